Source: an optimization exercise on an open RTL-to-GDS flow (aim: small area). Production flows keep margins and buffers that such runs may drop. Only simulation tests tie the RTL to the original design; equivalence was not proved. Order is by start time. A run may have started before the one above it ended, and the first run may already hold edits. Not every run is shown, and edits may drop behaviour that the tests do not exercise.

==> flow/design.v <==
module snake_body_buf
#(
  parameter int GRID_W   = 32,
  parameter int GRID_H   = 24,
  parameter int MAX_LEN  = 64,
  parameter int INIT_LEN = 3,
  parameter int IDX_W    = $clog2(MAX_LEN)
) (
  input  logic             clk,
  input  logic             reset,
  input  logic             init,
  input  logic             wr_en,
  input  logic [9:0]       wr_seg,
  input  logic [IDX_W-1:0] scan_idx,
  output logic [9:0]       scan_seg,
  output logic [9:0]       head_seg,
  input  logic [IDX_W-1:0] rd_idx,
  input  logic [IDX_W:0]   rd_len,
  output logic [9:0]       rd_seg,
  output logic             rd_valid
);
  localparam int COORD_W = 5;
  localparam logic [IDX_W-1:0] INIT_PTR = IDX_W'(INIT_LEN - 1);
  logic [MAX_LEN-1:0][9:0] mem_q;
  logic [MAX_LEN-1:0][9:0] init_mem;
  logic [IDX_W-1:0] head_ptr_q, head_ptr_d;
  logic [IDX_W-1:0] wr_ptr;
  logic [IDX_W-1:0] scan_ptr;
  logic [IDX_W-1:0] rd_ptr;
  logic [9:0]       rd_seg_q, rd_seg_d;
  logic             rd_valid_q, rd_valid_d;
  genvar j;
  generate
    for (j = 0; j < MAX_LEN; j++) begin : g_init
      if (j < INIT_LEN) begin : g_live
        assign init_mem[j] = {COORD_W'(GRID_H / 2), COORD_W'(GRID_W / 2 - (INIT_LEN - 1) + j)};
      end else begin : g_zero
        assign init_mem[j] = '0;
      end
    end
  endgenerate
  assign wr_ptr = head_ptr_q + IDX_W'(1);
  always_comb begin
    head_ptr_d = head_ptr_q;
    if (init)       head_ptr_d = INIT_PTR;
    else if (wr_en) head_ptr_d = wr_ptr;
  end
  generate
    for (j = 0; j < MAX_LEN; j++) begin : g_mem
      always_ff @(posedge clk) begin
        if (reset || init)                        mem_q[j] <= init_mem[j];
        else if (wr_en && (wr_ptr == IDX_W'(j)))  mem_q[j] <= wr_seg;
      end
    end
  endgenerate
  assign scan_ptr = head_ptr_q - scan_idx;
  assign rd_ptr   = head_ptr_q - rd_idx;
  assign scan_seg = mem_q[scan_ptr];
  assign head_seg = mem_q[head_ptr_q];
  always_comb begin
    rd_seg_d   = mem_q[rd_ptr];
    rd_valid_d = ({1'b0, rd_idx} < rd_len);
  end
  always_ff @(posedge clk) begin
    if (reset) begin
      head_ptr_q <= INIT_PTR;
      rd_seg_q   <= '0;
      rd_valid_q <= 1'b0;
    end else begin
      head_ptr_q <= head_ptr_d;
      rd_seg_q   <= rd_seg_d;
      rd_valid_q <= rd_valid_d;
    end
  end
  assign rd_seg   = rd_seg_q;
  assign rd_valid = rd_valid_q;
endmodule
module snake_engine
#(
  parameter int GRID_W   = 32,
  parameter int GRID_H   = 24,
  parameter int MAX_LEN  = 64,
  parameter int INIT_LEN = 3
) (
  input  logic                       clk_100MHz,
  input  logic                       reset,
  input  logic                       game_tick,
  input  logic                       start,
  input  logic                       btn_up,
  input  logic                       btn_down,
  input  logic                       btn_left,
  input  logic                       btn_right,
  input  logic [4:0]                 food_x,
  input  logic [4:0]                 food_y,
  input  logic [$clog2(MAX_LEN)-1:0] seg_idx,
  output logic [4:0]                 seg_x,
  output logic [4:0]                 seg_y,
  output logic                       seg_valid,
  output logic [4:0]                 head_x,
  output logic [4:0]                 head_y,
  output logic [$clog2(MAX_LEN):0]   length,
  output logic                       ate,
  output logic                       running,
  output logic                       game_over,
  output logic [2:0]                 dbg_state
);
  localparam int COORD_W = 5;
  typedef enum logic [1:0] {
    DIR_UP,
    DIR_DOWN,
    DIR_LEFT,
    DIR_RIGHT
  } dir_e;
  typedef enum logic [2:0] {
    ST_IDLE,
    ST_RUN,
    ST_SCAN,
    ST_MOVE,
    ST_OVER
  } state_e;
  typedef struct packed {
    logic [COORD_W-1:0] y;
    logic [COORD_W-1:0] x;
  } seg_t;
  function automatic dir_e reverse_dir(input dir_e d);
    case (d)
      DIR_UP:   reverse_dir = DIR_DOWN;
      DIR_DOWN: reverse_dir = DIR_UP;
      DIR_LEFT: reverse_dir = DIR_RIGHT;
      default:  reverse_dir = DIR_LEFT;
    endcase
  endfunction
  localparam int IDX_W = $clog2(MAX_LEN);
  localparam int LEN_W = IDX_W + 1;
  state_e           state_q, state_d;
  dir_e             dir_q, dir_d;
  dir_e             last_dir_q, last_dir_d;
  logic [LEN_W-1:0] length_q, length_d;
  logic [LEN_W-1:0] scan_idx_q, scan_idx_d;
  logic [LEN_W-1:0] scan_last;
  logic             grow_q, grow_d;
  seg_t             next_q, next_d;
  logic             ate_q, ate_d;
  logic             init;
  logic             wr_en;
  seg_t             head_seg;
  seg_t             scan_seg;
  seg_t             rd_seg;
  seg_t             step_seg;
  seg_t             food;
  logic             hit_wall;
  logic             btn_valid;
  dir_e             btn_dir;
  dir_e             ref_dir;
  snake_body_buf #(
    .GRID_W  (GRID_W),
    .GRID_H  (GRID_H),
    .MAX_LEN (MAX_LEN),
    .INIT_LEN(INIT_LEN)
  ) u_body (
    .clk     (clk_100MHz),
    .reset   (reset),
    .init    (init),
    .wr_en   (wr_en),
    .wr_seg  (next_q),
    .scan_idx(scan_idx_q[IDX_W-1:0]),
    .scan_seg(scan_seg),
    .head_seg(head_seg),
    .rd_idx  (seg_idx),
    .rd_len  (length_q),
    .rd_seg  (rd_seg),
    .rd_valid(seg_valid)
  );
  assign food = {food_y, food_x};
  always_comb begin
    btn_valid = 1'b1;
    btn_dir   = DIR_RIGHT;
    if (btn_up)         btn_dir = DIR_UP;
    else if (btn_down)  btn_dir = DIR_DOWN;
    else if (btn_left)  btn_dir = DIR_LEFT;
    else if (btn_right) btn_dir = DIR_RIGHT;
    else                btn_valid = 1'b0;
  end
  always_comb begin
    step_seg = head_seg;
    hit_wall = 1'b0;
    case (dir_q)
      DIR_UP: begin
        hit_wall   = (head_seg.y == '0);
        step_seg.y = head_seg.y - COORD_W'(1);
      end
      DIR_DOWN: begin
        hit_wall   = (head_seg.y == COORD_W'(GRID_H - 1));
        step_seg.y = head_seg.y + COORD_W'(1);
      end
      DIR_LEFT: begin
        hit_wall   = (head_seg.x == '0);
        step_seg.x = head_seg.x - COORD_W'(1);
      end
      default: begin
        hit_wall   = (head_seg.x == COORD_W'(GRID_W - 1));
        step_seg.x = head_seg.x + COORD_W'(1);
      end
    endcase
  end
  assign ref_dir   = game_tick ? dir_q : last_dir_q;
  assign scan_last = grow_q ? (length_q - LEN_W'(1)) : (length_q - LEN_W'(2));
  always_comb begin
    state_d    = state_q;
    dir_d      = dir_q;
    last_dir_d = last_dir_q;
    length_d   = length_q;
    scan_idx_d = scan_idx_q;
    grow_d     = grow_q;
    next_d     = next_q;
    ate_d      = 1'b0;
    init       = 1'b0;
    wr_en      = 1'b0;
    case (state_q)
      ST_IDLE, ST_OVER: begin
        if (start) begin
          init       = 1'b1;
          dir_d      = DIR_RIGHT;
          last_dir_d = DIR_RIGHT;
          length_d   = LEN_W'(INIT_LEN);
          grow_d     = 1'b0;
          state_d    = ST_RUN;
        end
      end
      ST_RUN: begin
        if (btn_valid && (btn_dir != reverse_dir(ref_dir))) dir_d = btn_dir;
        if (game_tick) begin
          last_dir_d = dir_q;
          if (hit_wall) begin
            state_d = ST_OVER;
          end else begin
            next_d     = step_seg;
            grow_d     = (step_seg == food);
            scan_idx_d = '0;
            state_d    = ST_SCAN;
          end
        end
      end
      ST_SCAN: begin
        if (scan_seg == next_q)          state_d = ST_OVER;
        else if (scan_idx_q == scan_last) state_d = ST_MOVE;
        else                              scan_idx_d = scan_idx_q + LEN_W'(1);
      end
      ST_MOVE: begin
        wr_en = 1'b1;
        if (grow_q) begin
          ate_d = 1'b1;
          if (length_q != LEN_W'(MAX_LEN)) length_d = length_q + LEN_W'(1);
        end
        state_d = ST_RUN;
      end
      default: state_d = ST_IDLE;
    endcase
  end
  always_ff @(posedge clk_100MHz) begin
    if (reset) begin
      state_q    <= ST_IDLE;
      dir_q      <= DIR_RIGHT;
      last_dir_q <= DIR_RIGHT;
      length_q   <= LEN_W'(INIT_LEN);
      scan_idx_q <= '0;
      grow_q     <= 1'b0;
      next_q     <= '0;
      ate_q      <= 1'b0;
    end else begin
      state_q    <= state_d;
      dir_q      <= dir_d;
      last_dir_q <= last_dir_d;
      length_q   <= length_d;
      scan_idx_q <= scan_idx_d;
      grow_q     <= grow_d;
      next_q     <= next_d;
      ate_q      <= ate_d;
    end
  end
  assign head_x    = head_seg.x;
  assign head_y    = head_seg.y;
  assign seg_x     = rd_seg.x;
  assign seg_y     = rd_seg.y;
  assign length    = length_q;
  assign ate       = ate_q;
  assign running   = (state_q == ST_RUN) || (state_q == ST_SCAN) || (state_q == ST_MOVE);
  assign game_over = (state_q == ST_OVER);
  assign dbg_state = state_q;
endmodule
==> flow/run.sh <==
#!/bin/bash
# synth_recipe.tcl (not shown) runs the flow's synth.tcl, then flattens the netlist and writes it again
# the make line also repeats each setting of config.mk as NAME=value (left out here)
make -C /OpenROAD-flow-scripts/flow DESIGN_CONFIG=/design/flow/config.mk WORK_HOME=/design/flow/orfs CLKGATE_MAP_FILE= SYNTH_SCRIPT=/design/flow/synth_recipe.tcl finish
==> flow/config.mk <==
export PLATFORM = sky130hd
export DESIGN_NAME = snake_engine
export DESIGN_NICKNAME = snake_engine
export VERILOG_FILES = /design/flow/design.v
export SDC_FILE = /design/flow/constraint.sdc
export NUM_CORES = 4
export LEC_CHECK = 0
export CAP_MARGIN = 20
export CORE_MARGIN = 2
export CORE_UTILIZATION = 40
export SLEW_MARGIN = 20
==> flow/constraint.sdc <==
create_clock -name core_clock -period 10.0 [get_ports {clk_100MHz}]
set_input_delay 2.0000 -clock core_clock [delete_from_list [all_inputs] [get_ports {clk_100MHz}]]
set_output_delay 2.0000 -clock core_clock [all_outputs]
set_load 0.01 [all_outputs]
==> summary.md, run 1 <==
| Metric | Value |
|---|---|
| Status | complete, no violations |
| Area Growth Syn to Fin | 10.8% |
| Syn_nets | 4,346 |
| Fin crit share | 71.2% |
| Detail Route Antenna Nets | 0 |
| Drt pass-1 iters | 7 |
| Crit. End Element | output pin |
| Port Buffers | 57 |
| 1st-iter DRT viols | ~6,200 |
| Yosys warns | 2 |
| Vias per inst | around 6.7 |
| Initial core utilization | approximately two fifths |
| Critical path launch point type | flop |
| Post-synth EDFFs | 0 |
| Routed len/inst | 31.1 µm |
| HP Class | flop to flop |
| RSZ-0062 raised after global routing | false |
| Relative slew slack | between 10 and 15% |
| Total Wirelength | approximately 170,000 µm |
| CTS Sinks | slightly below 700 |
| Fmax | between 100 and 150 MHz |
| Avg Inst Size Synth | around 9.9 µm² |
| Setup Viol. Count Final | 0 |
| Prevailing post-synth register cell | dfxtp_1 |
| H-tree levels | 3 |
| Critical path data arrival time | 5.12 ns |
| Post-route DRC violation count | 0 |
| Number of global-route vias before repair | between 30,000 and 40,000 |
| Setup CP Type | flop to output pin |
| Clock slew at reported path FFs | around 0.060 ns |
| Register area share after synthesis | roughly a third |
| Worst Path Max Fanout | 40 |
| Setup Skew | approximately 0.036 ns |
| Critical-path cell list | buf_4 > nor2b_1 > a22oi_1 > a21oi_1 > nor4_1 > mux2i_1 > inv_1 > clkdlybuf4s50_1 |
| Max cap viols | 0 |
| Gpl congestion | 1.05 |
| Final count of hold timing violations | 0 |
| Distinct cells, synth | between 70 and 80 |
| Final Max Slew Viols | 0 |
| Clock buffer depth | 3 |
| # rows | 119 |
| Core area | 105,000 µm² |
| Synth Instances | 4,285 |
| Aggregate global routing overflow | 0 |
| Cell area after synthesis | between 40,000 and 50,000 µm² |
| CP max-delay cell | nor4_1 |
| Initial antenna violation count | 9 |
| Tmin final | 7.12 ns |
| # IOs | between 50 and 60 |
| First-pass GRT wire length | 249,000 µm |
| # hold bufs at CTS | 0 |
| Horiz. Die Dim | 329 µm |
| Die H | 329 µm |
| Largest stage delay on the critical path | roughly 0.90 ns |
| Required @ worst endpoint | around 8.0 ns |
| Share of layout cells above drive strength 1 | 19.9% |
| Resized cells post-CTS | 0 |
| CP delay by family, top | buffers and inverters |
| Largest net degree at the start of global routing | around 210 |
| CTS tree | done |
| Total negative slack | 0 ns |
| Die area | approximately 110,000 µm² |
| Least-Margin Pin Slew | between 1 and 1.5 ns |
| Post-CTS setup buffers | 0 |
| Total GRT Usage | between 30% and 40% |
| Final net count | between 4,000 and 5,000 |
| CP Buf/Inv Count | 3 |
| Total CTS buffers | slightly below 80 |
| Dpl hpwl | 111,000 µm |
| Via count | about 37,000 |
| Yosys reg bits | 690 |
| Clk root buf | clkbuf_16 |
| Ys async rst share | 0% |
| Worst skew pair latency | 0.68 ns |
path summary, 6_finish.rpt:
| check | start | slack [ns] | cells past startpoint | end |
|---|---|---|---|---|
| setup / recovery | u_body.head_ptr_q[1] | 2.88 | 8 | head_x[4] |
| hold / removal | u_body.mem_q[341] | 0.48 | 2 | u_body.mem_q[341] |
| setup reg to reg | u_body.head_ptr_q[1] | 3.61 | 13 | scan_idx_q[2] |
| hold reg to reg | u_body.mem_q[341] | 0.48 | 2 | u_body.mem_q[341] |
Yosys cell counts, types with 5 or more instances:
master | count | share of area [%]
nor3_1 | 24 | 0.28
mux4_2 | 501 | 27
nor2_1 | 407 | 3.6
o31ai_1 | 6 | 0.11
a22o_1 | 5 | 0.10
nand2_1 | 675 | 6.0
nand2b_1 | 9 | 0.13
mux2i_1 | 402 | 9.5
a22oi_1 | 53 | 0.94
nand3b_1 | 6 | 0.11
buf_4 | 31 | 0.55
nand4_1 | 15 | 0.22
and2_1 | 12 | 0.18
mux2_2 | 5 | 0.13
nor4_1 | 11 | 0.16
o211ai_1 | 9 | 0.16
dfxtp_1 | 690 | 33
nand3_1 | 260 | 3.1
or2_2 | 8 | 0.12
inv_1 | 36 | 0.32
buf_6 | 8 | 0.21
buf_2 | 49 | 0.58
xor2_1 | 24 | 0.50
or3_1 | 13 | 0.19
o22ai_1 | 9 | 0.13
clkbuf_1 | 262 | 2.3
o21ai_0 | 24 | 0.28
a211oi_1 | 29 | 0.51
ha_1 | 33 | 0.98
a21oi_1 | 425 | 5.0
a31oi_1 | 9 | 0.13
and3_1 | 14 | 0.21
buf_1 | 60 | 0.53
xnor2_1 | 48 | 0.99
a21o_1 | 9 | 0.16
nor2b_1 | 27 | 0.40
state kept, by name, indices dropped and copies added, names as in the netlist:
register,count
dir_q,2
grow_q,1
u_body.head_ptr_q,6
state_q,3
u_body.rd_seg_q,10
last_dir_q,2
u_body.rd_valid_q,1
ate_q,1
length_q,7
u_body.mem_q,640
next_q,10
scan_idx_q,7
kinds of logic (layout without fill, tap and decap cells):
| kind of cell | Yosys count | after routing | synth area share, % |
|---|---|---|---|
| XOR/XNOR | 73 | 73 | 1.53 |
| flip-flops | 690 | 690 | 32.6 |
| buffers and inverters | 450 | 346 | 4.55 |
| multiplexers | 908 | 908 | 36.3 |
| adder cells (fa/ha/maj) | 37 | 37 | 1.17 |
| AND/OR/NAND/NOR | 1499 | 1499 | 15.0 |
| other | 0 | 1 | 0 |
| AO/OA/AOI/OAI | 628 | 628 | 8.76 |
per-stage QoR:
| stage | hold slack, ns | worst slack [ns] | instances | utilization (%) | area (µm²) |
|---|---|---|---|---|---|
| 2_1_floorplan | 0.437 | 4.84 | 4285 | - | 42300 |
| 3_3_place_gp | 0.464 | 3.14 | 5427 | 41.9 | 44000 |
| 4_1_cts | 0.482 | 3.12 | 5571 | 44.6 | 46900 |
| 3_5_place_dp | 0.473 | 3.38 | 5430 | 42.0 | 44100 |
| 5_1_grt | 0.501 | 2.84 | 5572 | 44.6 | 46900 |
| 6_report | 0.483 | 2.88 | 5573 | 44.6 | 46900 |
tightest hold or removal path: stages, from the launching register on:
cell and delay [ns]:
dfxtp_1 0.33, nand2_1 0.06, a21oi_1 0.05
routing by layer:
metal,up-vias,routed length [µm],global-route usage [%]
met5,-,65,0
met4,10,11600,18.0
met3,571,25700,11.0
met2,2965,72000,44.4
met1,18500,64000,41.6
li1,15400,-,-
placed cells by master, fill, tap and decap left out, types with 26 or more instances in the layout:
cell type          n
xnor2_1           44
inv_1             36
dfxtp_1          675
clkbuf_16         81
nand2_1          674
ha_1              31
nand3_1          260
buf_4             99
a211oi_1          27
mux4_2           501
clkdlybuf4s50_1   57
a21oi_1          425
nor2b_1           26
a22oi_1           53
nor2_1           392
mux2i_1          402
final cells by class:
| class | count | area [µm²] |
|---|---|---|
| Clock inverter | 24 | 393 |
| Timing Repair Buffer | 165 | 1480 |
| Multi-Input combinational cell | 3145 | 26900 |
| Clock buffer | 117 | 2370 |
| Antenna cell | 1 | 2.50 |
| Inverter | 40 | 150 |
| Fill cell | 9992 | 58200 |
| Sequential cell | 690 | 13800 |
| Tap cell | 1391 | 1740 |
Power of run 1 is not shown: the default activity estimate is doubtful for this run.
==> run 2: changes to the inputs <==
==> flow/design.v (replaced) <==
module snake_body_buf
#(
  parameter int MAX_LEN = 64,
  parameter int G       = 16
) (
  input  logic       clk,
  input  logic       reset,
  input  logic       init,        
  input  logic       mv,          
  input  logic [1:0] mv_dir,      
  input  logic [9:0] mv_head,     
  input  logic       mv_grow,
  input  logic [6:0] len,
  input  logic       scan_load,   
  input  logic       scan_step,   
  input  logic [5:0] scan_idx,
  output logic [9:0] scan_seg,    
  output logic [9:0] head_seg,
  input  logic [5:0] rd_idx,
  output logic [9:0] rd_seg,
  output logic       rd_valid
);
  localparam int NG = MAX_LEN / G;
  localparam int GB = $clog2(G);
  function automatic logic [9:0] fwd(input logic [9:0] s, input logic [1:0] d);
    logic [4:0] x, y;
    x = s[4:0];
    y = s[9:5];
    if (d[1]) x = d[0] ? x + 5'd1 : x - 5'd1;
    else      y = d[0] ? y + 5'd1 : y - 5'd1;
    fwd = {y, x};
  endfunction
  function automatic logic [9:0] back(input logic [9:0] s, input logic [1:0] d);
    back = fwd(s, {d[1], ~d[0]});
  endfunction
  logic [MAX_LEN-2:0][1:0] dir_q;
  logic [NG-1:0][9:0]      cp_q;
  logic [9:0]              walk_q;
  logic [9:0]              rd_seg_q;
  logic                    rd_valid_q;
  always_ff @(posedge clk) begin
    if (reset || init) begin
      dir_q[0] <= 2'b11;
      dir_q[1] <= 2'b11;
    end else if (mv) begin
      dir_q[0] <= mv_dir;
      dir_q[1] <= dir_q[0];
    end
  end
  genvar i;
  generate
    for (i = 2; i < MAX_LEN - 1; i++) begin : g_dir
      always_ff @(posedge clk) begin
        if (mv) dir_q[i] <= dir_q[i-1];
      end
    end
  endgenerate
  always_ff @(posedge clk) begin
    if (reset || init) cp_q[0] <= {5'd12, 5'd16};
    else if (mv)       cp_q[0] <= mv_head;
  end
  generate
    for (i = 1; i < NG; i++) begin : g_cp
      always_ff @(posedge clk) begin
        if (mv) begin
          if (mv_grow && len == 7'(i * G)) cp_q[i] <= walk_q;
          else                             cp_q[i] <= fwd(cp_q[i], dir_q[i*G-1]);
        end
      end
    end
  endgenerate
  always_ff @(posedge clk) begin
    if (scan_load)      walk_q <= cp_q[0];
    else if (scan_step) walk_q <= back(walk_q, dir_q[scan_idx]);
  end
  assign scan_seg = walk_q;
  assign head_seg = cp_q[0];
  logic [GB-1:0]     rd_b;
  logic [9:0]        rd_cp;
  logic [G-2:0][1:0] rd_dirs;
  logic [G-2:0]      rd_m;
  logic [4:0]        xp, xn, yp, yn;
  logic [9:0]        rd_seg_d;
  logic [1:0]        dd;
  assign rd_b  = rd_idx[GB-1:0];
  always_comb begin
    rd_cp = cp_q[0];
    for (int g = 0; g < G - 1; g++) rd_dirs[g] = dir_q[g];
    for (int n = 1; n < NG; n++) begin
      if (rd_idx[5:GB] == (6-GB)'(n)) begin
        rd_cp = cp_q[n];
        for (int g = 0; g < G - 1; g++) rd_dirs[g] = dir_q[n*G + g];
      end
    end
    xp = '0; xn = '0; yp = '0; yn = '0;
    for (int g = 0; g < G - 1; g++) begin
      rd_m[g] = (GB'(g) < rd_b);
      dd = rd_dirs[g];
      xp = xp + 5'(rd_m[g] &  dd[1] &  dd[0]);
      xn = xn + 5'(rd_m[g] &  dd[1] & ~dd[0]);
      yp = yp + 5'(rd_m[g] & ~dd[1] &  dd[0]);
      yn = yn + 5'(rd_m[g] & ~dd[1] & ~dd[0]);
    end
    rd_seg_d = {rd_cp[9:5] - yp + yn, rd_cp[4:0] - xp + xn};
  end
  always_ff @(posedge clk) begin
    rd_seg_q <= rd_seg_d;
    if (reset) rd_valid_q <= 1'b0;
    else       rd_valid_q <= ({1'b0, rd_idx} < len);
  end
  assign rd_seg   = rd_seg_q;
  assign rd_valid = rd_valid_q;
endmodule
module snake_engine
#(
  parameter int GRID_W   = 32,
  parameter int GRID_H   = 24,
  parameter int MAX_LEN  = 64,
  parameter int INIT_LEN = 3
) (
  input  logic                       clk_100MHz,
  input  logic                       reset,
  input  logic                       game_tick,
  input  logic                       start,
  input  logic                       btn_up,
  input  logic                       btn_down,
  input  logic                       btn_left,
  input  logic                       btn_right,
  input  logic [4:0]                 food_x,
  input  logic [4:0]                 food_y,
  input  logic [$clog2(MAX_LEN)-1:0] seg_idx,
  output logic [4:0]                 seg_x,
  output logic [4:0]                 seg_y,
  output logic                       seg_valid,
  output logic [4:0]                 head_x,
  output logic [4:0]                 head_y,
  output logic [$clog2(MAX_LEN):0]   length,
  output logic                       ate,
  output logic                       running,
  output logic                       game_over,
  output logic [2:0]                 dbg_state
);
  localparam logic [1:0] DIR_UP    = 2'd0;
  localparam logic [1:0] DIR_DOWN  = 2'd1;
  localparam logic [1:0] DIR_LEFT  = 2'd2;
  localparam logic [1:0] DIR_RIGHT = 2'd3;
  localparam logic [2:0] ST_IDLE = 3'd0;
  localparam logic [2:0] ST_RUN  = 3'd1;
  localparam logic [2:0] ST_SCAN = 3'd2;
  localparam logic [2:0] ST_MOVE = 3'd3;
  localparam logic [2:0] ST_OVER = 3'd4;
  logic [2:0] state_q, state_d;
  logic [1:0] dir_q, dir_d;
  logic [1:0] last_dir_q, last_dir_d;
  logic [6:0] length_q, length_d;
  logic [5:0] scan_idx_q, scan_idx_d;
  logic       grow_q, grow_d;
  logic       ate_q, ate_d;
  logic       init, mv, scan_load, scan_step;
  logic [9:0] head_seg, scan_seg, rd_seg, cand;
  logic [1:0] step_dir;
  logic       hit_wall;
  logic       btn_valid;
  logic [1:0] btn_dir;
  logic [1:0] ref_dir;
  logic       in_run;
  snake_body_buf #(.MAX_LEN(MAX_LEN)) u_body (
    .clk      (clk_100MHz),
    .reset    (reset),
    .init     (init),
    .mv       (mv),
    .mv_dir   (last_dir_q),
    .mv_head  (cand),
    .mv_grow  (grow_q),
    .len      (length_q),
    .scan_load(scan_load),
    .scan_step(scan_step),
    .scan_idx (scan_idx_q),
    .scan_seg (scan_seg),
    .head_seg (head_seg),
    .rd_idx   (seg_idx),
    .rd_seg   (rd_seg),
    .rd_valid (seg_valid)
  );
  always_comb begin
    btn_valid = 1'b1;
    btn_dir   = DIR_RIGHT;
    if (btn_up)         btn_dir = DIR_UP;
    else if (btn_down)  btn_dir = DIR_DOWN;
    else if (btn_left)  btn_dir = DIR_LEFT;
    else if (btn_right) btn_dir = DIR_RIGHT;
    else                btn_valid = 1'b0;
  end
  assign in_run   = (state_q == ST_RUN);
  assign step_dir = in_run ? dir_q : last_dir_q;
  always_comb begin
    cand = head_seg;
    if (step_dir[1]) cand[4:0] = step_dir[0] ? head_seg[4:0] + 5'd1 : head_seg[4:0] - 5'd1;
    else             cand[9:5] = step_dir[0] ? head_seg[9:5] + 5'd1 : head_seg[9:5] - 5'd1;
  end
  always_comb begin
    case (dir_q)
      DIR_UP:   hit_wall = (head_seg[9:5] == 5'd0);
      DIR_DOWN: hit_wall = (head_seg[9:5] == 5'(GRID_H - 1));
      DIR_LEFT: hit_wall = (head_seg[4:0] == 5'd0);
      default:  hit_wall = (head_seg[4:0] == 5'(GRID_W - 1));
    endcase
  end
  assign ref_dir = game_tick ? dir_q : last_dir_q;
  always_comb begin
    state_d    = state_q;
    dir_d      = dir_q;
    last_dir_d = last_dir_q;
    length_d   = length_q;
    scan_idx_d = scan_idx_q;
    grow_d     = grow_q;
    ate_d      = 1'b0;
    init       = 1'b0;
    mv         = 1'b0;
    scan_load  = 1'b0;
    scan_step  = 1'b0;
    case (state_q)
      ST_IDLE, ST_OVER: begin
        if (start) begin
          init       = 1'b1;
          dir_d      = DIR_RIGHT;
          last_dir_d = DIR_RIGHT;
          length_d   = 7'(INIT_LEN);
          grow_d     = 1'b0;
          state_d    = ST_RUN;
        end
      end
      ST_RUN: begin
        if (btn_valid && (btn_dir != {ref_dir[1], ~ref_dir[0]})) dir_d = btn_dir;
        if (game_tick) begin
          last_dir_d = dir_q;
          if (hit_wall) begin
            state_d = ST_OVER;
          end else begin
            grow_d     = (cand == {food_y, food_x});
            scan_idx_d = '0;
            scan_load  = 1'b1;
            state_d    = ST_SCAN;
          end
        end
      end
      ST_SCAN: begin
        if (scan_seg == cand) state_d = ST_OVER;
        else if ({1'b0, scan_idx_q} == (grow_q ? length_q - 7'd1 : length_q - 7'd2)) state_d = ST_MOVE;
        else begin
          scan_idx_d = scan_idx_q + 6'd1;
          scan_step  = 1'b1;
        end
      end
      ST_MOVE: begin
        mv = 1'b1;
        if (grow_q) begin
          ate_d = 1'b1;
          if (length_q != 7'(MAX_LEN)) length_d = length_q + 7'd1;
        end
        state_d = ST_RUN;
      end
      default: state_d = ST_IDLE;
    endcase
  end
  always_ff @(posedge clk_100MHz) begin
    if (reset) begin
      state_q    <= ST_IDLE;
      dir_q      <= DIR_RIGHT;
      last_dir_q <= DIR_RIGHT;
      length_q   <= 7'(INIT_LEN);
      scan_idx_q <= '0;
      grow_q     <= 1'b0;
      ate_q      <= 1'b0;
    end else begin
      state_q    <= state_d;
      dir_q      <= dir_d;
      last_dir_q <= last_dir_d;
      length_q   <= length_d;
      scan_idx_q <= scan_idx_d;
      grow_q     <= grow_d;
      ate_q      <= ate_d;
    end
  end
  assign head_x    = head_seg[4:0];
  assign head_y    = head_seg[9:5];
  assign seg_x     = rd_seg[4:0];
  assign seg_y     = rd_seg[9:5];
  assign length    = length_q;
  assign ate       = ate_q;
  assign running   = (state_q == ST_RUN) || (state_q == ST_SCAN) || (state_q == ST_MOVE);
  assign game_over = (state_q == ST_OVER);
  assign dbg_state = state_q;
endmodule
==> summary.md, run 2 <==
| Metric | Value |
|---|---|
| Yosys warns | 2 (unchanged) |
| Detail Route Antenna Nets | 0 (unchanged) |
| Total GRT Usage | 20.4% (was 31.4%) |
| Cell area after synthesis | 13,700 µm² (was 42,300 µm²) |
| Vias per inst | 5.66 (was 6.72) |
| # hold bufs at CTS | 0 (unchanged) |
| Syn_nets | 1,299 (was 4,346) |
| Final count of hold timing violations | 0 (unchanged) |
| Biggest register | u_body.dir_q (was u_body.mem_q) |
| R2R Setup Slk | 4.06 ns (was 3.61 ns) |
| Horiz. Die Dim | 189 µm (was 329 µm) |
| Core area | 33,600 µm² (was 105,000 µm²) |
| Post-route DRC violation count | 0 (unchanged) |
| Synth area leaders | edfxtp_1, mux4_2, fa_1 (was dfxtp_1, mux4_2, mux2i_1) |
| Fmax | 127 MHz (was 140 MHz) |
| Most frequent CP cell | fa_1 |
| Post-CTS setup buffers | 0 (unchanged) |
| Port Buffers | 57 (unchanged) |
| Commonest non-fill, non-tap cells in the layout | edfxtp_1, inv_1, nand2_1 (was dfxtp_1, nand2_1, mux4_2) |
| Met3 usage | 4.75% (was 11.0%) |
| CTS Sinks | 209 (was 690) |
| Avg Inst Size Synth | 11.8 µm² (was 9.87 µm²) |
| HP Class | flop to flop (unchanged) |
| Critical path data arrival time | 8.34 ns (was 5.12 ns) |
| Flip-flop count of the largest register after layout | 126 (was 640) |
| Setup CP Type | primary input to flop (was flop to output pin) |
| Grt met2 use | 31.3% (was 44.4%) |
| Ys async rst share | 0% (unchanged) |
| Worst Path Max Fanout | 21 (was 40) |
| Synth Instances | 1,156 (was 4,285) |
| WP depth | 21 (was 8) |
| Clock slew at reported path FFs | 0.06 ns (about the same) |
| Distinct cells, synth | 60 (was 76) |
| Post-synth EDFFs | 162 (was 0) |
| Die area | 35,700 µm² (was 108,000 µm²) |
| Final net count | 1,332 (was 4,181) |
| CP max-delay cell | buf_2 (was nor4_1) |
| Initial antenna violation count | 1 (was 9) |
| Relative slew slack | 26.2% (was 14.9%) |
| CP Buf/Inv Count | 6 (was 3) |
| Final Max Slew Viols | 0 (unchanged) |
| Worst skew pair latency | 0.53 ns (was 0.68 ns) |
| Fin crit share | 78.9% (was 71.2%) |
| Register area share after synthesis | 42.5% (was 32.6%) |
| Crit. End Element | flop (was output pin) |
| Initial core utilization | 40.7% (was 40.3%) |
| Least-Margin Pin Slew | 1.11 ns (was 1.27 ns) |
| First-pass GRT wire length | 55,700 µm (was 249,000 µm) |
| Biggest regs | u_body.dir_q (126), u_body.cp_q (40) (was u_body.mem_q (640), next_q (10), u_body.rd_seg_q (10)) |
| Most common cell after layout, fill and taps aside | edfxtp_1 (was dfxtp_1) |
| Area Growth Syn to Fin | 12.8% (was 10.8%) |
| Status | complete, no violations (unchanged) |
| CTS tree | done (unchanged) |
| Required @ worst endpoint | 10.45 ns (was 8.00 ns) |
| Largest stage delay on the critical path | 0.55 ns (was 0.90 ns) |
| Post-Layout Cell Count | 1,653 (was 5,573) |
| # IOs | 58 (unchanged) |
| Yosys reg bits | 209 (was 690) |
| Grt peak-use layer | met2 (unchanged) |
| Most frequent cell after synthesis | edfxtp_1 (was dfxtp_1) |
| Met1 Usage GRT | 29.1% (was 41.6%) |
| Dpl hpwl | 26,700 µm (was 111,000 µm) |
| Placed insts | 1,611 (was 5,430) |
| Area share of the largest cell type after synthesis | 35.6% (was 32.6%) |
| Resized cells post-CTS | 0 (unchanged) |
| Die H | 189 µm (was 329 µm) |
| Reg2reg start | u_body.dir_q[99] (was u_body.head_ptr_q[1]) |
| Worst flop-to-flop path endpoint | u_body.rd_seg_q[9] (was scan_idx_q[2]) |
| RSZ-0062 raised after global routing | false (unchanged) |
| Total Wirelength | 35,900 µm (was 173,000 µm) |
| Via count | 9,355 (was 37,400) |
| # diodes | 0 (was 1) |
| Critical-path cell list | buf_2 > buf_4 > buf_4 > mux4_2 > a21oi_1 > and2_1 > fa_1 > fa_1 > inv_1 > fa_1 > fa_1 > inv_1 > fa_1 > fa_1 > inv_1 > ha_1 > fa_1 > a21o_1 > a21oi_1 > xnor2_1 > xnor2_1 (was buf_4 > nor2b_1 > a22oi_1 > a21oi_1 > nor4_1 > mux2i_1 > inv_1 > clkdlybuf4s50_1) |
| # rows | 67 (was 119) |
| Worst reg-to-reg path cell count | 17 (was 13) |
| CP delay by family, top | adder cells (was buffers and inverters) |
| Gpl congestion | 0.907 (was 1.05) |
| Clock buffer depth | 3 (unchanged) |
| Setup Skew | 0.0168 ns (was 0.0355 ns) |
| Max cap viols | 0 (unchanged) |
| Area leader, netlist | edfxtp_1 (was dfxtp_1) |
| Share of layout cells above drive strength 1 | 12.0% (was 19.9%) |
| Drt pass-1 iters | 7 (unchanged) |
| Prevailing post-synth register cell | edfxtp_1 (was dfxtp_1) |
| Critical Path Sink | u_body.rd_seg_q[9] (was head_x[4]) |
| Post-synth top cells | edfxtp_1, inv_1, nand2_1 (was dfxtp_1, nand2_1, mux4_2) |
| Crit path launch | seg_idx[4] (was u_body.head_ptr_q[1]) |
| Tmin final | 7.89 ns (was 7.12 ns) |
| Total negative slack | 0 ns (unchanged) |
| Critical path launch point type | primary input (was flop) |
| Number of global-route vias before repair | 9,343 (was 34,100) |
| Aggregate global routing overflow | 0 (unchanged) |
| Routed len/inst | 21.7 µm (was 31.1 µm) |
| Largest net degree at the start of global routing | 73 (was 209) |
| Setup Viol. Count Final | 0 (unchanged) |
| H-tree levels | 1 (was 3) |
| Clk root buf | clkbuf_16 (unchanged) |
| Total CTS buffers | 24 (was 78) |
| 1st-iter DRT viols | 927 (was 6,228) |
-- run 2: cell type report --
cell class,instances,area [µm²]
fill,3059,18200
multi-input combinational,778,7160
sequential,209,5810
clock buffer,30,664
timing repair buffer,70,658
tap,448,561
inverter,106,400
clock inverter,12,168
-- run 2: how the worst min path moves through the flow --
stage | start | to | slack, ns | cells after the start
floorplan | u_body.dir_q[35] | u_body.dir_q[37] | 0.44 | 0
global placement | u_body.dir_q[92] | u_body.dir_q[94] | 0.45 | 0
detailed placement | u_body.dir_q[41] | u_body.dir_q[43] | 0.46 | 0
CTS | u_body.dir_q[60] | u_body.dir_q[62] | 0.47 | 0
global route | u_body.dir_q[29] | u_body.dir_q[31] | 0.49 | 0
finish | u_body.dir_q[41] | u_body.dir_q[43] | 0.47 | 0
-- run 2: cell families after synthesis --
logic type                 count (synthesis)  share of synthesized area (%)
AOI/OAI and AO/OA                        187                           8.13
xor gates and xnor gates                  92                           5.89
adders and majority gates                119                           14.2
buffers and inverters                    169                           5.13
DFF                                      209                           42.5
muxes                                     97                           14.3
and+or+nand+nor                          283                           9.87
-- run 2: layer usage --
metal,routed length (µm),vias up
met4,922,2
met5,13,-
li1,-,4230
met2,16100,344
met1,15900,4722
met3,2890,57
-- run 2: per-stage QoR --
stage / utilization (%) / instance area (µm²) / worst slack, ns / hold slack [ns]
floorplan: - / 13700 / 1.92 / 0.438
global placement: 43.4 / 14600 / 1.64 / 0.453
detailed placement: 43.4 / 14600 / 1.51 / 0.459
CTS: 45.9 / 15400 / 2.06 / 0.474
global route: 45.9 / 15400 / 1.75 / 0.487
finish: 45.9 / 15400 / 2.11 / 0.472
Power of run 2 is not shown: the default activity estimate is doubtful for this run.
==> run 3: changes to the inputs <==
--- a/flow/design.v
+++ b/flow/design.v
@@ -2,4 +2,3 @@
 #(
-  parameter int MAX_LEN = 64,
-  parameter int G       = 16
+  parameter int MAX_LEN = 64
 ) (
@@ -22,17 +21,67 @@
 );
-  localparam int NG = MAX_LEN / G;
-  localparam int GB = $clog2(G);
-  function automatic logic [9:0] fwd(input logic [9:0] s, input logic [1:0] d);
-    logic [4:0] x, y;
-    x = s[4:0];
-    y = s[9:5];
-    if (d[1]) x = d[0] ? x + 5'd1 : x - 5'd1;
-    else      y = d[0] ? y + 5'd1 : y - 5'd1;
-    fwd = {y, x};
+  function automatic logic [1:0] fa(input logic a, input logic b, input logic c);
+    fa = {(a & b) | (c & (a ^ b)), a ^ b ^ c};
   endfunction
-  function automatic logic [9:0] back(input logic [9:0] s, input logic [1:0] d);
-    back = fwd(s, {d[1], ~d[0]});
+  function automatic logic [4:0] add5(input logic [4:0] a, input logic [4:0] b, input logic ci);
+    logic [1:0] t;
+    logic       c;
+    c = ci;
+    for (int k = 0; k < 5; k++) begin
+      t       = fa(a[k], b[k], c);
+      add5[k] = t[0];
+      c       = t[1];
+    end
+  endfunction
+  function automatic logic [4:0] incdec(input logic [4:0] x, input logic en, input logic dn);
+    logic c;
+    c = en;
+    for (int k = 0; k < 5; k++) begin
+      incdec[k] = x[k] ^ c;
+      c         = c & (x[k] ^ dn);
+    end
+  endfunction
+  function automatic logic [9:0] step(input logic [9:0] s, input logic [1:0] d, input logic fw);
+    logic hz, dn;
+    hz   = d[1] ~^ d[0];
+    dn   = d[1] ^ fw;
+    step = {incdec(s[9:5], ~hz, dn), incdec(s[4:0], hz, dn)};
+  endfunction
+  function automatic logic [2:0] pc7(input logic [6:0] v);
+    logic [1:0] p, q, r, s;
+    p   = fa(v[0], v[1], v[2]);
+    q   = fa(v[3], v[4], v[5]);
+    r   = fa(p[0], q[0], v[6]);
+    s   = fa(p[1], q[1], r[1]);
+    pc7 = {s, r[0]};
+  endfunction
+  function automatic logic [3:0] pc15(input logic [14:0] v);
+    logic [2:0] p, q;
+    logic [1:0] t;
+    logic       c;
+    p = pc7(v[6:0]);
+    q = pc7(v[13:7]);
+    c = v[14];
+    for (int k = 0; k < 3; k++) begin
+      t       = fa(p[k], q[k], c);
+      pc15[k] = t[0];
+      c       = t[1];
+    end
+    pc15[3] = c;
+  endfunction
+  function automatic logic [4:0] pc31(input logic [30:0] v);
+    logic [3:0] p, q;
+    logic [1:0] t;
+    logic       c;
+    p = pc15(v[14:0]);
+    q = pc15(v[29:15]);
+    c = v[30];
+    for (int k = 0; k < 4; k++) begin
+      t       = fa(p[k], q[k], c);
+      pc31[k] = t[0];
+      c       = t[1];
+    end
+    pc31[4] = c;
   endfunction
   logic [MAX_LEN-2:0][1:0] dir_q;
-  logic [NG-1:0][9:0]      cp_q;
+  logic [9:0]              cp0_q, cp1_q;
   logic [9:0]              walk_q;
@@ -58,49 +107,34 @@
   always_ff @(posedge clk) begin
-    if (reset || init) cp_q[0] <= {5'd12, 5'd16};
-    else if (mv)       cp_q[0] <= mv_head;
+    if (reset || init) cp0_q <= {5'd12, 5'd16};
+    else if (mv)       cp0_q <= mv_head;
   end
-  generate
-    for (i = 1; i < NG; i++) begin : g_cp
-      always_ff @(posedge clk) begin
-        if (mv) begin
-          if (mv_grow && len == 7'(i * G)) cp_q[i] <= walk_q;
-          else                             cp_q[i] <= fwd(cp_q[i], dir_q[i*G-1]);
-        end
-      end
+  always_ff @(posedge clk) begin
+    if (mv) begin
+      if (mv_grow && len == 7'd32) cp1_q <= walk_q;
+      else                         cp1_q <= step(cp1_q, dir_q[31], 1'b1);
     end
-  endgenerate
+  end
   always_ff @(posedge clk) begin
-    if (scan_load)      walk_q <= cp_q[0];
-    else if (scan_step) walk_q <= back(walk_q, dir_q[scan_idx]);
+    if (scan_load)      walk_q <= cp0_q;
+    else if (scan_step) walk_q <= step(walk_q, dir_q[scan_idx], 1'b0);
   end
   assign scan_seg = walk_q;
-  assign head_seg = cp_q[0];
-  logic [GB-1:0]     rd_b;
-  logic [9:0]        rd_cp;
-  logic [G-2:0][1:0] rd_dirs;
-  logic [G-2:0]      rd_m;
-  logic [4:0]        xp, xn, yp, yn;
-  logic [9:0]        rd_seg_d;
-  logic [1:0]        dd;
-  assign rd_b  = rd_idx[GB-1:0];
+  assign head_seg = cp0_q;
+  logic [4:0]  rd_b;
+  logic [9:0]  rd_cp;
+  logic [30:0] rd_a, rd_c;
+  logic [4:0]  na, nc;
+  logic [9:0]  rd_seg_d;
+  assign rd_b  = rd_idx[4:0];
+  assign rd_cp = rd_idx[5] ? cp1_q : cp0_q;
   always_comb begin
-    rd_cp = cp_q[0];
-    for (int g = 0; g < G - 1; g++) rd_dirs[g] = dir_q[g];
-    for (int n = 1; n < NG; n++) begin
-      if (rd_idx[5:GB] == (6-GB)'(n)) begin
-        rd_cp = cp_q[n];
-        for (int g = 0; g < G - 1; g++) rd_dirs[g] = dir_q[n*G + g];
-      end
-    end
-    xp = '0; xn = '0; yp = '0; yn = '0;
-    for (int g = 0; g < G - 1; g++) begin
-      rd_m[g] = (GB'(g) < rd_b);
-      dd = rd_dirs[g];
-      xp = xp + 5'(rd_m[g] &  dd[1] &  dd[0]);
-      xn = xn + 5'(rd_m[g] &  dd[1] & ~dd[0]);
-      yp = yp + 5'(rd_m[g] & ~dd[1] &  dd[0]);
-      yn = yn + 5'(rd_m[g] & ~dd[1] & ~dd[0]);
+    for (int g = 0; g < 31; g++) begin
+      rd_a[g] = (5'(g) < rd_b) & (rd_idx[5] ? dir_q[32+g][1] : dir_q[g][1]);
+      rd_c[g] = (5'(g) < rd_b) & (rd_idx[5] ? dir_q[32+g][0] : dir_q[g][0]);
     end
-    rd_seg_d = {rd_cp[9:5] - yp + yn, rd_cp[4:0] - xp + xn};
   end
+  assign na = pc31(rd_a);
+  assign nc = pc31(rd_c);
+  assign rd_seg_d = {add5(add5(rd_cp[9:5], nc, 1'b0), ~na, 1'b1),
+                     add5(add5(rd_cp[4:0], rd_b, 1'b0), ~add5(na, nc, 1'b0), 1'b1)};
   always_ff @(posedge clk) begin
@@ -142,6 +176,6 @@
 );
-  localparam logic [1:0] DIR_UP    = 2'd0;
-  localparam logic [1:0] DIR_DOWN  = 2'd1;
-  localparam logic [1:0] DIR_LEFT  = 2'd2;
-  localparam logic [1:0] DIR_RIGHT = 2'd3;
+  localparam logic [1:0] DIR_UP    = 2'b01;
+  localparam logic [1:0] DIR_DOWN  = 2'b10;
+  localparam logic [1:0] DIR_LEFT  = 2'b00;
+  localparam logic [1:0] DIR_RIGHT = 2'b11;
   localparam logic [2:0] ST_IDLE = 3'd0;
@@ -197,4 +231,4 @@
     cand = head_seg;
-    if (step_dir[1]) cand[4:0] = step_dir[0] ? head_seg[4:0] + 5'd1 : head_seg[4:0] - 5'd1;
-    else             cand[9:5] = step_dir[0] ? head_seg[9:5] + 5'd1 : head_seg[9:5] - 5'd1;
+    if (step_dir[1] == step_dir[0]) cand[4:0] = step_dir[1] ? head_seg[4:0] + 5'd1 : head_seg[4:0] - 5'd1;
+    else                            cand[9:5] = step_dir[1] ? head_seg[9:5] + 5'd1 : head_seg[9:5] - 5'd1;
   end
@@ -233,3 +267,3 @@
       ST_RUN: begin
-        if (btn_valid && (btn_dir != {ref_dir[1], ~ref_dir[0]})) dir_d = btn_dir;
+        if (btn_valid && (btn_dir != ~ref_dir)) dir_d = btn_dir;
         if (game_tick) begin
==> summary.md, run 3 <==
| Metric | Value |
|---|---|
| Clk root buf | clkbuf_16 (unchanged) |
| Area share of the largest cell type after synthesis | 34.5% (was 35.6%) |
| Worst Path Max Fanout | 22 (was 21) |
| Setup Viol. Count Final | 0 (unchanged) |
| Mux share of post-synthesis cell area | 14.1% (was 14.3%) |
| Least-Margin Pin Slew | 0.998 ns (was 1.11 ns) |
| Final Max Slew Viols | 0 (unchanged) |
| Crit. End Element | flop (unchanged) |
| Worst skew pair latency | 0.46 ns (was 0.53 ns) |
| Avg Inst Size Synth | 11.3 µm² (was 11.8 µm²) |
| Fillers | 2,759 (was 3,059) |
| Yosys warns | 2 (unchanged) |
| Distinct cells, synth | 78 (was 60) |
| Prevailing post-synth register cell | edfxtp_1 (unchanged) |
| Simple-gate share of the synthesized area | 12.3% (was 9.87%) |
| Post-route DRC violation count | 0 (unchanged) |
| Detail Route Antenna Nets | 0 (unchanged) |
| Die H | 180 µm (was 189 µm) |
| 1st-iter DRT viols | 671 (was 927) |
| # hold bufs at CTS | 0 (unchanged) |
| Commonest non-fill, non-tap cells in the layout | edfxtp_1, mux2i_1, nor2_1 (was edfxtp_1, inv_1, nand2_1) |
| Aggregate global routing overflow | 0 (unchanged) |
| Setup Skew | 0.0146 ns (was 0.0168 ns) |
| Largest stage delay on the critical path | 0.89 ns (was 0.55 ns) |
| # rows | 64 (was 67) |
| Cell area after synthesis | 12,400 µm² (was 13,700 µm²) |
| Crit path launch | seg_idx[4] (unchanged) |
| Relative slew slack | 33.5% (was 26.2%) |
| Reg2reg start | u_body.dir_q[78] (was u_body.dir_q[99]) |
| First-pass GRT wire length | 49,900 µm (was 55,700 µm) |
| Tmin final | 8.50 ns (was 7.89 ns) |
| Hold EP | u_body.dir_q[71] (was u_body.dir_q[43]) |
| Drt pass-1 iters | 5 (was 7) |
| Main combinational cell family by area after synthesis | multiplexers (unchanged) |
| Initial core utilization | 40.5% (was 40.7%) |
| Critical path launch point type | primary input (unchanged) |
| Gpl congestion | 0.887 (was 0.907) |
| Required @ worst endpoint | 10.39 ns (was 10.45 ns) |
| Post-CTS setup buffers | 0 (unchanged) |
| Area after DPL | 13,200 µm² (was 14,600 µm²) |
| Setup CP Type | primary input to flop (unchanged) |
| Initial antenna violation count | 0 (was 1) |
| Total GRT Usage | 19.8% (was 20.4%) |
| R2R Setup Slk | 4.07 ns (was 4.06 ns) |
| Vias per inst | 5.51 (was 5.66) |
| Register area share after synthesis | 42.1% (was 42.5%) |
| Final net count | 1,236 (was 1,332) |
| Total CTS buffers | 17 (was 24) |
| Max cap viols | 0 (unchanged) |
| Port Buffers | 57 (unchanged) |
| Compound-Gate Fraction of Synth Area | 7.90% (was 8.13%) |
| Critical path data arrival time | 8.89 ns (was 8.34 ns) |
| Synth area leaders | edfxtp_1, fa_1, mux2i_1 (was edfxtp_1, mux4_2, fa_1) |
| Clock slew at reported path FFs | 0.08 ns (was 0.06 ns) |
| Flip-flop count of the largest register after layout | 126 (unchanged) |
| Most common cell after layout, fill and taps aside | edfxtp_1 (unchanged) |
| Final instance area | 13,800 µm² (was 15,400 µm²) |
| Routed len/inst | 20.4 µm (was 21.7 µm) |
| Total Wirelength | 31,200 µm (was 35,900 µm) |
| Critical-path cell list | clkdlybuf4s50_1 > a21oi_1 > a21boi_0 > nor2_1 > fa_1 > inv_1 > fa_1 > inv_1 > fa_1 > inv_1 > fa_1 > fa_1 > fa_1 > inv_1 > fa_1 > fa_1 > inv_1 > fa_1 > xnor2_1 > xnor2_1 > xnor2_1 (was buf_2 > buf_4 > buf_4 > mux4_2 > a21oi_1 > and2_1 > fa_1 > fa_1 > inv_1 > fa_1 > fa_1 > inv_1 > fa_1 > fa_1 > inv_1 > ha_1 > fa_1 > a21o_1 > a21oi_1 > xnor2_1 > xnor2_1) |
| Largest net degree at the start of global routing | 76 (was 73) |
| Die area | 32,300 µm² (was 35,700 µm²) |
| Most frequent cell after synthesis | edfxtp_1 (unchanged) |
| Dpl hpwl | 22,700 µm (was 26,700 µm) |
| Resized cells post-CTS | 0 (unchanged) |
| Most frequent CP cell | fa_1 (unchanged) |
| Final count of hold timing violations | 0 (unchanged) |
| CTS Sinks | 189 (was 209) |
| Post-synthesis adder-cell area fraction | 13.4% (was 14.2%) |
| # IOs | 58 (unchanged) |
| CP max-delay cell | clkdlybuf4s50_1 (was buf_2) |
| Post-synth top cells | edfxtp_1, mux2i_1, nor2_1 (was edfxtp_1, inv_1, nand2_1) |
| # diodes | 0 (unchanged) |
| Number of global-route vias before repair | 8,552 (was 9,343) |
| Post-synth EDFFs | 142 (was 162) |
| Core area | 30,500 µm² (was 33,600 µm²) |
| Yosys reg bits | 189 (was 209) |
| H-tree levels | 4 (was 1) |
| Fmax | 118 MHz (was 127 MHz) |
| Biggest register | u_body.dir_q (unchanged) |
| HP Class | flop to flop (unchanged) |
| Worst flop-to-flop path endpoint | u_body.rd_seg_q[4] (was u_body.rd_seg_q[9]) |
| Fin crit share | 85.0% (was 78.9%) |
| Clock buffer depth | 2 (was 3) |
| Syn_nets | 1,213 (was 1,299) |
| Min-delay src | u_body.dir_q[69] (was u_body.dir_q[41]) |
| Worst reg-to-reg path cell count | 19 (was 17) |
| XOR/XNOR share of the synthesized area | 5.34% (was 5.89%) |
| Share of layout cells above drive strength 1 | 9.70% (was 12.0%) |
| Status | complete, no violations (unchanged) |
| Ys async rst share | 0% (unchanged) |
| Area Growth Syn to Fin | 11.6% (was 12.8%) |
| Horiz. Die Dim | 180 µm (was 189 µm) |
| WHS Path Cells | 0 (unchanged) |
| CTS tree | done (unchanged) |
| Area leader, netlist | edfxtp_1 (unchanged) |
| RSZ-0062 raised after global routing | false (unchanged) |
| Total negative slack | 0 ns (unchanged) |
| Via count | 8,428 (was 9,355) |
| Synth Instances | 1,098 (was 1,156) |
## run 3: changes by cell type in the layout (fill, tap and decap cells not counted), moves of 21 or more
cell     delta
mux2i_1    +94
ha_1       -37
mux4_2     -59
inv_1      -22
nand2_1    -21
o21ai_0    -21
a21oi_1    -29
## run 3: area by class of cell
cell class | count | area (µm²) | area share (%)
clock buffers | 17 | 425 | 3.08
multi-input cells | 763 | 6570 | 47.7
well taps | 396 | 495 | 3.59
repair buffers | 65 | 628 | 4.55
inverters | 85 | 322 | 2.33
clock inverters | 15 | 143 | 1.03
flip-flops and latches | 189 | 5210 | 37.7
## run 3: metrics by stage
step                      hold slack, ns  worst slack, ns  std cells  util, %
after floorplan                    0.438             1.59       1098        -
after global placement             0.451             1.14       1498     43.3
after detailed placement           0.459             1.06       1498     43.3
after CTS                          0.478             1.52       1530     45.2
after global routing               0.496             1.09       1530     45.2
final                              0.475             1.50       1530     45.2
## run 3: per-layer routing
metal | GRT usage (%) | share of wire, % | vias to the layer above
met5 | 0 | 0 | -
met4 | 5.40 | 1.3 | 0
met3 | 2.71 | 4.0 | 26
met2 | 31.0 | 46 | 207
met1 | 28.8 | 48 | 4250
li1 | - | - | 3945
## run 3: kinds of logic after synthesis
group | Yosys count
adders and majority gates | 91
DFF | 189
muxes | 147
xor gates and xnor gates | 73
and+or+nand+nor | 305
buffers and inverters | 146
AOI/OAI and AO/OA | 147
## run 3: how the worst max path moves through the flow
stage,to,slack (ns),cells after the start
5_1_grt,u_body.rd_seg_q[4],1.09,21
6_report,u_body.rd_seg_q[4],1.50,21
4_1_cts,u_body.rd_seg_q[4],1.52,21
3_5_place_dp,u_body.rd_seg_q[4],1.06,21
3_3_place_gp,u_body.rd_seg_q[4],1.14,21
2_1_floorplan,u_body.rd_seg_q[4],1.59,22
## run 3: critical path: cells and delay by family
kind            cells  cell delay [ns]
compound gates      2             0.85
buf+inv             6             1.20
simple gates        1             0.11
xor+xnor            3             0.51
fa+ha+maj           9             4.20
Power of run 3 is not shown: the default activity estimate is doubtful for this run.
==> run 4: changes to the inputs <==
==> flow/flow/run.sh (new file) <==
#!/bin/bash
set -euo pipefail
bash standard.sh \
  "BUFFER_PORTS_ARGS=-buffer_cell sky130_fd_sc_hd__buf_1" \
  "CTS_ARGS=-sink_clustering_enable -repair_clock_nets -dont_use_dummy_load -buf_list sky130_fd_sc_hd__clkbuf_8" \
  finish > orfs_make.log 2>&1
==> flow/standard.sh (new file) <==
#!/bin/bash
# synth_recipe.tcl (not shown) runs the flow's synth.tcl, then flattens the netlist and writes it again
# the make line also repeats each setting of config.mk as NAME=value (left out here)
make -C /OpenROAD-flow-scripts/flow DESIGN_CONFIG=/design/flow/config.mk WORK_HOME=/design/flow/orfs CLKGATE_MAP_FILE= SYNTH_SCRIPT=/design/flow/synth_recipe.tcl "${@:-finish}"
removed: flow/run.sh
==> summary.md, run 4 <==
| Metric | Value |
|---|---|
| Status | complete, no violations (unchanged) |
| Synth Instances | 1,098 (unchanged) |
| Synth area leaders | edfxtp_1, fa_1, mux2i_1 (unchanged) |
| Post-synth EDFFs | 142 (unchanged) |
| Avg Inst Size Synth | 11.3 µm² (unchanged) |
| Initial core utilization | 40.5% (unchanged) |
| Clk root buf | clkbuf_8 (was clkbuf_16) |
| Area share of the largest cell type after synthesis | 34.5% (unchanged) |
| Yosys reg bits | 189 (unchanged) |
| Main combinational cell family by area after synthesis | multiplexers (unchanged) |
| Total negative slack | 0 ns (unchanged) |
| Fin crit share | 78.5% (was 85.0%) |
| Fmax | 127 MHz (was 118 MHz) |
| Mux share of post-synthesis cell area | 14.1% (unchanged) |
| Critical-path cell list | clkbuf_4 > buf_4 > mux2i_1 > nor2_1 > fa_1 > inv_1 > fa_1 > inv_1 > fa_1 > inv_1 > fa_1 > fa_1 > fa_1 > inv_1 > fa_1 > fa_1 > inv_1 > fa_1 > xnor2_1 > xnor2_1 > xnor2_1 (was clkdlybuf4s50_1 > a21oi_1 > a21boi_0 > nor2_1 > fa_1 > inv_1 > fa_1 > inv_1 > fa_1 > inv_1 > fa_1 > fa_1 > fa_1 > inv_1 > fa_1 > fa_1 > inv_1 > fa_1 > xnor2_1 > xnor2_1 > xnor2_1) |
| Total Wirelength | 30,500 µm (was 31,200 µm) |
| # diodes | 0 (unchanged) |
| Final count of hold timing violations | 0 (unchanged) |
| Clock buffer depth | 2 (unchanged) |
| Post-synth top cells | edfxtp_1, mux2i_1, nor2_1 (unchanged) |
| Die area | 32,300 µm² (unchanged) |
| Setup CP Type | primary input to flop (unchanged) |
| 1st-iter DRT viols | 588 (was 671) |
| Syn_nets | 1,213 (unchanged) |
| Distinct cells, synth | 78 (unchanged) |
| CTS Sinks | 189 (unchanged) |
| RSZ-0062 raised after global routing | false (unchanged) |
| Largest net degree at the start of global routing | 84 (was 76) |
| Max Used Layer | met4 (unchanged) |
| Crit. End Element | flop (unchanged) |
| Port Buffers | 57 (unchanged) |
| Number of global-route vias before repair | 8,627 (was 8,552) |
| Via count | 8,400 (was 8,428) |
| XOR/XNOR share of the synthesized area | 5.34% (unchanged) |
| Register area share after synthesis | 42.1% (unchanged) |
| Worst skew pair latency | 0.48 ns (was 0.46 ns) |
| Drt pass-1 iters | 5 (unchanged) |
| Initial antenna violation count | 0 (unchanged) |
| H-tree levels | 4 (unchanged) |
| Post-synthesis adder-cell area fraction | 13.4% (unchanged) |
| Largest stage delay on the critical path | 0.55 ns (was 0.89 ns) |
| Resized cells post-CTS | 0 (unchanged) |
| Total GRT Usage | 19.3% (was 19.8%) |
| Most frequent cell after synthesis | edfxtp_1 (unchanged) |
| Required @ worst endpoint | 10.41 ns (was 10.39 ns) |
| Gpl congestion | 0.853 (was 0.887) |
| Least-Margin Pin Slew | 1.02 ns (was 0.998 ns) |
| Most frequent CP cell | fa_1 (unchanged) |
| Yosys warns | 2 (unchanged) |
| Critical path data arrival time | 8.26 ns (was 8.89 ns) |
| Simple-gate share of the synthesized area | 12.3% (unchanged) |
| Clock slew at reported path FFs | 0.09 ns (was 0.08 ns) |
| CP max-delay cell | fa_1 (was clkdlybuf4s50_1) |
| # hold bufs at CTS | 0 (unchanged) |
| Aggregate global routing overflow | 0 (unchanged) |
| Post-CTS setup buffers | 0 (unchanged) |
| Die H | 180 µm (unchanged) |
| Final Max Slew Viols | 0 (unchanged) |
| Worst Path Max Fanout | 31 (was 22) |
| Total CTS buffers | 17 (unchanged) |
| CP Buf/Inv Count | 7 (was 6) |
| Routed len/inst | 20.1 µm (was 20.4 µm) |
| Share of layout cells above drive strength 1 | 8.65% (was 9.70%) |
| Max cap viols | 0 (unchanged) |
| Met1 Wirelength | 14,400 µm (was 15,100 µm) |
| HP Class | flop to flop (unchanged) |
| Horiz. Die Dim | 180 µm (unchanged) |
| Met3 WL | 1550 µm (was 1240 µm) |
| Area Growth Syn to Fin | 6.18% (was 11.6%) |
| Flip-flop count of the largest register after layout | 126 (unchanged) |
| Core area | 30,500 µm² (unchanged) |
| Final net count | 1,239 (was 1,236) |
| Compound-Gate Fraction of Synth Area | 7.90% (unchanged) |
| Setup Viol. Count Final | 0 (unchanged) |
| Metal2 WL | 14,100 µm (was 14,500 µm) |
| Dpl hpwl | 22,700 µm (about the same) |
| Area leader, netlist | edfxtp_1 (unchanged) |
| Post-route DRC violation count | 0 (unchanged) |
| First-pass GRT wire length | 48,800 µm (was 49,900 µm) |
| Critical path launch point type | primary input (unchanged) |
| Ys async rst share | 0% (unchanged) |
| CP delay by family, top | adder cells (unchanged) |
| Most common cell after layout, fill and taps aside | edfxtp_1 (unchanged) |
| Final core utilization | 43.0% (was 45.2%) |
| # rows | 64 (unchanged) |
| Setup Skew | 0.0411 ns (was 0.0146 ns) |
| Cell area after synthesis | 12,400 µm² (unchanged) |
| Detail Route Antenna Nets | 0 (unchanged) |
| # IOs | 58 (unchanged) |
| Biggest register | u_body.dir_q (unchanged) |
| Relative slew slack | 31.9% (was 33.5%) |
| Final hold slack | 0.458 ns (was 0.475 ns) |
| Vias per inst | 5.53 (was 5.51) |
| Tmin final | 7.85 ns (was 8.50 ns) |
| Commonest non-fill, non-tap cells in the layout | edfxtp_1, mux2i_1, nor2_1 (unchanged) |
| CTS tree | done (unchanged) |
| Prevailing post-synth register cell | edfxtp_1 (unchanged) |
-- run 4: cells by family (layout without fill, tap and decap cells) --
group	count (synthesis)	after routing
flops	189	189
xor+xnor	73	73
fa+ha+maj	91	91
simple gates	305	305
buf+inv	146	170
compound gates	147	147
mux	147	147
-- run 4: per-layer routing --
metal / vias to the layer above / track usage, %
met5: - / 0
met4: 0 / 5.46
met3: 25 / 3.20
met2: 240 / 30.5
met1: 4204 / 27.5
li1: 3931 / -
-- run 4: path summary, 6_finish.rpt --
check	start	slack, ns	end	depth (start not counted)
max	seg_idx[5]	2.15	u_body.rd_seg_q[4]	21
min	u_body.dir_q[55]	0.46	u_body.dir_q[57]	0
max reg2reg	u_body.dir_q[94]	4.11	u_body.rd_seg_q[4]	19
min reg2reg	u_body.dir_q[55]	0.46	u_body.dir_q[57]	0
-- run 4: area by class of cell --
cell class                 instances  area [µm²]
timing repair buffer              68         300
sequential                       189        5210
inverter                          85         322
tap                              396         495
clock buffer                      17         234
fill                            2882       17400
multi-input combinational        763        6570
-- run 4: through the flow --
step | setup slack, ns | std cells | instance area [µm²]
after floorplan | 1.59 | 1098 | 12400
after global placement | 1.72 | 1501 | 12900
after detailed placement | 1.63 | 1501 | 12900
after CTS | 2.15 | 1518 | 13100
after global routing | 1.86 | 1518 | 13100
final | 2.15 | 1518 | 13100
-- run 4: worst reg2reg max path, stage by stage, from the launching register on --
cell,delay [ns]
edfxtp_1,0.48
mux2i_1,0.27
nor2b_1,0.11
fa_1,0.53
inv_1,0.05
fa_1,0.53
inv_1,0.06
fa_1,0.40
inv_1,0.07
fa_1,0.43
fa_1,0.43
fa_1,0.57
inv_1,0.08
fa_1,0.41
fa_1,0.49
inv_1,0.05
fa_1,0.40
xnor2_1,0.20
xnor2_1,0.16
xnor2_1,0.13
Power of run 4 is not shown: the default activity estimate is doubtful for this run.
==> run 5: changes to the inputs <==
--- a/flow/flow/run.sh
+++ b/flow/flow/run.sh
@@ -1,4 +1,15 @@
 #!/bin/bash
+# The standard layout with three changes:
+#  - synthesis maps logic with an area-oriented ABC script (flow/abc_area.script,
+#    amap instead of the delay-driven &nf with buffering and sizing); everything
+#    else in synthesis, registers included, is the standard script unchanged;
+#  - port buffers are buf_1;
+#  - the clock tree uses clkbuf_8 buffers and no dummy balancing loads.
 set -euo pipefail
+W=$PWD
+rm -rf "$W/scripts_area"
+cp -r "$FLOW_HOME/scripts" "$W/scripts_area"
+cp "$W/flow/abc_area.script" "$W/scripts_area/abc_speed.script"
 bash standard.sh \
+  "SCRIPTS_DIR=$W/scripts_area" \
   "BUFFER_PORTS_ARGS=-buffer_cell sky130_fd_sc_hd__buf_1" \
==> flow/flow/abc_area.script (new file) <==
strash
dch -f
amap
mfs2
strash
dch -f
amap
topo
==> summary.md, run 5 <==
| Metric | Value |
|---|---|
| Required @ worst endpoint | 10.37 ns (was 10.41 ns) |
| H-tree levels | 4 (unchanged) |
| CTS Sinks | 189 (unchanged) |
| Total negative slack | 0 ns (unchanged) |
| Largest net degree at the start of global routing | 88 (was 84) |
| Most frequent cell after synthesis | clkinv_1 (was edfxtp_1) |
| Critical path data arrival time | 8.39 ns (was 8.26 ns) |
| # hold bufs at CTS | 0 (unchanged) |
| Worst skew pair latency | 0.48 ns (about the same) |
| Fin crit share | 80.2% (was 78.5%) |
| Commonest non-fill, non-tap cells in the layout | clkinv_1, edfxtp_1, nor2_1 (was edfxtp_1, mux2i_1, nor2_1) |
| Area Growth Syn to Fin | 9.01% (was 6.18%) |
| Clk root buf | clkbuf_8 (unchanged) |
| Clock slew at reported path FFs | 0.10 ns (was 0.09 ns) |
| Vias per inst | 6.31 (was 5.53) |
| Critical path launch point type | primary input (unchanged) |
| # rows | 60 (was 64) |
| Final Max Slew Viols | 0 (unchanged) |
| Register area share after synthesis | 47.0% (was 42.1%) |
| Port Buffers | 57 (unchanged) |
| Least-Margin Pin Slew | 1.00 ns (was 1.02 ns) |
| Yosys reg bits | 189 (unchanged) |
| Post-synth EDFFs | 142 (unchanged) |
| HP Class | flop to flop (unchanged) |
| Fillers | 2,600 (was 2,882) |
| Initial antenna violation count | 0 (unchanged) |
| R2R Setup Slk | 3.51 ns (was 4.11 ns) |
| Combined area of the multi-input logic cells | 5250 µm² (was 6570 µm²) |
| Post-synth top cells | clkinv_1, edfxtp_1, nor2_1 (was edfxtp_1, mux2i_1, nor2_1) |
| Crit. End Element | flop (unchanged) |
| Setup Skew | 0.0301 ns (was 0.0411 ns) |
| Worst Path Max Fanout | 8 (was 31) |
| Die area | 29,000 µm² (was 32,300 µm²) |
| Biggest register | u_body.dir_q (unchanged) |
| Total Wirelength | 31,500 µm (was 30,500 µm) |
| Final net count | 1,223 (was 1,239) |
| Distinct cells, synth | 39 (was 78) |
| Number of global-route vias before repair | 8,615 (was 8,627) |
| Critical Path Sink | u_body.rd_seg_q[4] (unchanged) |
| Cell area after synthesis | 11,100 µm² (was 12,400 µm²) |
| Setup Viol. Count Final | 0 (unchanged) |
| # diodes | 0 (unchanged) |
| Yosys warns | 2 (unchanged) |
| Drt pass-1 iters | 6 (was 5) |
| Tmin final | 8.02 ns (was 7.85 ns) |
| Ys async rst share | 0% (unchanged) |
| Resized cells post-CTS | 0 (unchanged) |
| Aggregate global routing overflow | 0 (unchanged) |
| Worst flop-to-flop path endpoint | scan_idx_q[0] (was u_body.rd_seg_q[4]) |
| Share of layout cells above drive strength 1 | 3.25% (was 8.65%) |
| Fmax | 125 MHz (was 127 MHz) |
| Final core utilization | 44.6% (was 43.0%) |
| Core area | 27,000 µm² (was 30,500 µm²) |
| Max cap viols | 0 (unchanged) |
| Final count of hold timing violations | 0 (unchanged) |
| 1st-iter DRT viols | 1,246 (was 588) |
| Via count | 9,136 (was 8,400) |
| Most common cell after layout, fill and taps aside | clkinv_1 (was edfxtp_1) |
| Prevailing post-synth register cell | edfxtp_1 (unchanged) |
| Flip-flop count of the largest register after layout | 126 (unchanged) |
| Routed len/inst | 21.8 µm (was 20.1 µm) |
| Area share of the largest cell type after synthesis | 38.5% (was 34.5%) |
| Total CTS buffers | 17 (unchanged) |
| Detail Route Antenna Nets | 0 (unchanged) |
| Setup CP Type | primary input to flop (unchanged) |
| Initial core utilization | 40.9% (was 40.5%) |
| Gpl congestion | 0.872 (was 0.853) |
| Total GRT Usage | 22.3% (was 19.3%) |
| Area leader, netlist | edfxtp_1 (unchanged) |
| RSZ-0062 raised after global routing | false (unchanged) |
| First-pass GRT wire length | 49,500 µm (was 48,800 µm) |
| CTS tree | done (unchanged) |
| Synth Instances | 1,018 (was 1,098) |
| # IOs | 58 (unchanged) |
| Crit path launch | seg_idx[1] (was seg_idx[5]) |
| Avg Inst Size Synth | 10.9 µm² (was 11.3 µm²) |
| Post-route DRC violation count | 0 (unchanged) |
| Worst reg-to-reg path cell count | 19 (unchanged) |
| Syn_nets | 1,133 (was 1,213) |
| Post-CTS setup buffers | 0 (unchanged) |
| Die H | 170 µm (was 180 µm) |
| Reg2reg start | state_q[0] (was u_body.dir_q[94]) |
| Synth area leaders | edfxtp_1, fa_1, dfxtp_1 (was edfxtp_1, fa_1, mux2i_1) |
| Register area | 5210 µm² (unchanged) |
| Clock buffer depth | 2 (unchanged) |
| Relative slew slack | 33.2% (was 31.9%) |
| Status | complete, no violations (unchanged) |
| Horiz. Die Dim | 170 µm (was 180 µm) |
| Dpl hpwl | 22,600 µm (was 22,700 µm) |
## run 5: per-layer routing
layer	global-route usage [%]	wire (µm)	up-vias
met4	9.77	1150	0
met5	0	0	-
met1	31.4	13800	4469
li1	-	-	4145
met2	33.1	14000	458
met3	4.84	2590	64
## run 5: worst min path at each step
stage / endpoint / start / slack, ns / cells after the start
final: u_body.dir_q[7] / u_body.dir_q[5] / 0.46 / 0
after global routing: u_body.dir_q[7] / u_body.dir_q[5] / 0.47 / 0
after CTS: u_body.dir_q[7] / u_body.dir_q[5] / 0.46 / 0
after detailed placement: u_body.dir_q[5] / u_body.dir_q[3] / 0.43 / 0
after global placement: u_body.dir_q[5] / u_body.dir_q[3] / 0.43 / 0
after floorplan: u_body.dir_q[5] / u_body.dir_q[3] / 0.42 / 0
## run 5: worst max-delay path, stage by stage
cell and delay [ns]:
buf_1 0.21, nand2_1 0.34, clkinv_1 0.19, nor2_1 0.20
o21ai_0 0.24, o221a_1 0.22, fa_1 0.51, clkinv_1 0.08
fa_1 0.55, clkinv_1 0.14, fa_1 0.57, clkinv_1 0.08
fa_1 0.43, fa_1 0.41, fa_1 0.50, clkinv_1 0.12
fa_1 0.57, clkinv_1 0.08, fa_1 0.41, fa_1 0.39
nand2_1 0.06, o21ai_0 0.07
## run 5: area by class of cell
| cell class | instances | share of cell area [%] |
|---|---|---|
| Tap cell | 341 | 3.54 |
| Sequential cell | 189 | 43.2 |
| Clock buffer | 17 | 1.94 |
| Timing Repair Buffer | 71 | 2.69 |
| Multi-Input combinational cell | 663 | 43.5 |
| Inverter | 166 | 5.17 |
## run 5: cells by family (layout without fill, tap and decap cells)
group / after synthesis / after routing / share of synthesized area [%]
compound gates: 376 / 376 / 25.0
simple gates: 196 / 196 / 7.35
flops: 189 / 189 / 47.0
buf+inv: 166 / 254 / 5.63
fa+ha+maj: 91 / 91 / 15.0
## run 5: through the flow
step / setup slack, ns / instance area (µm²) / hold slack, ns / std cells
3_5_place_dp: 1.49 / 11800 / 0.427 / 1430
4_1_cts: 1.99 / 12100 / 0.465 / 1447
2_1_floorplan: 1.47 / 11100 / 0.416 / 1018
3_3_place_gp: 1.51 / 11800 / 0.427 / 1430
6_report: 1.98 / 12100 / 0.463 / 1447
5_1_grt: 1.66 / 12100 / 0.472 / 1447
Power of run 5 is not shown: the default activity estimate is doubtful for this run.
==> run 6: changes to the inputs <==
--- a/flow/flow/run.sh
+++ b/flow/flow/run.sh
@@ -15,3 +15,3 @@
   "BUFFER_PORTS_ARGS=-buffer_cell sky130_fd_sc_hd__buf_1" \
-  "CTS_ARGS=-sink_clustering_enable -repair_clock_nets -dont_use_dummy_load -buf_list sky130_fd_sc_hd__clkbuf_8" \
+  "CTS_ARGS=-sink_clustering_enable -repair_clock_nets -dont_use_dummy_load -buf_list \"sky130_fd_sc_hd__clkbuf_4 sky130_fd_sc_hd__clkbuf_8\"" \
   finish > orfs_make.log 2>&1
==> summary.md, run 6 <==
| Metric | Value |
|---|---|
| Avg Inst Size Synth | 10.9 µm² (unchanged) |
| # rows | 60 (unchanged) |
| Failed at | clock tree synthesis |
| Initial core utilization | 40.9% (unchanged) |
| Dpl hpwl | 22,600 µm (unchanged) |
| Synth Instances | 1,018 (unchanged) |
| Post-synth EDFFs | 142 (unchanged) |
| Syn_nets | 1,133 (unchanged) |
| Post-synth top cells | clkinv_1, edfxtp_1, nor2_1 (unchanged) |
| Status | stopped before the end (was complete, no violations) |
| Area share of the largest cell type after synthesis | 38.5% (unchanged) |
| Yosys warns | 2 (unchanged) |
| Die H | 170 µm (unchanged) |
| Cell area after synthesis | 11,100 µm² (unchanged) |
| Yosys reg bits | 189 (unchanged) |
| Port Buffers | 57 (unchanged) |
| Stop err | [ERROR STA-0564] clock_tree_synthesis positional arguments not supported. |
| Ys async rst share | 0% (unchanged) |
| Area leader, netlist | edfxtp_1 (unchanged) |
| Synth area leaders | edfxtp_1, fa_1, dfxtp_1 (unchanged) |
| # IOs | 58 (unchanged) |
| Most frequent cell after synthesis | clkinv_1 (unchanged) |
| Distinct cells, synth | 39 (unchanged) |
| Register area share after synthesis | 47.0% (unchanged) |
| Gpl congestion | 0.872 (unchanged) |
| Prevailing post-synth register cell | edfxtp_1 (unchanged) |
| Horiz. Die Dim | 170 µm (unchanged) |
[run 6: cell counts after synthesis]
Identical to the previous run, type by type.
[run 6: how the worst max path moves through the flow]
| stage | startpoint | cells after the start | to |
|---|---|---|---|
| after floorplan | seg_idx[5] | 18 | u_body.rd_seg_q[4] |
| after detailed placement | seg_idx[1] | 22 | u_body.rd_seg_q[4] |
| after global placement | seg_idx[1] | 22 | u_body.rd_seg_q[4] |
[run 6: kinds of logic after synthesis]
logic type      Yosys count  share of synthesized area (%)
compound gates          376                           25.0
fa+ha+maj                91                           15.0
buf+inv                 166                           5.63
flops                   189                           47.0
simple gates            196                           7.35
[run 6: per-stage QoR]
step	hold WS [ns]	std cells	cell area [µm²]	utilization [%]	worst slack [ns]
after floorplan	0.416	1018	11100	-	1.47
after detailed placement	0.427	1430	11800	43.8	1.49
after global placement	0.427	1430	11800	43.8	1.51
==> run 7: changes to the inputs <==
==> flow/flow/run.sh (replaced) <==
#!/bin/bash
# The standard layout with these changes:
#  - synthesis maps logic with an area-oriented ABC script (flow/abc_area.script:
#    amap instead of the delay-driven &nf with buffering and sizing); everything
#    else in synthesis, registers included, is the standard script unchanged;
#  - after synthesis, flow/fapol.py removes inverters around the full adders by
#    flipping adders to their dual form (registers and ports untouched);
#  - port buffers are buf_1;
#  - the clock tree uses clkbuf_8 buffers and no dummy balancing loads.
# Each tool's output goes to a log file in this folder (orfs_*.log, fapol.log)
# besides ORFS's own per-step logs under orfs/logs.
set -euo pipefail
W=$PWD
RES="$W/orfs/results/$FLOW_PLATFORM/snake_engine/base"
rm -rf "$W/scripts_area"
cp -r "$FLOW_HOME/scripts" "$W/scripts_area"
cp "$W/flow/abc_area.script" "$W/scripts_area/abc_speed.script"
ARGS=(
  "SCRIPTS_DIR=$W/scripts_area"
  "BUFFER_PORTS_ARGS=-buffer_cell sky130_fd_sc_hd__buf_1"
  "CTS_ARGS=-sink_clustering_enable -repair_clock_nets -dont_use_dummy_load -buf_list sky130_fd_sc_hd__clkbuf_8"
)
bash standard.sh "${ARGS[@]}" "$RES/1_2_yosys.v" > orfs_synth.log 2>&1
if python3 flow/fapol.py "$RES/1_2_yosys.v" "$W/fapol_out.v" > fapol.log 2>&1; then
  cp "$RES/1_2_yosys.v" "$W/yosys_before_fapol.v"
  cp "$W/fapol_out.v" "$RES/1_2_yosys.v"
fi
bash standard.sh "${ARGS[@]}" finish > orfs_make.log 2>&1
==> flow/flow/fapol.py (new file) <==
#!/usr/bin/env python3
"""Inverter clean-up around full adders in a Yosys gate netlist (sky130hd).

A full adder is self-dual: FA(~a, ~b, ~c) = (~cout, ~sum). Each FA may therefore
be "flipped": fed the complements of its inputs, it gives the complements of its
outputs. The pass collapses every inverter into a polarity on the pin it feeds,
chooses which FAs to flip so that the fewest nets need an inverted copy, and
writes the netlist back with one inv_1 per net that needs one. Registers, ports
and every other cell are kept as they are; only inverters change and FA pins
are reconnected.

usage: fapol.py IN.v OUT.v
"""
import math
import random
import re
import sys

PFX = "sky130_fd_sc_hd__"
OUT_PINS = {"X", "Y", "Q", "Q_N", "SUM", "COUT", "HI", "LO"}
INV_RE = re.compile(r"^(inv|clkinv)_\d+$")
FA_IN = ("A", "B", "CIN")
FA_OUT = ("SUM", "COUT")


def is_inv(t):
    return bool(INV_RE.match(t))


def main(src, dst):
    text = open(src).read()
    mod_start = text.index("module ")
    inst_re = re.compile(r"((?:[ \t]*\(\*[^\n]*\*\)[ \t]*\n)*)[ \t]*" + PFX +
                         r"(\w+)\s+(\S+)\s*\((.*?)\);[ \t]*\n", re.S)
    matches = list(inst_re.finditer(text, mod_start))
    head = text[:matches[0].start()]
    tail = text[matches[-1].end():]
    for a, b in zip(matches, matches[1:]):
        if text[a.end():b.start()].strip():
            raise SystemExit("fapol: unexpected text between instances")
    if "assign" in head or "assign" in tail:
        raise SystemExit("fapol: assign statements not handled")

    ports_out = set()
    ports_in = set()
    for kind, rng, names in re.findall(r"^\s*(input|output|inout)\s*(\[[^\]]*\])?\s*([^;]+);", head, re.M):
        tgt = ports_out if kind != "input" else ports_in
        for n in names.split(","):
            n = n.strip()
            if rng:
                hi, lo = [int(v) for v in rng[1:-1].split(":")]
                for i in range(min(hi, lo), max(hi, lo) + 1):
                    tgt.add(f"{n}[{i}]")
            else:
                tgt.add(n)

    insts = []
    for m in matches:
        pins = {}
        for p, n in re.findall(r"\.(\w+)\(([^()]*)\)", m.group(4)):
            pins[p] = n.strip()
        insts.append([m.group(2), m.group(3), pins])

    drv = {}
    for i, (t, name, pins) in enumerate(insts):
        for p, n in pins.items():
            if p in OUT_PINS and n:
                if n in drv:
                    raise SystemExit("fapol: net with two drivers")
                drv[n] = (i, p)

    inv_idx = {i for i, c in enumerate(insts) if is_inv(c[0])}
    fa_idx = [i for i, c in enumerate(insts) if c[0].startswith("fa_")]

    def root(n):
        """(root net, parity) of net n through inverters."""
        k = 0
        seen = 0
        while n in drv and drv[n][0] in inv_idx:
            n = insts[drv[n][0]][2]["A"]
            k ^= 1
            seen += 1
            if seen > 100:
                raise SystemExit("fapol: inverter loop")
        return n, k

    # Loads: (inst, pin, root, parity); output ports are loads too.
    loads = {}
    for i, (t, name, pins) in enumerate(insts):
        if i in inv_idx:
            continue
        for p, n in pins.items():
            if p in OUT_PINS or not n or n.startswith("1'"):
                continue
            r, k = root(n)
            loads.setdefault(r, []).append((i, p, k))
    port_of = {}
    for o in ports_out:
        r, k = root(o)
        loads.setdefault(r, []).append((None, o, k))
        port_of.setdefault((r, k), []).append(o)
    for key, lst in port_of.items():
        if len(lst) > 1:
            raise SystemExit("fapol: two output ports on one signal")

    fa_set = set(fa_idx)
    flip = {i: 0 for i in fa_idx}

    def provided(r):
        d = drv.get(r)
        if d and d[0] in fa_set:
            return flip[d[0]]
        return 0

    def wanted(ld):
        i, p, k = ld
        if i in fa_set and p in FA_IN:
            return k ^ flip[i]
        return k

    def net_cost(r):
        pv = provided(r)
        return 1 if any(wanted(ld) != pv for ld in loads.get(r, [])) else 0

    roots = set(loads)
    for i in fa_idx:
        for p in FA_OUT:
            if insts[i][2].get(p):
                roots.add(insts[i][2][p])
    fa_roots = {}
    for i in fa_idx:
        rs = set()
        for p in FA_IN:
            n = insts[i][2][p]
            if n and not n.startswith("1'"):
                rs.add(root(n)[0])
        for p in FA_OUT:
            if insts[i][2].get(p):
                rs.add(insts[i][2][p])
        fa_roots[i] = rs

    # Output ports must stay driven by name; an FA that drives a port net
    # directly is not flipped.
    fixed = set()
    for i in fa_idx:
        for p in FA_OUT:
            n = insts[i][2].get(p)
            if n in ports_out:
                fixed.add(i)
    free = [i for i in fa_idx if i not in fixed]

    cost = {r: net_cost(r) for r in roots}
    total = sum(cost.values())
    start_total = total
    best = (total, dict(flip))
    rng = random.Random(1)
    temp = 1.0
    steps = 20000 if free else 0
    for s in range(steps):
        i = rng.choice(free)
        flip[i] ^= 1
        new = {r: net_cost(r) for r in fa_roots[i]}
        d = sum(new[r] - cost[r] for r in new)
        if d <= 0 or rng.random() < math.exp(-d / temp):
            cost.update(new)
            total += d
            if total < best[0]:
                best = (total, dict(flip))
        else:
            flip[i] ^= 1
        temp = max(0.02, 1.0 * (1 - s / steps))
    flip = best[1]

    # Rebuild: drop all inverters, give each root a true and (if needed) an
    # inverted physical net.
    names_used = set(drv) | set(n for c in insts for n in c[2].values())
    counter = [0]
    new_wires = []

    def fresh():
        while True:
            counter[0] += 1
            n = f"_fapol_{counter[0]}_"
            if n not in names_used:
                new_wires.append(n)
                names_used.add(n)
                return n

    # Original net names per (root, parity), used to keep names where possible.
    orig_name = {}
    for n in list(names_used):
        if not n or n.startswith("1'"):
            continue
        r, k = root(n)
        if (r, k) not in orig_name or n in ports_out:
            orig_name[(r, k)] = n
    for (r, k), lst in port_of.items():
        orig_name[(r, k)] = lst[0]

    phys = {}  # (root, value parity) -> net name

    def phys_net(r, k):
        if (r, k) in phys:
            return phys[(r, k)]
        n = orig_name.get((r, k))
        if n is None or n in phys.values():
            n = fresh()
        phys[(r, k)] = n
        return n

    out_insts = []
    added = 0
    for i, c in enumerate(insts):
        if i in inv_idx:
            continue
        out_insts.append(c)
    # driver outputs
    all_roots = set(loads)
    for r in all_roots | set(n for i in fa_idx for p in FA_OUT for n in [insts[i][2].get(p)] if n):
        pv = provided(r)
        d = drv.get(r)
        need = {wanted(ld) for ld in loads.get(r, [])}
        if d is None:
            # input port or constant: value parity 0 is the net itself
            if pv != 0:
                raise SystemExit("fapol: undriven root flipped")
            phys[(r, 0)] = r
        else:
            ti = phys_net(r, pv)
            insts[d[0]][2][d[1]] = ti
        if (pv ^ 1) in need:
            src = phys_net(r, pv)
            dst_n = phys_net(r, pv ^ 1)
            out_insts.append(["inv_1", f"_fapol_inv_{counter[0]}_{len(out_insts)}", {"A": src, "Y": dst_n}])
            added += 1
    for i, c in enumerate(insts):
        if i in inv_idx:
            continue
        for p, n in list(c[2].items()):
            if p in OUT_PINS or not n or n.startswith("1'"):
                continue
            r, k = root(n)
            w = k ^ (flip[i] if (i in fa_set and p in FA_IN) else 0)
            c[2][p] = phys_net(r, w)
    for o in ports_out:
        r, k = root(o)
        if phys.get((r, k)) != o:
            raise SystemExit(f"fapol: port {o} lost its name")

    def nt(n):
        return n + " " if n.startswith("\\") else n

    out = [head]
    for n in new_wires:
        out.append(f"  wire {n};\n")
    for c in out_insts:
        pins = ",\n".join(f"    .{p}({nt(n)})" for p, n in c[2].items())
        out.append(f"  {PFX}{c[0]} {nt(c[1])} (\n{pins}\n  );\n")
    out.append(tail)
    open(dst, "w").write("".join(out))
    sys.stderr.write(f"fapol: inverters {len(inv_idx)} -> {added} "
                     f"(net cost {start_total} -> {best[0]}, {sum(flip.values())} FAs flipped)\n")


if __name__ == "__main__":
    main(sys.argv[1], sys.argv[2])
==> summary.md, run 7 <==
| Metric | Value |
|---|---|
| Routed len/inst | 21.7 µm |
| Biggest register | u_body.dir_q |
| Total GRT Usage | 22.2% |
| Die H | 169 µm (was 170 µm) |
| RSZ-0062 raised after global routing | false |
| Post-route DRC violation count | 0 |
| Total CTS buffers | 17 |
| Syn_nets | 1,100 (was 1,133) |
| Total negative slack | 0 ns |
| Clock slew at reported path FFs | around 0.09 ns |
| Clock buffer depth | 2 |
| HP Class | flop to flop |
| Critical path launch point type | primary input |
| Final hold slack | roughly 0.47 ns |
| Flip-flop count of the largest register after layout | approximately 130 |
| Setup Skew | approximately 0.05 ns |
| Max cap viols | 0 |
| Fin crit share | 79.0% |
| First-pass GRT wire length | 48,800 µm |
| Final net count | ~1,200 |
| Required @ worst endpoint | a little over 10 ns |
| Horiz. Die Dim | 169 µm (was 170 µm) |
| Commonest non-fill, non-tap cells in the layout | edfxtp_1, inv_1, nor2_1 |
| Crit. End Element | flop |
| Final instance area | about 12,000 µm² |
| Critical path data arrival time | between 8 and 9 ns |
| Share of layout cells above drive strength 1 | around 3.1% |
| Largest stage delay on the critical path | 0.61 ns |
| Port Buffers | 57 (unchanged) |
| Avg Inst Size Synth | 11.1 µm² (was 10.9 µm²) |
| Gpl congestion | 0.893 (was 0.872) |
| Post-CTS setup buffers | 0 |
| Number of global-route vias before repair | between 8,000 and 9,000 |
| CTS Sinks | approximately 190 |
| Setup Viol. Count Final | 0 |
| Largest net degree at the start of global routing | between 100 and 150 |
| Most common cell after layout, fill and taps aside | edfxtp_1 |
| Core area | approximately 27,000 µm² |
| Cell area after synthesis | 10,900 µm² (was 11,100 µm²) |
| Relative slew slack | about a third |
| Drt pass-1 iters | 5 |
| Total Wirelength | slightly above 30,000 µm |
| Clk root buf | clkbuf_8 |
| # diodes | 0 |
| 1st-iter DRT viols | roughly 960 |
| Fmax | between 100 and 150 MHz |
| Status | complete, no violations (was stopped before the end) |
| Final Max Slew Viols | 0 |
| Worst skew pair latency | 0.49 ns |
| # IOs | 58 (unchanged) |
| Critical-path cell list | buf_1 > nand2_1 > inv_1 > nor2_1 > o21ai_0 > o221a_1 > fa_1 > fa_1 > fa_1 > fa_1 > fa_1 > inv_1 > fa_1 > fa_1 > fa_1 > fa_1 > nor2_1 > a21oi_1 > nor2_1 > a21oi_1 |
| Aggregate global routing overflow | 0 |
| Detail Route Antenna Nets | 0 |
| Initial core utilization | 40.7% (was 40.9%) |
| R2R Setup Slk | about 4.1 ns |
| # hold bufs at CTS | 0 |
| Initial antenna violation count | 0 |
| Die area | approximately 29,000 µm² |
| Final count of hold timing violations | 0 |
| Area Growth Syn to Fin | 8.99% |
| Setup CP Type | primary input to flop |
| CTS tree | done |
| Least-Margin Pin Slew | ~0.99 ns |
| Vias per inst | 6.26 |
| Synth Instances | 985 (was 1,018) |
| CP max-delay cell | fa_1 |
| Tmin final | 7.90 ns |
| Resized cells post-CTS | 0 |
| Dpl hpwl | 22,400 µm (was 22,600 µm) |
| H-tree levels | 4 |
| Area after DPL | 11,700 µm² (was 11,800 µm²) |
| # rows | 60 (unchanged) |
| Worst Path Max Fanout | 8 |
| Yosys warns | 2 (unchanged) |
| Via count | ~8,800 |
| Most frequent CP cell | fa_1 |
run 7: worst max-delay path: cells and delay by family:
kind / cells / cell delay (ns)
buffers and inverters: 3 / 0.61
AO/OA/AOI/OAI: 4 / 0.81
AND/OR/NAND/NOR: 4 / 0.60
adder cells (fa/ha/maj): 9 / 4.20
run 7: layout make-up:
class                   count  area, µm²
repair buffers             68        310
well taps                 341        427
multi-input cells         663       5250
fillers                  2567      15000
inverters                 133        499
clock buffers              17        234
flip-flops and latches    189       5210
run 7: metrics by stage:
stage / worst slack [ns] / utilization [%] / cells
3_5_place_dp: 1.59 / 43.5 / 1394
4_1_cts: 2.09 / 44.4 / 1411
3_3_place_gp: 1.61 / 43.5 / 1394
5_1_grt: 1.82 / 44.4 / 1411
6_report: 2.10 / 44.4 / 1411
2_1_floorplan: 0.666 / - / 985
run 7: layer usage:
layer  vias up  GRT usage (%)  wire length [µm]
met4         0           7.02               686
met2       429           34.6             14200
met5         -              0                 0
met3        37           4.43              2440
li1       4034              -                 -
met1      4332           31.2             13300
run 7: path summary, 6_finish.rpt:
path	start	endpoint	depth (start not counted)
min reg2reg	u_body.dir_q[65]	u_body.dir_q[67]	0
min	u_body.dir_q[65]	u_body.dir_q[67]	0
max reg2reg	state_q[0]	scan_idx_q[0]	19
max	seg_idx[1]	u_body.rd_seg_q[9]	20
Power of run 7 is not shown: the default activity estimate is doubtful for this run.
==> run 8: changes to the inputs <==
--- a/flow/flow/run.sh
+++ b/flow/flow/run.sh
@@ -20,3 +20,3 @@
   "BUFFER_PORTS_ARGS=-buffer_cell sky130_fd_sc_hd__buf_1"
-  "CTS_ARGS=-sink_clustering_enable -repair_clock_nets -dont_use_dummy_load -buf_list sky130_fd_sc_hd__clkbuf_8"
+  "CTS_ARGS=-sink_clustering_enable -repair_clock_nets -dont_use_dummy_load -buf_list sky130_fd_sc_hd__clkbuf_8 -sink_clustering_size 10 -sink_clustering_max_diameter 40"
 )
==> summary.md, run 8 <==
| Metric | Value |
|---|---|
| Status | complete, no violations (unchanged) |
| Met1 Wirelength | 13,300 µm (about the same) |
| Setup CP Type | primary input to flop (unchanged) |
| Most common cell after layout, fill and taps aside | edfxtp_1 (unchanged) |
| Max Used Layer | met4 (unchanged) |
| Total CTS buffers | 17 (unchanged) |
| First-pass GRT wire length | 48,100 µm (was 48,800 µm) |
| Total Wirelength | 31,100 µm (was 30,700 µm) |
| Commonest non-fill, non-tap cells in the layout | edfxtp_1, inv_1, nor2_1 (unchanged) |
| Post-CTS setup buffers | 0 (unchanged) |
| Critical path data arrival time | 8.32 ns (was 8.24 ns) |
| Crit. End Element | flop (unchanged) |
| Syn_nets | 1,100 (unchanged) |
| Clock slew at reported path FFs | 0.10 ns (was 0.09 ns) |
| Met3 WL | 2310 µm (was 2440 µm) |
| # IOs | 58 (unchanged) |
| Setup Skew | 0.0447 ns (was 0.0504 ns) |
| H-tree levels | 4 (unchanged) |
| Horiz. Die Dim | 169 µm (unchanged) |
| Biggest register | u_body.dir_q (unchanged) |
| Routed len/inst | 22.0 µm (was 21.7 µm) |
| Vias per inst | 6.19 (was 6.26) |
| # hold bufs at CTS | 0 (unchanged) |
| CTS tree | done (unchanged) |
| Initial antenna violation count | 2 (was 0) |
| Die area | 28,700 µm² (unchanged) |
| CP max-delay cell | fa_1 (unchanged) |
| Total negative slack | 0 ns (unchanged) |
| Final Max Slew Viols | 0 (unchanged) |
| 1st-iter DRT viols | 1,031 (was 957) |
| Synth Instances | 985 (unchanged) |
| Dpl hpwl | 22,500 µm (was 22,400 µm) |
| Area Growth Syn to Fin | 9.17% (was 8.99%) |
| Max cap viols | 0 (unchanged) |
| Number of global-route vias before repair | 8,339 (was 8,524) |
| Relative slew slack | 31.0% (was 34.3%) |
| Avg Inst Size Synth | 11.1 µm² (unchanged) |
| Worst skew pair latency | 0.49 ns (about the same) |
| CP delay by family, top | adder cells (unchanged) |
| # rows | 60 (unchanged) |
| Gpl congestion | 0.895 (was 0.893) |
| Post-route DRC violation count | 0 (unchanged) |
| Core area | 26,900 µm² (unchanged) |
| Detail Route Antenna Nets | 0 (unchanged) |
| Metal2 WL | 14,700 µm (was 14,200 µm) |
| HP Class | flop to flop (unchanged) |
| Via count | 8,754 (was 8,832) |
| Share of layout cells above drive strength 1 | 3.26% (was 3.08%) |
| Final count of hold timing violations | 0 (unchanged) |
| Die H | 169 µm (unchanged) |
| Drt pass-1 iters | 6 (was 5) |
| Most frequent CP cell | fa_1 (unchanged) |
| Flip-flop count of the largest register after layout | 126 (unchanged) |
| Largest net degree at the start of global routing | 82 (was 149) |
| Setup Viol. Count Final | 0 (unchanged) |
| Worst Path Max Fanout | 8 (unchanged) |
| Total GRT Usage | 22.0% (was 22.2%) |
| Port Buffers | 57 (unchanged) |
| Initial core utilization | 40.7% (unchanged) |
| Cell area after synthesis | 10,900 µm² (unchanged) |
| CP Buf/Inv Count | 3 (unchanged) |
| Critical-path cell list | buf_1 > nand2_1 > inv_1 > nor2_1 > o21ai_0 > o221a_1 > fa_1 > fa_1 > fa_1 > fa_1 > fa_1 > fa_1 > inv_1 > fa_1 > fa_1 > fa_1 > nor2_1 > a21oi_1 > nor2_1 > a21oi_1 (was buf_1 > nand2_1 > inv_1 > nor2_1 > o21ai_0 > o221a_1 > fa_1 > fa_1 > fa_1 > fa_1 > fa_1 > inv_1 > fa_1 > fa_1 > fa_1 > fa_1 > nor2_1 > a21oi_1 > nor2_1 > a21oi_1) |
| Tmin final | 7.99 ns (was 7.90 ns) |
| Resized cells post-CTS | 0 (unchanged) |
| Least-Margin Pin Slew | 1.04 ns (was 0.986 ns) |
| Final net count | 1,189 (was 1,187) |
| Fmax | 125 MHz (was 127 MHz) |
| Largest stage delay on the critical path | 0.56 ns (was 0.61 ns) |
| Yosys warns | 2 (unchanged) |
| Critical path launch point type | primary input (unchanged) |
| CTS Sinks | 189 (unchanged) |
| Clk root buf | clkbuf_8 (unchanged) |
| Fin crit share | 79.9% (was 79.0%) |
| Aggregate global routing overflow | 0 (unchanged) |
| Clock buffer depth | 2 (unchanged) |
| Fillers | 2,569 (was 2,567) |
| Required @ worst endpoint | 10.34 ns (about the same) |
| RSZ-0062 raised after global routing | false (unchanged) |
-- run 8: cell type report --
| cell class | instances | area [µm²] | area share (%) |
|---|---|---|---|
| multi-input combinational | 663 | 5250 | 43.9 |
| sequential | 189 | 5210 | 43.6 |
| inverter | 133 | 499 | 4.18 |
| tap | 341 | 427 | 3.57 |
| timing repair buffer | 70 | 325 | 2.72 |
| clock buffer | 17 | 234 | 1.96 |
| antenna | 2 | 5.00 | 0.0419 |
-- run 8: worst paths after layout --
check                        to             from  slack (ns)  cells after the start
min             u_body.dir_q[5]  u_body.dir_q[3]        0.46                      0
max reg2reg  u_body.rd_seg_q[9]  u_body.dir_q[0]        4.23                     18
max          u_body.rd_seg_q[9]       seg_idx[1]        2.01                     20
min reg2reg     u_body.dir_q[5]  u_body.dir_q[3]        0.46                      0
-- run 8: per-stage QoR --
step                cells  cell area (µm²)  util, %  hold WS, ns  setup WS [ns]
global placement     1395            11700     43.5        0.412           1.72
floorplan             985            10900        -        0.408          0.666
detailed placement   1395            11700     43.5        0.432           1.58
finish               1415            11900     44.4        0.458           2.01
CTS                  1412            11900     44.3        0.444           2.06
global route         1415            11900     44.4        0.472           1.82
-- run 8: routing by layer --
layer  vias to the layer above  GRT usage, %
li1                       4048             -
met1                      4235          29.9
met2                       413          35.6
met3                        58          4.31
met4                         0          7.40
met5                         -             0
Power of run 8 is not shown: the default activity estimate is doubtful for this run.
==> run 9: changes to the inputs <==
--- a/flow/flow/run.sh
+++ b/flow/flow/run.sh
@@ -20,3 +20,3 @@
   "BUFFER_PORTS_ARGS=-buffer_cell sky130_fd_sc_hd__buf_1"
-  "CTS_ARGS=-sink_clustering_enable -repair_clock_nets -dont_use_dummy_load -buf_list sky130_fd_sc_hd__clkbuf_8 -sink_clustering_size 10 -sink_clustering_max_diameter 40"
+  "CTS_ARGS=-sink_clustering_enable -repair_clock_nets -dont_use_dummy_load -buf_list sky130_fd_sc_hd__clkbuf_8 -sink_buffer_max_cap_derate 0.5"
 )
==> summary.md, run 9 <==
| Metric | Value |
|---|---|
| Status | complete, no violations (unchanged) |
| Tmin final | 7.87 ns (was 7.99 ns) |
| Required @ worst endpoint | 10.35 ns (was 10.34 ns) |
| Most common cell after layout, fill and taps aside | edfxtp_1 (unchanged) |
| Fin crit share | 78.7% (was 79.9%) |
| Largest net degree at the start of global routing | 81 (was 82) |
| Least-Margin Pin Slew | 0.989 ns (was 1.04 ns) |
| Critical-path cell list | buf_1 > nand2_1 > inv_1 > nor2_1 > o21ai_0 > o221a_1 > fa_1 > fa_1 > fa_1 > fa_1 > fa_1 > inv_1 > fa_1 > fa_1 > fa_1 > fa_1 > nor2_1 > a21oi_1 > nor2_1 > a21oi_1 (was buf_1 > nand2_1 > inv_1 > nor2_1 > o21ai_0 > o221a_1 > fa_1 > fa_1 > fa_1 > fa_1 > fa_1 > fa_1 > inv_1 > fa_1 > fa_1 > fa_1 > nor2_1 > a21oi_1 > nor2_1 > a21oi_1) |
| Setup Skew | 0.0405 ns (was 0.0447 ns) |
| Syn_nets | 1,100 (unchanged) |
| Total CTS buffers | 17 (unchanged) |
| Core area | 26,900 µm² (unchanged) |
| Post-CTS setup buffers | 0 (unchanged) |
| Setup Viol. Count Final | 0 (unchanged) |
| HP Class | flop to flop (unchanged) |
| # rows | 60 (unchanged) |
| Fmax | 127 MHz (was 125 MHz) |
| Final count of hold timing violations | 0 (unchanged) |
| Critical path launch point type | primary input (unchanged) |
| Initial antenna violation count | 1 (was 2) |
| Aggregate global routing overflow | 0 (unchanged) |
| CTS tree | done (unchanged) |
| Relative slew slack | 34.0% (was 31.0%) |
| Clock buffer depth | 2 (unchanged) |
| Initial core utilization | 40.7% (unchanged) |
| Resized cells post-CTS | 0 (unchanged) |
| Largest stage delay on the critical path | 0.62 ns (was 0.56 ns) |
| Total GRT Usage | 22.2% (was 22.0%) |
| Max cap viols | 0 (unchanged) |
| First-pass GRT wire length | 48,700 µm (was 48,100 µm) |
| Clk root buf | clkbuf_8 (unchanged) |
| Dpl hpwl | 22,500 µm (about the same) |
| Via count | 8,825 (was 8,754) |
| # IOs | 58 (unchanged) |
| Die area | 28,700 µm² (unchanged) |
| Die H | 169 µm (unchanged) |
| Final net count | 1,188 (was 1,189) |
| Worst skew pair latency | 0.49 ns (about the same) |
| # hold bufs at CTS | 0 (unchanged) |
| Combined area of the multi-input logic cells | 5250 µm² (unchanged) |
| 1st-iter DRT viols | 952 (was 1,031) |
| Total negative slack | 0 ns (unchanged) |
| Biggest register | u_body.dir_q (unchanged) |
| Fillers | 2,607 (was 2,569) |
| CP max-delay cell | fa_1 (unchanged) |
| Port Buffers | 57 (unchanged) |
| CTS Sinks | 189 (unchanged) |
| Horiz. Die Dim | 169 µm (unchanged) |
| Cell area after synthesis | 10,900 µm² (unchanged) |
| Synth Instances | 985 (unchanged) |
| Crit. End Element | flop (unchanged) |
| Flip-flop count of the largest register after layout | 126 (unchanged) |
| Final Max Slew Viols | 0 (unchanged) |
| Number of global-route vias before repair | 8,345 (was 8,339) |
| Area Growth Syn to Fin | 8.97% (was 9.17%) |
| Post-route DRC violation count | 0 (unchanged) |
| Detail Route Antenna Nets | 0 (unchanged) |
| RSZ-0062 raised after global routing | false (unchanged) |
| Total Wirelength | 31,000 µm (was 31,100 µm) |
| Setup CP Type | primary input to flop (unchanged) |
| H-tree levels | 4 (unchanged) |
| Gpl congestion | 0.911 (was 0.895) |
| Avg Inst Size Synth | 11.1 µm² (unchanged) |
| Yosys warns | 2 (unchanged) |
| Critical path data arrival time | 8.22 ns (was 8.32 ns) |
| Register area | 5210 µm² (unchanged) |
| Commonest non-fill, non-tap cells in the layout | edfxtp_1, inv_1, nor2_1 (unchanged) |
| Vias per inst | 6.25 (was 6.19) |
| Share of layout cells above drive strength 1 | 3.17% (was 3.26%) |
| Worst Path Max Fanout | 8 (unchanged) |
| Most frequent CP cell | fa_1 (unchanged) |
| Drt pass-1 iters | 5 (was 6) |
| Routed len/inst | 21.9 µm (was 22.0 µm) |
| Clock slew at reported path FFs | 0.08 ns (was 0.10 ns) |
[run 9: cell count changes in the layout (fill, tap and decap cells not counted), sizes merged]
cell   previous run  this run
diode             2         1
buf              69        68
[run 9: critical path: cells and delay by family]
kind                       cells  cell delay (ns)
AOI/OAI and AO/OA              4             0.77
adders and majority gates      9             4.20
and+or+nand+nor                4             0.60
buffers and inverters          3             0.64
[run 9: layout make-up]
cell class	count	share of cell area (%)
Clock buffer	17	1.96
Antenna cell	1	0.0210
Timing Repair Buffer	69	2.56
Inverter	133	4.19
Multi-Input combinational cell	663	44.0
Tap cell	341	3.58
Sequential cell	189	43.7
[run 9: path summary, 6_finish.rpt]
kind	depth (start not counted)	slack, ns	endpoint	startpoint
worst min register to register	0	0.46	u_body.dir_q[7]	u_body.dir_q[5]
worst max register to register	19	4.25	scan_idx_q[0]	state_q[0]
worst max-delay path	20	2.13	u_body.rd_seg_q[9]	seg_idx[1]
worst min-delay path	0	0.46	u_body.dir_q[7]	u_body.dir_q[5]
[run 9: layer usage]
layer  global-route usage (%)  vias to the layer above  share of wire, %
met1                     31.4                     4311                43
met4                     6.80                        0               2.4
met5                        0                        -                 0
met2                     35.4                      424                47
li1                         -                     4029                 -
met3                     3.40                       61               6.9
[run 9: metrics by stage]
step / cell area, µm² / util (%) / worst slack [ns] / cells / hold WS, ns
2_1_floorplan: 10900 / - / 0.666 / 985 / 0.408
3_3_place_gp: 11700 / 43.5 / 1.71 / 1395 / 0.433
3_5_place_dp: 11700 / 43.5 / 1.64 / 1395 / 0.437
4_1_cts: 11900 / 44.3 / 2.14 / 1412 / 0.457
5_1_grt: 11900 / 44.4 / 1.81 / 1413 / 0.463
6_report: 11900 / 44.4 / 2.13 / 1413 / 0.459
Power of run 9 is not shown: the default activity estimate is doubtful for this run.
==> run 10: changes to the inputs <==
--- a/flow/flow/run.sh
+++ b/flow/flow/run.sh
@@ -8,3 +8,4 @@
 #  - port buffers are buf_1;
-#  - the clock tree uses clkbuf_8 buffers and no dummy balancing loads.
+#  - the clock tree uses clkbuf_8 buffers, sized with a 0.5 max-cap derate
+#    for clock-pin slew margin, and no dummy balancing loads.
 # Each tool's output goes to a log file in this folder (orfs_*.log, fapol.log)
==> summary.md, run 10 <==
| Metric | Value |
|---|---|
| Status | complete, no violations (unchanged) |
| Gpl congestion | 0.893 (was 0.911) |
| Setup CP Type | primary input to flop (unchanged) |
| Aggregate global routing overflow | 0 (unchanged) |
| Cell area after synthesis | 10,900 µm² (unchanged) |
| Post-CTS setup buffers | 0 (unchanged) |
| Yosys warns | 2 (unchanged) |
| Dpl hpwl | 22,700 µm (was 22,500 µm) |
| Die area | 28,700 µm² (unchanged) |
| Routed len/inst | 21.9 µm (about the same) |
| CTS Sinks | 189 (unchanged) |
| Initial core utilization | 40.7% (unchanged) |
| # hold bufs at CTS | 0 (unchanged) |
| Vias per inst | 6.23 (was 6.25) |
| Most common cell after layout, fill and taps aside | edfxtp_1 (unchanged) |
| # diodes | 0 (was 1) |
| CTS tree | done (unchanged) |
| Initial antenna violation count | 0 (was 1) |
| Port Buffers | 57 (unchanged) |
| Commonest non-fill, non-tap cells in the layout | edfxtp_1, inv_1, nor2_1 (unchanged) |
| Via count | 8,795 (was 8,825) |
| Synth Instances | 985 (unchanged) |
| Largest stage delay on the critical path | 0.57 ns (was 0.62 ns) |
| Clock buffer depth | 2 (unchanged) |
| Biggest register | u_body.dir_q (unchanged) |
| Worst Path Max Fanout | 8 (unchanged) |
| Number of global-route vias before repair | 8,427 (was 8,345) |
| Area Growth Syn to Fin | 8.94% (was 8.97%) |
| Total GRT Usage | 21.9% (was 22.2%) |
| Detail Route Antenna Nets | 0 (unchanged) |
| Post-Layout Cell Count | 1,412 (was 1,413) |
| HP Class | flop to flop (unchanged) |
| CP Buf/Inv Count | 3 (unchanged) |
| Total negative slack | 0 ns (unchanged) |
| Worst skew pair latency | 0.48 ns (was 0.49 ns) |
| Fin crit share | 79.4% (was 78.7%) |
| Required @ worst endpoint | 10.33 ns (was 10.35 ns) |
| Final net count | 1,188 (unchanged) |
| Final Max Slew Viols | 0 (unchanged) |
| Placed insts | 1,395 (unchanged) |
| Clock slew at reported path FFs | 0.11 ns (was 0.08 ns) |
| Post-route DRC violation count | 0 (unchanged) |
| Syn_nets | 1,100 (unchanged) |
| Flip-flop count of the largest register after layout | 126 (unchanged) |
| Met1 Wirelength | 13,200 µm (was 13,400 µm) |
| Final core utilization | 44.3% (was 44.4%) |
| Relative slew slack | 28.3% (was 34.0%) |
| Horiz. Die Dim | 169 µm (unchanged) |
| Met3 WL | 2230 µm (was 2140 µm) |
| Setup Viol. Count Final | 0 (unchanged) |
| Least-Margin Pin Slew | 1.08 ns (was 0.989 ns) |
| Most frequent CP cell | fa_1 (unchanged) |
| Drt pass-1 iters | 6 (was 5) |
| Total Wirelength | 30,900 µm (was 31,000 µm) |
| Max Used Layer | met4 (unchanged) |
| Avg Inst Size Synth | 11.1 µm² (unchanged) |
| # IOs | 58 (unchanged) |
| H-tree levels | 4 (unchanged) |
| Metal2 WL | 14,700 µm (was 14,600 µm) |
| Critical path launch point type | primary input (unchanged) |
| 1st-iter DRT viols | 879 (was 952) |
| Crit. End Element | flop (unchanged) |
| RSZ-0062 raised after global routing | false (unchanged) |
| Largest net degree at the start of global routing | 76 (was 81) |
| Die H | 169 µm (unchanged) |
| Tmin final | 7.94 ns (was 7.87 ns) |
| First-pass GRT wire length | 48,100 µm (was 48,700 µm) |
| Fillers | 2,572 (was 2,607) |
| Clk root buf | clkbuf_8 (unchanged) |
| Setup Skew | 0.0425 ns (was 0.0405 ns) |
| Max cap viols | 0 (unchanged) |
| Total CTS buffers | 17 (unchanged) |
| CP max-delay cell | fa_1 (unchanged) |
| Critical path data arrival time | 8.27 ns (was 8.22 ns) |
| # rows | 60 (unchanged) |
| Core area | 26,900 µm² (unchanged) |
| Critical-path cell list | buf_1 > nand2_1 > inv_1 > nor2_1 > o21ai_0 > o221a_1 > fa_1 > fa_1 > fa_1 > fa_1 > fa_1 > inv_1 > fa_1 > fa_1 > fa_1 > fa_1 > nor2_1 > a21oi_1 > nor2_1 > a21oi_1 (unchanged) |
| Fmax | 126 MHz (was 127 MHz) |
| Resized cells post-CTS | 0 (unchanged) |
| Final count of hold timing violations | 0 (unchanged) |
| Share of layout cells above drive strength 1 | 3.17% (unchanged) |
| CP delay by family, top | adder cells (unchanged) |
run 10: changes by cell type in the layout (fill, tap and decap cells not counted):
cell	before	now
diode_2	1	0
run 10: path summary, 6_finish.rpt:
path / from / end / slack (ns) / depth (start not counted)
worst max-delay path: seg_idx[1] / u_body.rd_seg_q[9] / 2.06 / 20
worst min-delay path: u_body.dir_q[3] / u_body.dir_q[5] / 0.46 / 0
worst max register to register: u_body.dir_q[0] / u_body.rd_seg_q[9] / 4.21 / 18
worst min register to register: u_body.dir_q[3] / u_body.dir_q[5] / 0.46 / 0
run 10: metrics by stage:
stage                     instance area [µm²]  hold WS (ns)  setup WS, ns
after floorplan                         10900         0.408         0.666
after global placement                  11700         0.411          1.70
after detailed placement                11700         0.417          1.64
after CTS                               11900         0.461          2.10
after global routing                    11900         0.488          1.82
final                                   11900         0.458          2.06
run 10: per-layer routing:
| metal | GRT usage, % | vias up |
|---|---|---|
| li1 | - | 4034 |
| met1 | 29.9 | 4304 |
| met2 | 35.1 | 405 |
| met3 | 4.24 | 52 |
| met4 | 7.80 | 0 |
| met5 | 0 | - |
run 10: layout make-up:
type | count | area [µm²] | share of cell area [%]
clock buffers | 17 | 234 | 1.96
inverters | 133 | 499 | 4.19
multi-input cells | 663 | 5250 | 44.0
flip-flops and latches | 189 | 5210 | 43.7
well taps | 341 | 427 | 3.58
repair buffers | 69 | 305 | 2.56
Power of run 10 is not shown: the default activity estimate is doubtful for this run.
==> run 11: changes to the inputs <==
--- a/flow/design.v
+++ b/flow/design.v
@@ -110,2 +110,4 @@
   end
+  logic [9:0] stp;
+  assign stp = step(mv ? cp1_q : walk_q, mv ? dir_q[31] : dir_q[scan_idx], mv);
   always_ff @(posedge clk) begin
@@ -113,3 +115,3 @@
       if (mv_grow && len == 7'd32) cp1_q <= walk_q;
-      else                         cp1_q <= step(cp1_q, dir_q[31], 1'b1);
+      else                         cp1_q <= stp;
     end
@@ -118,3 +120,3 @@
     if (scan_load)      walk_q <= cp0_q;
-    else if (scan_step) walk_q <= step(walk_q, dir_q[scan_idx], 1'b0);
+    else if (scan_step) walk_q <= stp;
   end
==> summary.md, run 11 <==
| Metric | Value |
|---|---|
| Dpl hpwl | 22,700 µm (about the same) |
| Final Max Slew Viols | 0 (unchanged) |
| Total negative slack | 0 ns (unchanged) |
| Synth Instances | 994 (was 985) |
| Setup CP Type | primary input to flop (unchanged) |
| Resized cells post-CTS | 0 (unchanged) |
| Most common cell after layout, fill and taps aside | edfxtp_1 (unchanged) |
| Max cap viols | 0 (unchanged) |
| Vias per inst | 6.16 (was 6.23) |
| Commonest non-fill, non-tap cells in the layout | edfxtp_1, inv_1, nor2_1 (unchanged) |
| Largest net degree at the start of global routing | 98 (was 76) |
| Critical path data arrival time | 8.34 ns (was 8.27 ns) |
| Min-delay src | u_body.dir_q[75] (was u_body.dir_q[3]) |
| Drt pass-1 iters | 5 (was 6) |
| Initial core utilization | 40.5% (was 40.7%) |
| Die area | 28,500 µm² (was 28,700 µm²) |
| H-tree levels | 4 (unchanged) |
| Aggregate global routing overflow | 0 (unchanged) |
| Yosys warns | 2 (unchanged) |
| Syn_nets | 1,109 (was 1,100) |
| Setup Viol. Count Final | 0 (unchanged) |
| Worst flop-to-flop path endpoint | u_body.rd_seg_q[9] (unchanged) |
| Fin crit share | 79.9% (was 79.4%) |
| Crit. End Element | flop (unchanged) |
| Cell area after synthesis | 10,800 µm² (was 10,900 µm²) |
| Die H | 169 µm (about the same) |
| Critical path launch point type | primary input (unchanged) |
| Least-Margin Pin Slew | 0.890 ns (was 1.08 ns) |
| First-pass GRT wire length | 48,900 µm (was 48,100 µm) |
| Fillers | 2,545 (was 2,572) |
| Critical Path Sink | u_body.rd_seg_q[9] (unchanged) |
| Worst reg-to-reg path cell count | 16 (was 18) |
| Clk root buf | clkbuf_8 (unchanged) |
| RSZ-0062 raised after global routing | false (unchanged) |
| Clock buffer depth | 2 (unchanged) |
| Worst Path Max Fanout | 15 (was 8) |
| Share of layout cells above drive strength 1 | 3.15% (was 3.17%) |
| Tmin final | 7.99 ns (was 7.94 ns) |
| HP Class | flop to flop (unchanged) |
| Detail Route Antenna Nets | 0 (unchanged) |
| R2R Setup Slk | 4.24 ns (was 4.21 ns) |
| Avg Inst Size Synth | 10.9 µm² (was 11.1 µm²) |
| Final hold slack | 0.420 ns (was 0.458 ns) |
| Total Wirelength | 31,200 µm (was 30,900 µm) |
| # IOs | 58 (unchanged) |
| Setup Skew | 0.0463 ns (was 0.0425 ns) |
| Worst skew pair latency | 0.49 ns (was 0.48 ns) |
| Final count of hold timing violations | 0 (unchanged) |
| # hold bufs at CTS | 0 (unchanged) |
| Final net count | 1,198 (was 1,188) |
| 1st-iter DRT viols | 1,043 (was 879) |
| Total CTS buffers | 17 (unchanged) |
| Port Buffers | 57 (unchanged) |
| # rows | 60 (unchanged) |
| Status | complete, no violations (unchanged) |
| # diodes | 0 (unchanged) |
| Biggest register | u_body.dir_q (unchanged) |
| Total GRT Usage | 22.6% (was 21.9%) |
| Area Growth Syn to Fin | 9.05% (was 8.94%) |
| CTS Sinks | 189 (unchanged) |
| Post-route DRC violation count | 0 (unchanged) |
| Flip-flop count of the largest register after layout | 126 (unchanged) |
| Post-CTS setup buffers | 0 (unchanged) |
| Horiz. Die Dim | 169 µm (about the same) |
| Routed len/inst | 22.0 µm (was 21.9 µm) |
| Relative slew slack | 40.6% (was 28.3%) |
| Fmax | 125 MHz (was 126 MHz) |
| Number of global-route vias before repair | 8,429 (was 8,427) |
| Required @ worst endpoint | 10.35 ns (was 10.33 ns) |
| Via count | 8,760 (was 8,795) |
| CTS tree | done (unchanged) |
| Clock slew at reported path FFs | 0.10 ns (was 0.11 ns) |
| Initial antenna violation count | 0 (unchanged) |
| Core area | 26,800 µm² (was 26,900 µm²) |
| Reg2reg start | u_body.dir_q[74] (was u_body.dir_q[0]) |
| Gpl congestion | 0.922 (was 0.893) |
| Crit path launch | seg_idx[4] (was seg_idx[1]) |
run 11: changes by cell type in the layout (fill, tap and decap cells not counted), moves of 7 or more:
cell      delta
nand2_1     +24
o221ai_1    -14
o22ai_1     -12
o32ai_1     -12
o21ai_0     +11
a221oi_1     -9
a31oi_1      +7
run 11: through the flow:
| stage | cells | instance area [µm²] | setup WS, ns | util (%) |
|---|---|---|---|---|
| 2_1_floorplan | 994 | 10800 | 1.89 | - |
| 3_3_place_gp | 1405 | 11600 | 1.67 | 43.3 |
| 3_5_place_dp | 1405 | 11600 | 1.56 | 43.3 |
| 4_1_cts | 1422 | 11800 | 2.04 | 44.1 |
| 5_1_grt | 1422 | 11800 | 1.65 | 44.1 |
| 6_report | 1422 | 11800 | 2.01 | 44.1 |
run 11: final cells by class:
class / count / area [µm²] / share of cell area, %
multi-input cells: 675 / 5160 / 43.6
flip-flops and latches: 189 / 5200 / 44.0
inverters: 130 / 493 / 4.17
well taps: 341 / 427 / 3.61
clock buffers: 17 / 234 / 1.98
repair buffers: 70 / 313 / 2.64
run 11: worst max-delay path, stage by stage:
cell     delay [ns]
buf_1          0.47
inv_1          0.39
nor2_1         0.34
inv_1          0.15
a21oi_1        0.21
o221a_1        0.24
fa_1           0.44
fa_1           0.43
fa_1           0.52
fa_1           0.45
fa_1           0.58
inv_1          0.08
fa_1           0.43
fa_1           0.38
fa_1           0.46
fa_1           0.41
nor2_1         0.11
a21oi_1        0.06
nor2_1         0.12
a21oi_1        0.05
run 11: worst min path at each step:
stage               cells past startpoint  slack, ns                to
floorplan                               0       0.41   u_body.dir_q[4]
global placement                        0       0.41   u_body.dir_q[5]
detailed placement                      0       0.42   u_body.dir_q[5]
CTS                                     0       0.42  u_body.dir_q[77]
global route                            0       0.45  u_body.dir_q[77]
finish                                  0       0.42  u_body.dir_q[77]
run 11: routing by layer:
| metal | part of all wire, % | routed length, µm | vias up | global-route usage (%) |
|---|---|---|---|---|
| met3 | 9.0 | 2810 | 54 | 4.98 |
| met4 | 2.4 | 739 | 0 | 7.65 |
| met2 | 46 | 14300 | 472 | 34.5 |
| li1 | - | - | 3975 | - |
| met1 | 43 | 13300 | 4259 | 32.1 |
| met5 | 0 | 0 | - | 0 |
Power of run 11 is not shown: the default activity estimate is doubtful for this run.
==> run 12: changes to the inputs <==
--- a/flow/config.mk
+++ b/flow/config.mk
@@ -9,3 +9,3 @@
 export CORE_MARGIN = 2
-export CORE_UTILIZATION = 40
+export CORE_UTILIZATION = 55
 export SLEW_MARGIN = 20
==> summary.md, run 12 <==
| Metric | Value |
|---|---|
| Status | complete, no violations (unchanged) |
| Horiz. Die Dim | 144 µm (was 169 µm) |
| Critical path launch point type | primary input (unchanged) |
| Clk root buf | clkbuf_8 (unchanged) |
| Combined area of the multi-input logic cells | 5160 µm² (about the same) |
| Total GRT Usage | 31.3% (was 22.6%) |
| Clock buffer depth | 2 (unchanged) |
| Cell area after synthesis | 10,800 µm² (unchanged) |
| Post-route DRC violation count | 0 (unchanged) |
| Resized cells post-CTS | 0 (unchanged) |
| Dpl hpwl | 22,700 µm (about the same) |
| Total CTS buffers | 17 (unchanged) |
| HP Class | flop to flop (unchanged) |
| Core area | 19,400 µm² (was 26,800 µm²) |
| Largest net degree at the start of global routing | 83 (was 98) |
| RSZ-0062 raised after global routing | false (unchanged) |
| Syn_nets | 1,109 (unchanged) |
| Post-CTS setup buffers | 0 (unchanged) |
| Port Buffers | 57 (unchanged) |
| Fmax | 122 MHz (was 125 MHz) |
| Fin crit share | 82.0% (was 79.9%) |
| Final hold slack | 0.450 ns (was 0.420 ns) |
| Clock slew at reported path FFs | 0.10 ns (about the same) |
| Routed len/inst | 23.2 µm (was 22.0 µm) |
| Drt pass-1 iters | 6 (was 5) |
| Register area | 5200 µm² (unchanged) |
| Worst Path Max Fanout | 15 (unchanged) |
| 1st-iter DRT viols | 974 (was 1,043) |
| Final net count | 1,203 (was 1,198) |
| Die H | 144 µm (was 169 µm) |
| Total Wirelength | 31,300 µm (was 31,200 µm) |
| Critical path data arrival time | 8.56 ns (was 8.34 ns) |
| Die area | 20,900 µm² (was 28,500 µm²) |
| Setup CP Type | primary input to flop (unchanged) |
| Least-Margin Pin Slew | 0.988 ns (was 0.890 ns) |
| Total negative slack | 0 ns (unchanged) |
| Flip-flop count of the largest register after layout | 126 (unchanged) |
| Yosys warns | 2 (unchanged) |
| Biggest register | u_body.dir_q (unchanged) |
| Fillers | 1,666 (was 2,545) |
| Aggregate global routing overflow | 0 (unchanged) |
| Setup Viol. Count Final | 0 (unchanged) |
| Initial core utilization | 55.9% (was 40.5%) |
| CTS Sinks | 189 (unchanged) |
| Initial antenna violation count | 0 (unchanged) |
| CTS tree | done (unchanged) |
| Avg Inst Size Synth | 10.9 µm² (unchanged) |
| Via count | 8,820 (was 8,760) |
| # diodes | 0 (unchanged) |
| Number of global-route vias before repair | 8,381 (was 8,429) |
| Relative slew slack | 34.2% (was 40.6%) |
| Detail Route Antenna Nets | 0 (unchanged) |
| Gpl congestion | 0.902 (was 0.922) |
| # rows | 51 (was 60) |
| Max cap viols | 0 (unchanged) |
| Most common cell after layout, fill and taps aside | edfxtp_1 (unchanged) |
| Worst skew pair latency | 0.48 ns (was 0.49 ns) |
| # IOs | 58 (unchanged) |
| Share of layout cells above drive strength 1 | 3.59% (was 3.15%) |
| Vias per inst | 6.53 (was 6.16) |
| Tmin final | 8.20 ns (was 7.99 ns) |
| Setup Skew | 0.0289 ns (was 0.0463 ns) |
| Required @ worst endpoint | 10.36 ns (was 10.35 ns) |
| # hold bufs at CTS | 0 (unchanged) |
| Final Max Slew Viols | 0 (unchanged) |
| Synth Instances | 994 (unchanged) |
| H-tree levels | 4 (unchanged) |
| Crit. End Element | flop (unchanged) |
| Final count of hold timing violations | 0 (unchanged) |
| Area Growth Syn to Fin | 8.51% (was 9.05%) |
| First-pass GRT wire length | 48,700 µm (was 48,900 µm) |
| Commonest non-fill, non-tap cells in the layout | edfxtp_1, inv_1, nor2_1 (unchanged) |
[run 12: through the flow]
step / cells / util, % / cell area (µm²) / setup WS [ns]
2_1_floorplan: 994 / - / 10800 / 1.89
3_3_place_gp: 1334 / 59.5 / 11500 / 1.46
3_5_place_dp: 1334 / 59.5 / 11500 / 1.40
4_1_cts: 1351 / 60.7 / 11800 / 1.90
5_1_grt: 1351 / 60.7 / 11800 / 1.56
6_report: 1351 / 60.7 / 11800 / 1.80
[run 12: area by class of cell]
class                      instances  area share [%]
sequential                       189            44.2
timing repair buffer              75            2.98
inverter                         130            4.19
tap                              265            2.82
multi-input combinational        675            43.8
clock buffer                      17            1.99
[run 12: final timing paths]
| path | start | end | slack (ns) | depth (start not counted) |
|---|---|---|---|---|
| min reg2reg | u_body.dir_q[3] | u_body.dir_q[5] | 0.45 | 0 |
| min | u_body.dir_q[3] | u_body.dir_q[5] | 0.45 | 0 |
| max reg2reg | u_body.dir_q[10] | u_body.rd_seg_q[9] | 4.35 | 16 |
| max | seg_idx[4] | u_body.rd_seg_q[9] | 1.80 | 20 |
[run 12: per-layer routing]
metal	up-vias	GRT usage, %	wire (µm)
met4	0	10.9	1000
met5	-	0	0
li1	4002	-	-
met3	80	5.46	2580
met2	487	50.6	14800
met1	4251	42.8	12900
[run 12: worst max-delay path, stage by stage]
cell     delay [ns]
buf_1          0.56
inv_1          0.41
o21ai_0        0.29
a21oi_1        0.16
a21oi_1        0.22
o221a_1        0.29
fa_1           0.46
fa_1           0.52
fa_1           0.43
fa_1           0.47
fa_1           0.61
inv_1          0.08
fa_1           0.44
fa_1           0.47
fa_1           0.42
fa_1           0.39
nor2_1         0.11
a21oi_1        0.06
nor2_1         0.11
a21oi_1        0.05
Power of run 12 is not shown: the default activity estimate is doubtful for this run.

==> afterwards: timing with drivers on the ports <==
The flow's constraints put no driver on any port. The routed layouts listed below were extracted and timed again, unchanged, in two steps.
Step 1: set_driving_cell puts a clkbuf_16 on clk_100MHz and a buf_2 on each other input, an assumption about the parent block.
Step 2 times the ports against the registers' clock, not the clock port: input delays grow and output delays shrink by t, the midpoint of the rising clock arrivals with the driver on.
Three values: ideal ports, drivers, drivers and shift; two values: the first two.
run	t (ns)	setup slack, ns	slew at the worst register clock pin (ns)
run 1	0.736	2.878 / 2.802 / 3.133	0.07 / 0.07
run 2	0.568	2.108 / 2.131 / 1.564	0.07 / 0.07
run 3	0.495	1.500 / 1.522 / 1.026	0.08 / 0.08
run 4	0.508	2.148 / 2.167 / 1.660	0.11 / 0.11
run 5	0.507	1.979 / 1.999 / 1.492	0.10 / 0.10
run 7	0.508	2.095 / 2.113 / 1.605	0.12 / 0.12
run 8	0.510	2.015 / 2.039 / 1.528	0.12 / 0.12
run 9	0.521	2.134 / 2.158 / 1.637	0.11 / 0.11
run 10	0.510	2.060 / 2.081 / 1.572	0.11 / 0.11
run 11	0.514	2.012 / 2.030 / 1.516	0.12 / 0.12
run 12	0.515	1.798 / 1.815 / 1.300	0.10 / 0.10
After both steps setup and hold are still met in every run listed. The setup slack of run 2, which loses most, moves by +0.023 ns with the drivers and by -0.544 ns with both steps.
